From an optimization exercise on the open Yosys and OpenROAD flow, aimed at small area, a short achievable clock period and few clock cycles; shortcuts taken in it are not production practice.
In this exercise RTL edits were held to simulation tests only and were not proved equivalent to the original.
Runs are listed by start time; runs that overlapped did not see each other's results, and the first one shown may already differ from the original design.
Some runs may be left out. An edit can pass the tests and still lose a function that they never use.
Power figures rest on the tool's default switching activity, not on a simulated workload.

$ cat flow/config.mk
export PLATFORM = sky130hd
export DESIGN_NAME = dcache_controller
export DESIGN_NICKNAME = dcache_controller
export VERILOG_FILES = /design/flow/design.v
export SDC_FILE = /design/flow/constraint.sdc
export NUM_CORES = 4
export LEC_CHECK = 0
export CAP_MARGIN = 20
export CORE_MARGIN = 2
export CORE_UTILIZATION = 40
export SLEW_MARGIN = 20
export SYNTH_MEMORY_MAX_BITS = 16384
$ cat flow/constraint.sdc
create_clock -name core_clock -period 12.0 [get_ports {clk_i}]
set_input_delay 2.4000 -clock core_clock [delete_from_list [all_inputs] [get_ports {clk_i}]]
set_output_delay 2.4000 -clock core_clock [all_outputs]
set_load 0.01 [all_outputs]
$ cat flow/design.v
module dcache_controller #(
   parameter int NUM_LINES = 16,
   parameter int LINE_BITS = 256,
   parameter int ADDR_W    = 32
) (
   input  logic                 clk_i,
   input  logic                 rst_i,
   input  logic                 cpu_req_i,
   input  logic                 cpu_we_i,
   input  logic [ADDR_W-1:0]    cpu_addr_i,
   input  logic [31:0]          cpu_data_i,
   output logic [31:0]          cpu_data_o,
   output logic                 cpu_stall_o,
   output logic                 mem_req_o,
   output logic                 mem_we_o,
   output logic [ADDR_W-1:0]    mem_addr_o,
   output logic [LINE_BITS-1:0] mem_data_o,
   input  logic [LINE_BITS-1:0] mem_data_i,
   input  logic                 mem_ack_i
);
   localparam int OFF_W  = $clog2(LINE_BITS / 8);
   localparam int IDX_W  = $clog2(NUM_LINES);
   localparam int TAG_W  = ADDR_W - OFF_W - IDX_W;
   localparam int WORDS  = LINE_BITS / 32;
   localparam int WSEL_W = $clog2(WORDS);
   typedef enum logic [1:0] {IDLE, WRITEBACK, REFILL} state_t;
   state_t               state_q;
   logic [NUM_LINES-1:0] valid_q;
   logic [NUM_LINES-1:0] dirty_q;
   logic [TAG_W-1:0]     tag_q  [NUM_LINES];
   logic [LINE_BITS-1:0] data_q [NUM_LINES];
   logic [ADDR_W-1:0]    miss_addr_q;
   logic                 mem_req_q;
   logic                 mem_we_q;
   logic [ADDR_W-1:0]    mem_addr_q;
   logic [LINE_BITS-1:0] mem_data_q;
   logic [TAG_W-1:0]     req_tag;
   logic [TAG_W-1:0]     miss_tag;
   logic [IDX_W-1:0]     req_idx;
   logic [IDX_W-1:0]     miss_idx;
   logic [WSEL_W-1:0]    req_wsel;
   logic [LINE_BITS-1:0] req_line;
   logic [LINE_BITS-1:0] store_line;
   logic [31:0]          req_words [WORDS];
   logic                 hit;
   logic                 idle_hit;
   logic                 store_hit;
   logic                 refill_done;
   logic                 unused_bits;
   assign req_tag  = cpu_addr_i[ADDR_W-1 -: TAG_W];
   assign req_idx  = cpu_addr_i[OFF_W +: IDX_W];
   assign req_wsel = cpu_addr_i[2 +: WSEL_W];
   assign miss_tag = miss_addr_q[ADDR_W-1 -: TAG_W];
   assign miss_idx = miss_addr_q[OFF_W +: IDX_W];
   assign req_line = data_q[req_idx];
   assign hit         = cpu_req_i & valid_q[req_idx] & (tag_q[req_idx] == req_tag);
   assign idle_hit    = (state_q == IDLE) & hit;
   assign store_hit   = idle_hit & cpu_we_i;
   assign refill_done = (state_q == REFILL) & mem_ack_i;
   for (genvar gi = 0; gi < WORDS; gi++) begin : g_words
      assign req_words[gi] = req_line[gi*32 +: 32];
      assign store_line[gi*32 +: 32] = (req_wsel == WSEL_W'(gi)) ? cpu_data_i : req_line[gi*32 +: 32];
   end
   assign cpu_stall_o = cpu_req_i & ~idle_hit;
   assign cpu_data_o  = (idle_hit & ~cpu_we_i) ? req_words[req_wsel] : 32'd0;
   assign mem_req_o  = mem_req_q;
   assign mem_we_o   = mem_we_q;
   assign mem_addr_o = mem_addr_q;
   assign mem_data_o = mem_data_q;
   assign unused_bits = ^{cpu_addr_i[1:0], miss_addr_q[OFF_W-1:0]};
   always_ff @(posedge clk_i) begin
      if (refill_done) begin
         data_q[miss_idx] <= mem_data_i;
         tag_q[miss_idx]  <= miss_tag;
      end else if (store_hit) begin
         data_q[req_idx] <= store_line;
      end
   end
   always_ff @(posedge clk_i or posedge rst_i) begin
      if (rst_i) begin
         state_q     <= IDLE;
         valid_q     <= '0;
         dirty_q     <= '0;
         miss_addr_q <= '0;
         mem_req_q   <= 1'b0;
         mem_we_q    <= 1'b0;
         mem_addr_q  <= '0;
         mem_data_q  <= '0;
      end else begin
         if (store_hit) begin
            dirty_q[req_idx] <= 1'b1;
         end
         unique case (state_q)
            IDLE: begin
               if (cpu_req_i && !hit) begin
                  miss_addr_q <= cpu_addr_i;
                  mem_req_q   <= 1'b1;
                  if (valid_q[req_idx] && dirty_q[req_idx]) begin
                     state_q    <= WRITEBACK;
                     mem_we_q   <= 1'b1;
                     mem_addr_q <= {tag_q[req_idx], req_idx, {OFF_W{1'b0}}};
                     mem_data_q <= req_line;
                  end else begin
                     state_q    <= REFILL;
                     mem_we_q   <= 1'b0;
                     mem_addr_q <= {req_tag, req_idx, {OFF_W{1'b0}}};
                  end
               end
            end
            WRITEBACK: begin
               if (mem_ack_i) begin
                  state_q    <= REFILL;
                  mem_we_q   <= 1'b0;
                  mem_addr_q <= {miss_tag, miss_idx, {OFF_W{1'b0}}};
               end
            end
            REFILL: begin
               if (mem_ack_i) begin
                  state_q           <= IDLE;
                  mem_req_q         <= 1'b0;
                  valid_q[miss_idx] <= 1'b1;
                  dirty_q[miss_idx] <= 1'b0;
               end
            end
            default: state_q <= IDLE;
         endcase
      end
   end
endmodule
$ cat flow/run.sh
#!/bin/bash
# synth_recipe.tcl (not shown) runs the flow's synth.tcl, then flattens the netlist and writes it again
# the make line also repeats each setting of config.mk as NAME=value (left out here)
make -C /OpenROAD-flow-scripts/flow DESIGN_CONFIG=/design/flow/config.mk WORK_HOME=/design/flow/orfs CLKGATE_MAP_FILE= SYNTH_SCRIPT=/design/flow/synth_recipe.tcl finish
==> impl_metrics.env, run 1 <==
export IMPL_yosysWarnings=2
export IMPL_critPathMaxStageDelay_ps=1310
export IMPL_final_max_slew_violation_count=0
export IMPL_die_area_um2=481600
export IMPL_postLayoutCoreUtil=0.4695
export IMPL_cp_start_kind="input pin"
export IMPL_power_density_nw_per_um2=184.0
export IMPL_num_rows=253
export IMPL_end_kind="primary output"
export IMPL_crit_fanout=70
export IMPL_yosysSeqAreaShare=0.7493
export IMPL_core_um2=474500
export IMPL_crit_arrival_ps=8810
export IMPL_finalCriticalPeriod_ps=11210
export IMPL_crit_type="input pin to primary output"
export IMPL_route_vias_total=102300
export IMPL_place_ws_ps=1167
export IMPL_fillers=38550
export IMPL_numClockSinks=4810
export IMPL_fin_crit_sh=0.9338
export IMPL_grt_pass1_wl_um=851400
export IMPL_seqCellArea_um2=142700
export IMPL_drtAntennaViolNets=0
export IMPL_worst_pin_slew_ps=1286
export IMPL_root_buffer="clkbuf_16"
export IMPL_required_ps=9600
export IMPL_finalWirelength_um=634300
export IMPL_path_cells="buf_8 > buf_4 > mux4_2 > xor2_1 > a221oi_1 > o21ai_0 > nor4_1 > nor4b_4 > nand3b_1 > a21oi_1 > clkdlybuf4s50_1"
export IMPL_path_depth=11
export IMPL_synthCells=8783
export IMPL_cp_top_family="compound AO/OA/AOI/OAI gates"
export IMPL_setup_viol=0
export IMPL_syn2layout_area_growth_pct=16.98
export IMPL_cts_resized=0
export IMPL_synth_cell_types=77
export IMPL_clkSlewWorstSetupHoldPaths_ps=70
export IMPL_finalPower_mw=40.99
export IMPL_hold_depth=1
export IMPL_max_freq_ghz=0.08924
export IMPL_finalHoldViolations=0
export IMPL_clk_latency_ps=1050
export IMPL_drc=0
export IMPL_layoutNonFillerInstCount=16390
export IMPL_syn_area_um2=190400
export IMPL_multi_input_area_um2=46050
export IMPL_ys_seq_elements=4810
export IMPL_nets=10000
export IMPL_first_iter_violations=16010
export IMPL_drv_cap=0
export IMPL_crit_slowest_cell="a21oi_1"
export IMPL_synthFlopType="edfxtp_1"
export IMPL_synthArstFlopShare=0.07193
export IMPL_cts_tree="built"
export IMPL_status="no timing/DRC/antenna violations"
export IMPL_antenna_found_initial=91
export IMPL_vdd_drop_max_mv=0.1470
export IMPL_dp_hpwl_um=389400
export IMPL_rsz0062_at_grt="no"
export IMPL_overflow=0
export IMPL_gp_congestion=0.8642
export IMPL_io_pins=648
export IMPL_wl_per_cell_um=38.69
export IMPL_cp_num_buf_inv=3
export IMPL_placed_cells=15420
export IMPL_die_height_um=694.0
export IMPL_drt_first_pass_iters=6
export IMPL_grt_max_degree=118
export IMPL_die_width_um=694.0
export IMPL_reg2reg_depth=12
export IMPL_io_buffers=640
export IMPL_initial_core_util=0.4013
export IMPL_drt_vias_per_instance=6.241
export IMPL_maxSlewHeadroom=0.1383
export IMPL_track_usage=0.2580
export IMPL_clockBufferDepth=4
export IMPL_p_leak_nw=71.13
export IMPL_hold_class="register to register"
export IMPL_synth_edf_count=4464
export IMPL_fin_ws_ps=794.5
export IMPL_cts_hold_buf=0
export IMPL_drive_gt1_frac=0.2950
export IMPL_grt_pass1_vias=98150
export IMPL_htreeDepth=5
export IMPL_syn_avg_cell_area_um2=21.68
export IMPL_skew_ps=97.35
export IMPL_postCtsSetupRepairBufs=0
export IMPL_cts_buffers=479
[layout by cell type (no fill, tap or decap), types with 58 or more instances in the layout]
cell / Yosys / routed
edfxtp_1: 4464 / 4464
a21oi_1: 265 / 181
dfrtp_1: 346 / 346
buf_12: 0 / 91
nor2_1: 132 / 110
clkbuf_16: 0 / 488
diode_2: 0 / 58
a21oi_2: 0 / 84
clkinv_2: 0 / 98
mux2i_1: 312 / 312
mux4_2: 1325 / 1325
a31oi_1: 240 / 213
buf_4: 17 / 231
nand2_1: 245 / 244
clkbuf_1: 222 / 92
clkdlybuf4s50_1: 0 / 616
mux2_2: 384 / 384
clkinv_1: 1 / 79
[per-stage QoR]
stage / instance area, um^2 / hold slack [ps] / TNS [ps]
floorplan: 190500 / 428.7 / -5398360
global placement: 205900 / 446.1 / 0
detailed placement: 206200 / 450.5 / 0
CTS: 222100 / 468.1 / 0
global route: 222700 / 474.8 / 0
finish: 222800 / 465.1 / 0
[state kept, by name (all words and copies together) (netlist names)]
| signal | count |
|---|---|
| tag_q | 368 |
| mem_addr_q | 27 |
| data_q | 4096 |
| mem_data_q | 256 |
| miss_addr_q | 27 |
| mem_we_q | 1 |
| dirty_q | 16 |
| mem_req_q | 1 |
| state_q | 2 |
| valid_q | 16 |
[per-layer routing]
| layer | vias to the layer above | GRT usage | routed length [um] |
|---|---|---|---|
| met1 | 55460 | 0.3568 | 237800 |
| met4 | 32 | 0.08823 | 23590 |
| met5 | - | 0.004800 | 520 |
| li1 | 38970 | - | - |
| met2 | 6909 | 0.3816 | 283200 |
| met3 | 939 | 0.08866 | 89180 |
[power by group]
part	switching (mW)	internal (mW)	leakage (nW)
combinational	3.09	2.23	19.0
clock	6.47	8.72	7.80
sequential	0.911	19.6	44.3
[cells in the mapped netlist, types with 6 or more instances]
cell type,count,area (um^2)
inv_1,30,112.6
a22o_1,13,113.9
clkbuf_1,222,833.3
o211ai_1,7,52.55
nor2b_1,15,93.84
nand4_1,17,106.4
mux2_2,384,4324
nand3_1,27,135.1
buf_4,17,127.6
a211oi_1,12,90.09
mux2i_1,312,3123
a22oi_1,46,345.3
a21oi_1,265,1326
a21o_1,7,52.55
nor3_1,24,120.1
a221o_1,12,120.1
xnor2_1,18,157.7
xor2_1,9,78.83
and3_1,27,168.9
buf_1,82,307.8
a31oi_1,240,1501
o22ai_1,7,43.79
o21a_1,14,105.1
mux4_2,1325,29840
nand2_1,245,919.6
dfrtp_1,346,8658
o21ai_0,53,265.3
a221oi_1,42,367.9
buf_2,231,1156
ha_1,9,112.6
and2_1,13,81.33
nand2b_1,21,131.4
a311oi_1,11,96.34
nor2_1,132,495.5
or2_2,6,37.54
edfxtp_1,4464,134000
buf_6,7,78.83
[kinds of logic after synthesis]
family,after synthesis,share of synthesized area
adder cells (fa/ha/maj),9,0.0005913
XOR/XNOR,27,0.001242
flip-flops,4810,0.7493
AO/OA/AOI/OAI,764,0.02527
other,1,0.00001969
AND/OR/NAND/NOR,552,0.01317
multiplexers,2026,0.1964
buffers and inverters,594,0.01395
[layout make-up]
class                           count  share of cell area
Antenna cell                       58           0.0006515
Clock inverter                    273             0.01219
Sequential cell                  4810              0.6406
Clock buffer                      626             0.05921
Timing Repair Buffer              962             0.04494
Tap cell                         6247             0.03509
Inverter                           33           0.0006290
Multi-Input combinational cell   3383              0.2067
[path summary, 6_finish.rpt]
path	slack (ps)	start	to
max in group asynchronous	7970	rst_i	mem_data_q[138]
min reg2reg	470	valid_q[7]	valid_q[7]
max reg2reg	5510	tag_q[8][21]	data_q[4][156]
min in group asynchronous	1940	rst_i	mem_data_q[29]
max	790	cpu_addr_i[6]	cpu_data_o[26]
min	470	valid_q[7]	valid_q[7]
[worst register-to-register path, stage by stage (launching register included)]
cell and delay, ps:
edfxtp_1 390, mux4_2 480, a22oi_1 180, nand2_1 120, xnor2_1 340, o2111ai_1 170
or4_1 610, nor4b_4 420, buf_12 480, buf_4 710, buf_4 670, a31oi_1 630
a21oi_1 1000
Testbench counts, summed over its fixed seeds: cycles 67,267.
==> run 2, diff against run 1 <==
==> flow/design.v (replaced) <==
module dcache_controller #(
   parameter int NUM_LINES = 16,
   parameter int LINE_BITS = 256,
   parameter int ADDR_W    = 32
) (
   input  logic                 clk_i,
   input  logic                 rst_i,
   input  logic                 cpu_req_i,
   input  logic                 cpu_we_i,
   input  logic [ADDR_W-1:0]    cpu_addr_i,
   input  logic [31:0]          cpu_data_i,
   output logic [31:0]          cpu_data_o,
   output logic                 cpu_stall_o,
   output logic                 mem_req_o,
   output logic                 mem_we_o,
   output logic [ADDR_W-1:0]    mem_addr_o,
   output logic [LINE_BITS-1:0] mem_data_o,
   input  logic [LINE_BITS-1:0] mem_data_i,
   input  logic                 mem_ack_i
);
   localparam int OFF_W  = $clog2(LINE_BITS / 8);
   localparam int IDX_W  = $clog2(NUM_LINES);
   localparam int TAG_W  = ADDR_W - OFF_W - IDX_W;
   localparam int WORDS  = LINE_BITS / 32;
   localparam int WSEL_W = $clog2(WORDS);
   logic [NUM_LINES-1:0] valid_q;
   logic [NUM_LINES-1:0] dirty_q;
   logic [TAG_W-1:0]     tag_q  [NUM_LINES];
   logic [LINE_BITS-1:0] data_q [NUM_LINES];
   logic [TAG_W-1:0]     req_tag;
   logic [IDX_W-1:0]     req_idx;
   logic [WSEL_W-1:0]    req_wsel;
   logic [LINE_BITS-1:0] req_line;
   logic [LINE_BITS-1:0] wr_line;
   logic [31:0]          req_words [WORDS];
   logic [31:0]          mem_words [WORDS];
   logic [WORDS-1:0]     word_sel;
   logic                 hit;
   logic                 victim_dirty;
   logic                 refill_ack;
   logic                 wb_ack;
   logic                 store_hit;
   logic                 unused_bits;
   assign req_tag  = cpu_addr_i[ADDR_W-1 -: TAG_W];
   assign req_idx  = cpu_addr_i[OFF_W +: IDX_W];
   assign req_wsel = cpu_addr_i[2 +: WSEL_W];
   assign req_line = data_q[req_idx];
   assign hit          = cpu_req_i & valid_q[req_idx] & (tag_q[req_idx] == req_tag);
   assign victim_dirty = valid_q[req_idx] & dirty_q[req_idx];
   assign refill_ack   = cpu_req_i & mem_ack_i & ~victim_dirty;
   assign wb_ack       = cpu_req_i & mem_ack_i & victim_dirty;
   assign store_hit    = hit & cpu_we_i;
   for (genvar gi = 0; gi < WORDS; gi++) begin : g_words
      assign word_sel[gi]  = (req_wsel == WSEL_W'(gi));
      assign req_words[gi] = req_line[gi*32 +: 32];
      assign mem_words[gi] = mem_data_i[gi*32 +: 32];
      assign wr_line[gi*32 +: 32] = (cpu_we_i & word_sel[gi]) ? cpu_data_i : mem_words[gi];
   end
   assign cpu_stall_o = cpu_req_i & ~hit & ~refill_ack;
   assign cpu_data_o  = mem_ack_i ? mem_words[req_wsel] : req_words[req_wsel];
   assign mem_req_o   = cpu_req_i & ~hit;
   assign mem_we_o    = victim_dirty;
   assign mem_addr_o  = {(victim_dirty ? tag_q[req_idx] : req_tag), req_idx, {OFF_W{1'b0}}};
   assign mem_data_o  = req_line;
   assign unused_bits = ^cpu_addr_i[1:0];
   for (genvar li = 0; li < NUM_LINES; li++) begin : g_lines
      for (genvar wi = 0; wi < WORDS; wi++) begin : g_wr
         always_ff @(posedge clk_i) begin
            if (req_idx == IDX_W'(li) && (refill_ack || (store_hit && word_sel[wi])))
               data_q[li][wi*32 +: 32] <= wr_line[wi*32 +: 32];
         end
      end
      always_ff @(posedge clk_i) begin
         if (req_idx == IDX_W'(li) && refill_ack)
            tag_q[li] <= req_tag;
      end
   end
   always_ff @(posedge clk_i or posedge rst_i) begin
      if (rst_i) begin
         valid_q <= '0;
         dirty_q <= '0;
      end else begin
         if (refill_ack) begin
            valid_q[req_idx] <= 1'b1;
            dirty_q[req_idx] <= cpu_we_i;
         end else if (wb_ack) begin
            dirty_q[req_idx] <= 1'b0;
         end else if (store_hit) begin
            dirty_q[req_idx] <= 1'b1;
         end
      end
   end
endmodule
==> run 2 against run 1 <==
Compared with the run above: critical path depth up 4; cell count rose by 5.8%; clock skew down 44 ps; count of clock-buffer cells in the layout shrank 93; maximum frequency increased by 0.30%; critical path type unchanged; critical endpoint is now cpu_data_o[5]; combinational power fell by 34%; utilization increased by 0.87 points.
==> impl_metrics.env, run 2 <==
export IMPL_maxSlewHeadroom=0.07343
export IMPL_crit_slowest_cell="and3b_4"
export IMPL_cp_common_cell="buf_4"
export IMPL_fin_ws_ps=828.2
export IMPL_dp_hpwl_um=509500
export IMPL_die_height_um=660.9
export IMPL_finalPower_mw=34.71
export IMPL_end_kind="primary output"
export IMPL_wirelength_met1_um=262200
export IMPL_grt_pass1_vias=107200
export IMPL_synth_area_leaders="edfxtp_1 78%, a22oi_1 4.5%, mux2_2 1.8%"
export IMPL_nets=11520
export IMPL_synth_compound_area_frac=0.1299
export IMPL_met3_wirelength_um=123500
export IMPL_fin_crit_sh=0.9310
export IMPL_finalCriticalPeriod_ps=11170
export IMPL_place_ws_ps=1160
export IMPL_post_synth_top_count_cell="edfxtp_1"
export IMPL_skew_ps=53.50
export IMPL_crit_fanout=27
export IMPL_yosysWarnings=5
export IMPL_cp_num_buf_inv=6
export IMPL_synth_comb_area_leader="compound AO/OA/AOI/OAI gates"
export IMPL_drtAntennaViolNets=0
export IMPL_critPathMaxStageDelay_ps=870
export IMPL_syn_area_um2=172600
export IMPL_numClockSinks=4496
export IMPL_overflow=0
export IMPL_drv_cap=0
export IMPL_io_pins=648
export IMPL_die_width_um=660.9
export IMPL_synth_cell_types=76
export IMPL_p_sw_mw=8.666
export IMPL_top_register="data_q"
export IMPL_tns_ps=0
export IMPL_clk_latency_ps=1030
export IMPL_p_clk_frac=0.391
export IMPL_status="no timing/DRC/antenna violations"
export IMPL_postLayoutCoreUtil=0.4782
export IMPL_final_common_cell="edfxtp_1"
export IMPL_wl_per_cell_um=45.25
export IMPL_yosys_area_share_simple=0.03773
export IMPL_root_buffer="clkbuf_16"
export IMPL_top_layer_used="met5"
export IMPL_ys_seq_elements=4496
export IMPL_cts_hold_buf=0
export IMPL_drt_vias_per_instance=6.824
export IMPL_initial_core_util=0.4011
export IMPL_layoutNonFillerInstCount=17350
export IMPL_route_vias_total=118400
export IMPL_cp_top_family="buffers and inverters"
export IMPL_rsz0062_at_grt="no"
export IMPL_synth_fa_ha_area_frac=0.0003625
export IMPL_die_area_um2=436700
export IMPL_final_max_slew_violation_count=0
export IMPL_track_usage=0.3484
export IMPL_route_met2_wl_um=335500
export IMPL_drive_gt1_frac=0.1619
export IMPL_crit_type="input pin to primary output"
export IMPL_syn2layout_area_growth_pct=19.22
export IMPL_io_buffers=640
export IMPL_power_density_nw_per_um2=168.7
export IMPL_antenna_found_initial=109
export IMPL_clkSlewWorstSetupHoldPaths_ps=60
export IMPL_htreeDepth=5
export IMPL_synth_edf_count=4464
export IMPL_synth_common_cells="4464 x edfxtp_1, 1036 x a22oi_1, 437 x clkbuf_1"
export IMPL_netlist_area_leader_share=0.7767
export IMPL_cts_resized=0
export IMPL_drc=0
export IMPL_finalHoldViolations=0
export IMPL_largest_reg_flops=4096
export IMPL_internal_power_mw=26.04
export IMPL_vdd_drop_max_mv=0.1367
export IMPL_grt_pass1_wl_um=1014000
export IMPL_crit_arrival_ps=8770
export IMPL_cp_start_kind="input pin"
export IMPL_num_rows=241
export IMPL_synthMuxAreaShare=0.03178
export IMPL_p_seq_frac=0.507
export IMPL_yosysSeqAreaShare=0.7813
export IMPL_drt_first_pass_iters=9
export IMPL_p_leak_nw=64.45
export IMPL_combinationalPowerShare=0.102
export IMPL_syn_avg_cell_area_um2=16.92
export IMPL_setup_viol=0
export IMPL_mostFrequentLayoutCells="4464 x edfxtp_1, 1036 x a22oi_1, 628 x clkdlybuf4s50_1, 553 x buf_4, 439 x clkbuf_16"
export IMPL_clockBufferDepth=4
export IMPL_synthXorXnorAreaFrac=0.0002537
export IMPL_max_freq_ghz=0.08951
export IMPL_core_um2=430300
export IMPL_swShare=0.2497
export IMPL_required_ps=9600
export IMPL_cts_buffers=436
export IMPL_cts_tree="built"
export IMPL_synthArstFlopShare=0.007117
export IMPL_placed_cells=16460
export IMPL_path_cells="clkdlybuf4s50_1 > inv_1 > ha_4 > buf_4 > and3b_4 > buf_4 > a22oi_1 > nand3_1 > nor3_1 > nor2_1 > buf_4 > mux4_2 > mux2i_1 > a21oi_1 > clkdlybuf4s50_1"
export IMPL_finalWirelength_um=784900
export IMPL_postCtsSetupRepairBufs=0
export IMPL_synthFlopType="edfxtp_1"
export IMPL_worst_pin_slew_ps=1387
export IMPL_top_regs="data_q (4096), tag_q (368)"
export IMPL_synthCells=10200
export IMPL_gp_congestion=1.009
export IMPL_first_iter_violations=24740
export IMPL_grt_max_degree=87
export IMPL_yosys_area_top_type="edfxtp_1"
export IMPL_hold_class="register to register"
-- run 2: cells by family after synthesis --
| group | Yosys count |
|---|---|
| buffers and inverters | 812 |
| other | 1 |
| AOI/OAI and AO/OA | 3008 |
| xor gates and xnor gates | 5 |
| DFF | 4496 |
| adders and majority gates | 5 |
| muxes | 459 |
| and+or+nand+nor | 1416 |
-- run 2: per-stage QoR --
step / area (um^2) / hold slack, ps
floorplan: 172600 / 423.3
global placement: 191500 / 443.5
detailed placement: 191600 / 448.1
CTS: 205500 / 463.7
global route: 205600 / 478.5
finish: 205800 / 464.7
-- run 2: worst paths after layout --
check	start	endpoint	slack, ps	cells past startpoint
worst max-delay path	cpu_addr_i[5]	cpu_data_o[5]	830	15
worst min-delay path	valid_q[4]	valid_q[4]	460	1
worst max register to register	tag_q[10][5]	data_q[14][97]	5920	11
worst min register to register	valid_q[4]	valid_q[4]	460	1
max in group asynchronous	rst_i	valid_q[6]	9890	3
min in group asynchronous	rst_i	dirty_q[6]	1790	3
-- run 2: worst reg2reg max path, cell delays in order (launching register included) --
cell and delay, ps:
edfxtp_1 360, mux2i_1 140, o2bb2ai_1 80, a221o_1 370
a2111oi_1 890, nor3_1 90, or4_1 560, nor4_4 390
buf_4 400, nand3_2 710, a21oi_4 1310, buf_4 470
-- run 2: power groups by stage --
stage          registers (mW)  logic, mW  clock network, mW
4_1_cts                  17.6       3.35               13.5
3_3_place_gp             17.9       3.31                  0
6_report                 17.6       3.53               13.6
2_1_floorplan            17.9       1.17                  0
5_1_grt                  17.6       3.49               14.1
3_5_place_dp             17.9       3.34                  0
-- run 2: final cells by class --
cell class	instances	area, um^2
multi-input cells	4898	36480
clock buffers	533	11340
well taps	5710	7144
diodes	84	210.2
fillers	35700	224500
inverters	50	207.7
flip-flops and latches	4496	134800
repair buffers	1309	12960
clock inverters	266	2580
-- run 2: metal layers --
metal / vias up / global-route usage
met4: 60 / 0.2329
met1: 60250 / 0.4367
met2: 11380 / 0.5088
li1: 44430 / -
met3: 2255 / 0.1231
met5: - / 0
Testbench counts for the RTL of run 2, summed over its fixed seeds: cycles 53,109.
==> run 3, diff against run 2 <==
--- a/flow/design.v
+++ b/flow/design.v
@@ -36,4 +36,5 @@
    logic [31:0]          mem_words [WORDS];
    logic [WORDS-1:0]     word_sel;
+   logic [NUM_LINES-1:0] line_match;
    logic                 hit;
    logic                 victim_dirty;
@@ -46,5 +47,8 @@
    assign req_wsel = cpu_addr_i[2 +: WSEL_W];
    assign req_line = data_q[req_idx];
-   assign hit          = cpu_req_i & valid_q[req_idx] & (tag_q[req_idx] == req_tag);
+   for (genvar li = 0; li < NUM_LINES; li++) begin : g_match
+      assign line_match[li] = valid_q[li] & (tag_q[li] == req_tag);
+   end
+   assign hit          = cpu_req_i & line_match[req_idx];
    assign victim_dirty = valid_q[req_idx] & dirty_q[req_idx];
    assign refill_ack   = cpu_req_i & mem_ack_i & ~victim_dirty;
--- a/flow/config.mk
+++ b/flow/config.mk
@@ -9,4 +9,5 @@
 export CORE_MARGIN = 2
 export CORE_UTILIZATION = 40
+export SETUP_SLACK_MARGIN = 4
 export SLEW_MARGIN = 20
 export SYNTH_MEMORY_MAX_BITS = 16384
==> run 3 against run 2 <==
Compared with the run above: count of clock-buffer cells in the layout increased by 2; clock skew decreased by 14 ps; highest routed layer unchanged; sequential power about the same; critical endpoint is now cpu_data_o[18]; global-route usage increased by 5.3 points; still clean; critical path type unchanged; sequential share of layout area decreased by 4.9 points; area after synthesis increased by 2.1%; via count increased by 12%; utilization increased by 2.9 points; maximum frequency increased by 29%.
==> impl_metrics.env, run 3 <==
export IMPL_status="no timing/DRC/antenna violations"
export IMPL_syn2layout_area_growth_pct=26.17
export IMPL_final_max_slew_violation_count=0
export IMPL_io_pins=648
export IMPL_cts_hold_buf=0
export IMPL_tns_ps=0
export IMPL_mostFrequentLayoutCells="4464 x edfxtp_1, 830 x a22oi_1, 756 x buf_4, 496 x clkdlybuf4s50_1, 461 x clkbuf_16"
export IMPL_synth_edf_count=4464
export IMPL_path_depth=10
export IMPL_crit_fanout=23
export IMPL_endpoint="cpu_data_o[18]"
export IMPL_fin_ws_ps=3352
export IMPL_yosys_area_top_type="edfxtp_1"
export IMPL_p_seq_frac=0.489
export IMPL_die_width_um=667.7
export IMPL_clkSlewWorstSetupHoldPaths_ps=60
export IMPL_post_synth_top_count_cell="edfxtp_1"
export IMPL_cp_start_kind="input pin"
export IMPL_r2r_start="tag_q[9][5]"
export IMPL_syn_area_um2=176200
export IMPL_internal_power_mw=26.49
export IMPL_synthCells=10530
export IMPL_swShare=0.2609
export IMPL_drc=0
export IMPL_nets=12460
export IMPL_setup_viol=0
export IMPL_worst_pin_slew_ps=1409
export IMPL_p_clk_frac=0.386
export IMPL_route_vias_total=132700
export IMPL_gp_congestion=1.025
export IMPL_path_cells="buf_4 > inv_2 > buf_4 > nor2_2 > o211ai_1 > nand3_2 > a222oi_1 > o31ai_2 > buf_6 > buf_12"
export IMPL_ys_seq_elements=4496
export IMPL_grt_pass1_vias=117100
export IMPL_cp_top_family="simple AND/OR/NAND/NOR gates"
export IMPL_required_ps=9600
export IMPL_num_rows=243
export IMPL_io_buffers=640
export IMPL_cts_tree="built"
export IMPL_clk_latency_ps=1050
export IMPL_drt_vias_per_instance=7.169
export IMPL_drv_cap=0
export IMPL_grt_max_degree=82
export IMPL_yosysWarnings=5
export IMPL_track_usage=0.4009
export IMPL_power_density_nw_per_um2=161.2
export IMPL_critPathLaunch="cpu_addr_i[4]"
export IMPL_synthArstFlopShare=0.007117
export IMPL_final_common_cell="edfxtp_1"
export IMPL_antenna_found_initial=127
export IMPL_fillers=35480
export IMPL_dp_hpwl_um=562500
export IMPL_grt_pass1_wl_um=1171000
export IMPL_combinationalPowerShare=0.125
export IMPL_reg2reg_depth=12
export IMPL_die_height_um=667.7
export IMPL_finalHoldViolations=0
export IMPL_place_ws_ps=810.4
export IMPL_syn_avg_cell_area_um2=16.74
export IMPL_rr_endpoint="data_q[15][170]"
export IMPL_root_buffer="clkbuf_16"
export IMPL_top_register="data_q"
export IMPL_cp_num_buf_inv=5
export IMPL_vdd_drop_max_mv=0.1426
export IMPL_drt_first_pass_iters=15
export IMPL_finalCriticalPeriod_ps=8648
export IMPL_critPathMaxStageDelay_ps=930
export IMPL_fin_crit_sh=0.7206
export IMPL_max_freq_ghz=0.1156
export IMPL_skew_ps=39.96
export IMPL_numClockSinks=4496
export IMPL_rrSetupSlack_ps=6160
export IMPL_synth_cell_types=82
export IMPL_initial_core_util=0.4019
export IMPL_overflow=0
export IMPL_top_regs="data_q (4096), tag_q (368)"
export IMPL_cts_buffers=436
export IMPL_netlist_area_leader_share=0.7607
export IMPL_synth_area_leaders="edfxtp_1 76%, a22oi_1 3.7%, mux2_2 2.0%"
export IMPL_htreeDepth=5
export IMPL_placed_cells=16950
export IMPL_finalWirelength_um=931700
export IMPL_p_sw_mw=9.353
export IMPL_p_leak_nw=71.51
export IMPL_rsz0062_at_grt="yes"
export IMPL_drtAntennaViolNets=0
export IMPL_end_kind="primary output"
export IMPL_synth_common_cells="4464 x edfxtp_1, 865 x a22oi_1, 516 x nor2_1"
export IMPL_crit_type="input pin to primary output"
export IMPL_cp_common_cell="buf_4"
export IMPL_core_um2=438400
export IMPL_die_area_um2=445900
export IMPL_drive_gt1_frac=0.2424
export IMPL_layoutNonFillerInstCount=18520
export IMPL_hold_start="dirty_q[7]"
export IMPL_crit_arrival_ps=6250
export IMPL_crit_slowest_cell="nor2_2"
export IMPL_maxSlewHeadroom=0.05775
export IMPL_hold_class="register to register"
export IMPL_first_iter_violations=29850
export IMPL_wl_per_cell_um=50.32
export IMPL_largest_reg_flops=4096
export IMPL_clockBufferDepth=4
export IMPL_yosysSeqAreaShare=0.7652
export IMPL_synthFlopType="edfxtp_1"
[run 3: cell types whose count changed in the layout (fill, tap and decap cells not counted), moves of 64 or more]
cell / previous run / this run
clkdlybuf4s50_1: 628 / 496
a21oi_4: 128 / 21
buf_4: 553 / 756
xnor2_1: 5 / 98
buf_12: 120 / 189
buf_6: 2 / 188
a21oi_1: 259 / 190
dlygate4sd2_1: 0 / 66
xor2_1: 0 / 262
nor2_4: 7 / 151
nand3_1: 203 / 127
buf_16: 2 / 87
a31oi_1: 107 / 43
a22oi_1: 1036 / 830
[run 3: metal layers]
metal,up-vias,routed length [um],global-route usage
li1,46970,-,-
met1,66360,289500,0.4694
met2,15420,368600,0.5408
met3,3919,170800,0.2050
met4,81,101300,0.3376
met5,-,1558,0.01715
[run 3: cell type report]
class | instances | area, um^2 | share of cell area
Antenna cell | 137 | 342.8 | 0.001542
Clock buffer | 535 | 11410 | 0.05132
Clock inverter | 275 | 2571 | 0.01156
Inverter | 17 | 92.59 | 0.0004164
Multi-Input combinational cell | 5235 | 43440 | 0.1954
Sequential cell | 4496 | 134800 | 0.6065
Tap cell | 5880 | 7357 | 0.03309
Timing Repair Buffer | 1941 | 22290 | 0.1002
[run 3: how the worst min path moves through the flow]
stage                  to  slack [ps]  cells past startpoint
6_report       dirty_q[7]         490                      1
5_1_grt        dirty_q[7]         500                      1
4_1_cts        dirty_q[7]         490                      1
3_5_place_dp   dirty_q[7]         470                      1
3_3_place_gp   dirty_q[7]         480                      1
2_1_floorplan  valid_q[0]         450                      1
[run 3: metrics by stage]
step / util / hold slack (ps) / total power [mW] / instance area (um^2)
2_1_floorplan: - / 449.0 / 19.06 / 176200
5_1_grt: 0.5066 / 499.5 / 36.15 / 222100
3_5_place_dp: 0.4430 / 473.5 / 21.33 / 194200
3_3_place_gp: 0.4423 / 484.4 / 21.29 / 193900
4_1_cts: 0.4980 / 492.8 / 35.20 / 218300
6_report: 0.5071 / 494.4 / 35.85 / 222300
[run 3: cell families (layout without fill, tap and decap cells)]
kind of cell / count (synthesis) / in the layout / synth area share
muxes: 482 / 484 / 0.03082
xor gates and xnor gates: 371 / 371 / 0.01844
DFF: 4496 / 4496 / 0.7652
buffers and inverters: 812 / 2768 / 0.02019
and+or+nand+nor: 1496 / 1507 / 0.03933
other: 1 / 142 / 0.00002128
AOI/OAI and AO/OA: 2863 / 2863 / 0.1256
adders and majority gates: 5 / 5 / 0.0003550
[run 3: timing repair]
item	in CTS	in global routing
setup buffers	395	137
gates cloned	69	19
pin swaps	223	256
endpoints found under the setup margin	399	166
gates resized for setup	1070	430
[run 3: power groups by stage]
stage	Combinational [mW]	Clock [mW]	Sequential [mW]
floorplan	1.22	0	17.8
global placement	3.44	0	17.9
detailed placement	3.47	0	17.9
CTS	3.97	13.7	17.5
global route	4.31	14.3	17.5
finish	4.47	13.8	17.5
Testbench counts for the RTL of run 3, summed over its fixed seeds: cycles 53,109.
==> run 4, diff against run 3 <==
--- a/flow/config.mk
+++ b/flow/config.mk
@@ -9,4 +9,6 @@
 export CORE_MARGIN = 2
 export CORE_UTILIZATION = 40
+export CTS_CLUSTER_DIAMETER = 60
+export CTS_CLUSTER_SIZE = 25
 export SETUP_SLACK_MARGIN = 4
 export SLEW_MARGIN = 20
==> run 4 against run 3 <==
Compared with the run above: still clean; first-iteration DRC count increased by 3.3%; sequential power about the same; via count about the same; critical path depth increased by 2; clock power decreased by about 20%; cell count decreased by 1.7%; worst hold slack improved by 6.3 ps; critical endpoint is now cpu_data_o[31]; largest cell class unchanged.
==> impl_metrics.env, run 4 <==
export IMPL_status="no timing/DRC/antenna violations"
export IMPL_core_um2=438400
export IMPL_synth_common_cells="4464 x edfxtp_1, 865 x a22oi_1, 516 x nor2_1"
export IMPL_syn2layout_area_growth_pct=23.66
export IMPL_cts_buffers=283
export IMPL_track_usage=0.3993
export IMPL_finalCriticalPeriod_ps=8614
export IMPL_cp_start_kind="input pin"
export IMPL_setup_viol=0
export IMPL_fillers=35870
export IMPL_crit_type="input pin to primary output"
export IMPL_largest_reg_flops=4096
export IMPL_htreeDepth=5
export IMPL_numClockSinks=4496
export IMPL_synthCells=10530
export IMPL_ys_seq_elements=4496
export IMPL_root_buffer="clkbuf_16"
export IMPL_internal_power_mw=23.94
export IMPL_io_buffers=640
export IMPL_fin_crit_sh=0.7179
export IMPL_synth_area_leaders="edfxtp_1 76%, a22oi_1 3.7%, mux2_2 2.0%"
export IMPL_power_density_nw_per_um2=151.7
export IMPL_top_regs="data_q (4096), tag_q (368)"
export IMPL_crit_slowest_cell="buf_6"
export IMPL_die_width_um=667.7
export IMPL_p_leak_nw=69.69
export IMPL_top_register="data_q"
export IMPL_drt_first_pass_iters=13
export IMPL_route_vias_total=132800
export IMPL_final_common_cell="edfxtp_1"
export IMPL_dp_hpwl_um=562500
export IMPL_p_clk_frac=0.336
export IMPL_die_height_um=667.7
export IMPL_first_iter_violations=30830
export IMPL_crit_fanout=24
export IMPL_wl_per_cell_um=51.22
export IMPL_skew_ps=69.65
export IMPL_critPathLaunch="cpu_addr_i[3]"
export IMPL_placed_cells=16950
export IMPL_clk_latency_ps=1050
export IMPL_yosys_area_top_type="edfxtp_1"
export IMPL_finalWirelength_um=932300
export IMPL_max_freq_ghz=0.1161
export IMPL_hold_class="register to register"
export IMPL_yosysWarnings=5
export IMPL_grt_max_degree=74
export IMPL_path_cells="buf_4 > buf_4 > inv_4 > buf_6 > nor2_4 > a221oi_1 > nor2_1 > o221a_2 > a221o_1 > a221o_2 > o32a_1 > buf_2"
export IMPL_p_seq_frac=0.530
export IMPL_overflow=0
export IMPL_netlist_area_leader_share=0.7607
export IMPL_required_ps=9600
export IMPL_r2r_start="tag_q[9][13]"
export IMPL_syn_area_um2=176200
export IMPL_hold_start="dirty_q[7]"
export IMPL_yosysSeqAreaShare=0.7652
export IMPL_clockBufferDepth=4
export IMPL_antenna_found_initial=141
export IMPL_syn_avg_cell_area_um2=16.74
export IMPL_grt_pass1_vias=115300
export IMPL_synth_edf_count=4464
export IMPL_end_kind="primary output"
export IMPL_mostFrequentLayoutCells="4464 x edfxtp_1, 843 x a22oi_1, 800 x buf_4, 473 x clkdlybuf4s50_1, 399 x nand2_1"
export IMPL_combinationalPowerShare=0.135
export IMPL_vdd_drop_max_mv=0.1276
export IMPL_rsz0062_at_grt="yes"
export IMPL_synth_cell_types=82
export IMPL_critPathMaxStageDelay_ps=480
export IMPL_nets=12310
export IMPL_drtAntennaViolNets=0
export IMPL_grt_pass1_wl_um=1165000
export IMPL_drv_cap=0
export IMPL_io_pins=648
export IMPL_initial_core_util=0.4019
export IMPL_cts_tree="built"
export IMPL_maxSlewHeadroom=0.08372
export IMPL_clkSlewWorstSetupHoldPaths_ps=80
export IMPL_layoutNonFillerInstCount=18200
export IMPL_drt_vias_per_instance=7.296
export IMPL_crit_arrival_ps=6210
export IMPL_p_sw_mw=9.119
export IMPL_tns_ps=0
export IMPL_synthFlopType="edfxtp_1"
export IMPL_postLayoutCoreUtil=0.4971
export IMPL_gp_congestion=1.025
export IMPL_post_synth_top_count_cell="edfxtp_1"
export IMPL_swShare=0.2758
export IMPL_drive_gt1_frac=0.2362
export IMPL_synthArstFlopShare=0.007117
export IMPL_final_max_slew_violation_count=0
export IMPL_cp_common_cell="buf_4"
export IMPL_worst_pin_slew_ps=1370
export IMPL_num_rows=243
export IMPL_drc=0
export IMPL_finalHoldViolations=0
export IMPL_die_area_um2=445900
run 4: cell counts after synthesis:
No cell type changed its count.
run 4: what timing repair did:
action / 4_1_cts / 5_1_grt
gates cloned: 67 / 21
resized for setup: 965 / 497
setup buffers: 397 / 136
pin swaps: 190 / 244
hold buffers: 0 / 0
setup endpoints to repair: 465 / 169
run 4: logic make-up after synthesis:
| kind of cell | count (synthesis) | share of synthesized area |
|---|---|---|
| AO/OA/AOI/OAI | 2863 | 0.1256 |
| AND/OR/NAND/NOR | 1496 | 0.03933 |
| other | 1 | 0.00002128 |
| buffers and inverters | 812 | 0.02019 |
| multiplexers | 482 | 0.03082 |
| XOR/XNOR | 371 | 0.01844 |
| adder cells (fa/ha/maj) | 5 | 0.0003550 |
| flip-flops | 4496 | 0.7652 |
run 4: per-stage QoR:
step                setup WS [ps]  area [um^2]  power [mW]  hold WS (ps)
global route                 3470       217700       33.28         505.1
floorplan                    4309       176200       19.06         449.0
detailed placement          810.4       194200       21.33         473.5
finish                       3386       217900       33.06         500.7
global placement            763.6       193900       21.29         484.4
CTS                          3648       213700       32.37         497.6
run 4: worst paths after layout:
check / end / slack [ps] / cells after the start
min in group asynchronous: dirty_q[8] / 1810 / 3
worst max-delay path: cpu_data_o[31] / 3390 / 12
worst max register to register: data_q[0][165] / 6190 / 12
max in group asynchronous: valid_q[13] / 9870 / 3
worst min register to register: dirty_q[7] / 500 / 1
worst min-delay path: dirty_q[7] / 500 / 1
run 4: final cells by class:
cell class	instances	area [um^2]	area share
inverters	17	93.84	0.0004306
clock inverters	191	2534	0.01163
flip-flops and latches	4496	134800	0.6188
clock buffers	306	7274	0.03338
multi-input cells	5236	43280	0.1986
repair buffers	1941	22200	0.1019
diodes	135	337.8	0.001550
well taps	5880	7357	0.03376
run 4: power by group through the flow:
stage / Clock, mW / Sequential [mW] / Combinational (mW)
5_1_grt: 11.5 / 17.5 / 4.28
2_1_floorplan: 0 / 17.8 / 1.22
3_5_place_dp: 0 / 17.9 / 3.47
6_report: 11.1 / 17.5 / 4.45
3_3_place_gp: 0 / 17.9 / 3.44
4_1_cts: 10.9 / 17.5 / 3.93
run 4: per-layer routing:
layer	part of all wire	vias to the layer above	GRT usage
met3	0.18	3985	0.2001
met5	0.0014	-	0.01172
met4	0.11	89	0.3301
met2	0.40	15670	0.5414
met1	0.31	66540	0.4707
li1	-	46510	-
run 4: critical path, delay by kind of cell:
kind / cells / cell delay [ps]
buffers and inverters: 5 / 1460
AOI/OAI and AO/OA: 5 / 2130
and+or+nand+nor: 2 / 130
==> run 5, diff against run 4 <==
==> flow/flow/run.sh (new file) <==
#!/bin/bash
# The standard layout (standard.sh, standard synthesis unchanged) with two changes:
#  - port buffers are plain buf_2 cells instead of the default delay buffers;
#  - CTS uses larger sink clusters and no dummy loads (clock tree cells only,
#    the same tree for every register).
set -euo pipefail
export BUFFER_PORTS_ARGS="-buffer_cell sky130_fd_sc_hd__buf_2"
export CTS_ARGS="-sink_clustering_enable -repair_clock_nets -dont_use_dummy_load -sink_clustering_size 25 -sink_clustering_max_diameter 60"
bash standard.sh > standard_make.log 2>&1
==> flow/standard.sh (new file) <==
#!/bin/bash
# synth_recipe.tcl (not shown) runs the flow's synth.tcl, then flattens the netlist and writes it again
# the make line also repeats each setting of config.mk as NAME=value (left out here)
make -C /OpenROAD-flow-scripts/flow DESIGN_CONFIG=/design/flow/config.mk WORK_HOME=/design/flow/orfs CLKGATE_MAP_FILE= SYNTH_SCRIPT=/design/flow/synth_recipe.tcl "${@:-finish}"
--- a/flow/config.mk
+++ b/flow/config.mk
@@ -9,6 +9,4 @@
 export CORE_MARGIN = 2
 export CORE_UTILIZATION = 40
-export CTS_CLUSTER_DIAMETER = 60
-export CTS_CLUSTER_SIZE = 25
 export SETUP_SLACK_MARGIN = 4
 export SLEW_MARGIN = 20
removed: flow/run.sh
==> run 5 against run 4 <==
Compared with the run above: die area did not move; first-iteration DRC count is 1.3% higher; area after synthesis stayed put; count of clock-buffer cells in the layout decreased by 37; global-route usage fell by 0.49 points; utilization down 1.9 points; routed wire length is 1.2% lower; largest power group unchanged; flip-flop and latch count is the same; largest cell class unchanged; worst hold slack gained 9.3 ps; synthesized cell count did not move; maximum frequency fell by 0.66%; critical path depth increased by 5.
==> impl_metrics.env, run 5 <==
export IMPL_finalCriticalPeriod_ps=8671
export IMPL_fin_ws_ps=3329
export IMPL_netlist_area_leader_share=0.7607
export IMPL_synth_edf_count=4464
export IMPL_overflow=0
export IMPL_drt_first_pass_iters=10
export IMPL_tns_ps=0
export IMPL_reg2reg_depth=11
export IMPL_htreeDepth=5
export IMPL_rrSetupSlack_ps=6180
export IMPL_cts_buffers=269
export IMPL_post_synth_top_count_cell="edfxtp_1"
export IMPL_p_seq_frac=0.570
export IMPL_final_common_cell="edfxtp_1"
export IMPL_cts_tree="built"
export IMPL_synthCells=10530
export IMPL_root_buffer="clkbuf_16"
export IMPL_vdd_drop_max_mv=0.1160
export IMPL_grt_pass1_wl_um=1148000
export IMPL_skew_ps=134.5
export IMPL_synthArstFlopShare=0.007117
export IMPL_syn_area_um2=176200
export IMPL_drv_cap=0
export IMPL_r2r_start="tag_q[9][5]"
export IMPL_drive_gt1_frac=0.2576
export IMPL_whs_ps=510.0
export IMPL_place_ws_ps=1431
export IMPL_fillers=36700
export IMPL_grt_max_degree=70
export IMPL_io_pins=648
export IMPL_syn2layout_area_growth_pct=19.05
export IMPL_largest_reg_flops=4096
export IMPL_drt_vias_per_instance=7.319
export IMPL_postLayoutCoreUtil=0.4785
export IMPL_synth_area_leaders="edfxtp_1 76%, a22oi_1 3.7%, mux2_2 2.0%"
export IMPL_die_height_um=667.7
export IMPL_cts_hold_buf=0
export IMPL_nets=12120
export IMPL_final_max_slew_violation_count=0
export IMPL_yosysWarnings=5
export IMPL_rr_endpoint="data_q[3][36]"
export IMPL_layoutNonFillerInstCount=17830
export IMPL_synthFlopType="edfxtp_1"
export IMPL_critPathLaunch="cpu_addr_i[6]"
export IMPL_placed_area_um2=190300
export IMPL_drtAntennaViolNets=0
export IMPL_crit_type="input pin to primary output"
export IMPL_syn_avg_cell_area_um2=16.74
export IMPL_top_register="data_q"
export IMPL_antenna_found_initial=132
export IMPL_required_ps=9600
export IMPL_combinationalPowerShare=0.135
export IMPL_die_width_um=667.7
export IMPL_clk_latency_ps=1080
export IMPL_yosysSeqAreaShare=0.7652
export IMPL_power_density_nw_per_um2=146.4
export IMPL_io_buffers=640
export IMPL_placed_cells=16840
export IMPL_mostFrequentLayoutCells="4464 x edfxtp_1, 838 x a22oi_1, 701 x buf_4, 613 x buf_2, 397 x nand2_1"
export IMPL_setup_viol=0
export IMPL_internal_power_mw=22.56
export IMPL_fin_area_um2=209800
export IMPL_fin_crit_sh=0.7226
export IMPL_clkSlewWorstSetupHoldPaths_ps=70
export IMPL_grt_pass1_vias=113500
export IMPL_core_um2=438400
export IMPL_end_kind="primary output"
export IMPL_gp_congestion=1.025
export IMPL_track_usage=0.3944
export IMPL_top_regs="data_q (4096), tag_q (368)"
export IMPL_p_sw_mw=8.162
export IMPL_crit_fanout=13
export IMPL_p_clk_frac=0.295
export IMPL_maxSlewHeadroom=0.09975
export IMPL_finalHoldViolations=0
export IMPL_die_area_um2=445900
export IMPL_numClockSinks=4496
export IMPL_wl_per_cell_um=51.65
export IMPL_finalWirelength_um=921000
export IMPL_initial_core_util=0.4019
export IMPL_p_leak_nw=66.51
export IMPL_dp_hpwl_um=556800
export IMPL_first_iter_violations=31210
export IMPL_status="no timing/DRC/antenna violations"
export IMPL_cp_start_kind="input pin"
export IMPL_ys_seq_elements=4496
export IMPL_yosys_area_top_type="edfxtp_1"
export IMPL_max_freq_ghz=0.1153
export IMPL_clockBufferDepth=4
export IMPL_num_rows=243
export IMPL_hold_class="register to register"
export IMPL_synth_common_cells="4464 x edfxtp_1, 865 x a22oi_1, 516 x nor2_1"
export IMPL_worst_pin_slew_ps=1347
export IMPL_crit_arrival_ps=6270
export IMPL_finalPower_mw=30.72
export IMPL_endpoint="cpu_data_o[16]"
export IMPL_rsz0062_at_grt="yes"
export IMPL_synth_cell_types=82
export IMPL_drc=0
export IMPL_route_vias_total=130500
export IMPL_swShare=0.2656
[run 5: cell counts after synthesis]
No cell type changed its count.
[run 5: area by class of cell]
type	count	area, um^2	area share
Inverter	17	117.6	0.0005606
Multi-Input combinational cell	5229	42880	0.2044
Tap cell	5880	7357	0.03507
Antenna cell	167	417.9	0.001992
Clock buffer	269	6731	0.03208
Timing Repair Buffer	1774	17440	0.08315
Sequential cell	4496	134800	0.6427
[run 5: what timing repair did]
action                     CTS  global route
pin swaps                  206           185
cloned                      60            18
setup buffers              337           137
gates resized for setup    790           241
setup endpoints to repair  314            37
[run 5: worst max-delay path: stages]
cell and delay (ps):
buf_16 120, clkinvlp_4 70, buf_6 120, buf_12 100, ha_4 220, buf_4 160
and3b_4 240, buf_12 250, buf_16 280, a22oi_1 110, o2111a_1 190, a31oi_4 190
o21ai_4 140, a21boi_1 180, o211ai_1 780, o31a_1 410, buf_2 200
[run 5: worst min-delay path by stage]
stage,to,cells past startpoint,slack (ps),from
5_1_grt,dirty_q[14],1,530,dirty_q[14]
3_3_place_gp,dirty_q[6],1,490,dirty_q[6]
6_report,dirty_q[14],1,510,dirty_q[14]
2_1_floorplan,valid_q[0],1,450,valid_q[0]
4_1_cts,valid_q[12],1,510,valid_q[12]
3_5_place_dp,valid_q[12],1,490,valid_q[12]
[run 5: power by group through the flow]
stage	logic, mW	clock network (mW)	registers (mW)
finish	4.14	9.07	17.5
floorplan	1.22	0	17.8
global placement	3.16	0	17.9
detailed placement	3.20	0	17.9
CTS	3.66	8.90	17.5
global route	3.97	9.40	17.5
[run 5: kinds of logic (layout without fill, tap and decap cells)]
logic type               count (synthesis)  in the layout  synth area share
AO/OA/AOI/OAI                         2863           2863            0.1256
XOR/XNOR                               371            371           0.01844
adder cells (fa/ha/maj)                  5              5         0.0003550
buffers and inverters                  812           2060           0.02019
flip-flops                            4496           4496            0.7652
multiplexers                           482            482           0.03082
other                                    1            172        0.00002128
AND/OR/NAND/NOR                       1496           1503           0.03933
[run 5: routing by layer]
| metal | global-route usage | routed length, um | up-vias |
|---|---|---|---|
| met5 | 0.02062 | 1446 | - |
| met4 | 0.3227 | 98770 | 70 |
| met3 | 0.2054 | 172800 | 3731 |
| met2 | 0.5332 | 363600 | 15060 |
| met1 | 0.4616 | 284300 | 65800 |
| li1 | - | - | 45860 |
==> run 6, diff against run 5 <==
--- a/flow/design.v
+++ b/flow/design.v
@@ -36,5 +36,4 @@
    logic [31:0]          mem_words [WORDS];
    logic [WORDS-1:0]     word_sel;
-   logic [NUM_LINES-1:0] line_match;
    logic                 hit;
    logic                 victim_dirty;
@@ -47,8 +46,5 @@
    assign req_wsel = cpu_addr_i[2 +: WSEL_W];
    assign req_line = data_q[req_idx];
-   for (genvar li = 0; li < NUM_LINES; li++) begin : g_match
-      assign line_match[li] = valid_q[li] & (tag_q[li] == req_tag);
-   end
-   assign hit          = cpu_req_i & line_match[req_idx];
+   assign hit          = cpu_req_i & valid_q[req_idx] & (tag_q[req_idx] == req_tag);
    assign victim_dirty = valid_q[req_idx] & dirty_q[req_idx];
    assign refill_ack   = cpu_req_i & mem_ack_i & ~victim_dirty;
--- a/flow/config.mk
+++ b/flow/config.mk
@@ -9,5 +9,5 @@
 export CORE_MARGIN = 2
 export CORE_UTILIZATION = 40
-export SETUP_SLACK_MARGIN = 4
+export SETUP_SLACK_MARGIN = 3.5
 export SLEW_MARGIN = 20
 export SYNTH_MEMORY_MAX_BITS = 16384
==> run 6 against run 5 <==
Compared with the run above: highest routed layer unchanged; flip-flop and latch count did not move; area after synthesis shrank 2.1%; final area down 5.0%.
==> impl_metrics.env, run 6 <==
export IMPL_status="no timing/DRC/antenna violations"
export IMPL_final_max_slew_violation_count=0
export IMPL_core_um2=430300
export IMPL_drv_cap=0
export IMPL_cp_common_cell="buf_4"
export IMPL_crit_arrival_ps=6430
export IMPL_netlist_area_leader_share=0.7767
export IMPL_syn2layout_area_growth_pct=15.51
export IMPL_synth_area_leaders="edfxtp_1 78%, a22oi_1 4.5%, mux2_2 1.8%"
export IMPL_io_pins=648
export IMPL_path_cells="buf_4 > inv_6 > nor2_2 > buf_4 > a221oi_1 > o22ai_1 > o211ai_1 > o31ai_1 > buf_4 > buf_2"
export IMPL_overflow=0
export IMPL_tns_ps=0
export IMPL_synthFlopType="edfxtp_1"
export IMPL_internal_power_mw=23.02
export IMPL_syn_area_um2=172600
export IMPL_hold_depth=1
export IMPL_finalCriticalPeriod_ps=8833
export IMPL_yosys_area_top_type="edfxtp_1"
export IMPL_io_buffers=640
export IMPL_yosysWarnings=5
export IMPL_p_clk_frac=0.316
export IMPL_crit_type="input pin to primary output"
export IMPL_numClockSinks=4496
export IMPL_placed_area_um2=186700
export IMPL_power_density_nw_per_um2=154.6
export IMPL_track_usage=0.3579
export IMPL_syn_avg_cell_area_um2=16.92
export IMPL_clkSlewWorstSetupHoldPaths_ps=60
export IMPL_largest_reg_flops=4096
export IMPL_final_common_cell="edfxtp_1"
export IMPL_layoutNonFillerInstCount=16960
export IMPL_clk_latency_ps=1020
export IMPL_top_regs="data_q (4096), tag_q (368)"
export IMPL_maxSlewHeadroom=0.1241
export IMPL_r2r_start="tag_q[2][5]"
export IMPL_finalHoldViolations=0
export IMPL_crit_fanout=39
export IMPL_end_kind="primary output"
export IMPL_mostFrequentLayoutCells="4464 x edfxtp_1, 1030 x a22oi_1, 633 x buf_2, 519 x buf_4, 408 x nand2_1"
export IMPL_fin_area_um2=199400
export IMPL_num_rows=241
export IMPL_dp_hpwl_um=506200
export IMPL_reg2reg_depth=13
export IMPL_gp_congestion=0.9939
export IMPL_drive_gt1_frac=0.2236
export IMPL_wl_per_cell_um=47.80
export IMPL_cp_start_kind="input pin"
export IMPL_placed_cells=16310
export IMPL_rr_endpoint="data_q[4][177]"
export IMPL_synth_edf_count=4464
export IMPL_fin_crit_sh=0.7360
export IMPL_first_iter_violations=26020
export IMPL_max_freq_ghz=0.1132
export IMPL_post_synth_top_count_cell="edfxtp_1"
export IMPL_drc=0
export IMPL_crit_slowest_cell="nor2_2"
export IMPL_rsz0062_at_grt="yes"
export IMPL_p_leak_nw=62.60
export IMPL_clockBufferDepth=4
export IMPL_grt_max_degree=87
export IMPL_worst_pin_slew_ps=1314
export IMPL_finalWirelength_um=810500
export IMPL_synthCells=10200
export IMPL_antenna_found_initial=145
export IMPL_die_height_um=660.9
export IMPL_ys_seq_elements=4496
export IMPL_cts_tree="built"
export IMPL_skew_ps=132.7
export IMPL_cp_num_buf_inv=5
export IMPL_setup_viol=0
export IMPL_endpoint="cpu_data_o[31]"
export IMPL_die_width_um=660.9
export IMPL_required_ps=9600
export IMPL_combinationalPowerShare=0.114
export IMPL_path_depth=10
export IMPL_synthArstFlopShare=0.007117
export IMPL_cp_top_family="buffers and inverters"
export IMPL_top_register="data_q"
export IMPL_rrSetupSlack_ps=6130
export IMPL_vdd_drop_max_mv=0.1121
export IMPL_root_buffer="clkbuf_16"
export IMPL_synth_cell_types=76
export IMPL_initial_core_util=0.4011
export IMPL_drtAntennaViolNets=0
export IMPL_drt_vias_per_instance=7.090
export IMPL_hold_class="register to register"
export IMPL_p_seq_frac=0.570
export IMPL_postLayoutCoreUtil=0.4633
export IMPL_route_vias_total=120200
export IMPL_grt_pass1_wl_um=1036000
export IMPL_p_sw_mw=7.802
export IMPL_fillers=36400
export IMPL_cts_buffers=315
export IMPL_critPathMaxStageDelay_ps=950
export IMPL_multi_input_area_um2=38000
export IMPL_critPathLaunch="cpu_addr_i[4]"
export IMPL_nets=11460
export IMPL_yosysSeqAreaShare=0.7813
export IMPL_synth_common_cells="4464 x edfxtp_1, 1036 x a22oi_1, 437 x clkbuf_1"
export IMPL_htreeDepth=5
export IMPL_grt_pass1_vias=107100
export IMPL_seqCellArea_um2=134800
export IMPL_swShare=0.2532
export IMPL_die_area_um2=436700
export IMPL_drt_first_pass_iters=7
[run 6: changes by cell type in the layout (fill, tap and decap cells not counted), sizes merged, moves of 63 or more]
cell,change
xor2,-273
xnor2,-93
nor2,-88
a21oi,+151
nor4,-63
a41oi,-106
buf,-376
nand3,+82
a22oi,+171
[run 6: logic make-up after synthesis]
group / share of synthesized area
other: 0.00002173
adder cells (fa/ha/maj): 0.0003625
flip-flops: 0.7813
AND/OR/NAND/NOR: 0.03773
multiplexers: 0.03178
buffers and inverters: 0.01866
XOR/XNOR: 0.0002537
AO/OA/AOI/OAI: 0.1299
[run 6: worst min-delay path by stage]
stage               startpoint    endpoint  slack, ps
floorplan           valid_q[4]  valid_q[4]        420
global placement    valid_q[4]  valid_q[4]        440
detailed placement  valid_q[8]  valid_q[8]        450
CTS                 valid_q[8]  valid_q[8]        460
global route        valid_q[3]  valid_q[3]        470
finish              valid_q[8]  valid_q[8]        460
[run 6: layout make-up]
cell class / count / area share
diodes: 113 / 0.001418
repair buffers: 1363 / 0.05507
clock buffers: 315 / 0.03954
inverters: 50 / 0.001130
multi-input cells: 4908 / 0.1906
flip-flops and latches: 4496 / 0.6764
well taps: 5710 / 0.03584
[run 6: worst register-to-register path, stage by stage, from the launching register on]
cell	delay, ps
edfxtp_1	370
mux2i_1	170
o2bb2ai_1	100
a221o_1	410
a2111oi_4	480
nor3_1	110
or4_4	520
nor4_4	280
buf_4	170
buf_4	100
buf_4	360
nand3_2	840
a21oi_4	1100
buf_4	490
[run 6: metrics by stage]
stage                     total power [mW]  worst slack (ps)  hold WS, ps
final                                30.82              3167        457.9
after global routing                 31.18              3436        468.2
after CTS                            30.46              3418        458.3
after detailed placement             20.97              1298        445.1
after global placement               20.92              1259        439.3
after floorplan                      19.08              3524        423.3
[run 6: power by group through the flow]
stage                     clock network (mW)  logic [mW]  registers (mW)
after floorplan                            0        1.17            17.9
after global placement                     0        3.01            17.9
after detailed placement                   0        3.04            17.9
after CTS                               9.66        3.23            17.6
after global routing                    10.2        3.43            17.6
final                                   9.73        3.51            17.6
[run 6: repair_timing]
item	in CTS	in global routing
resized for setup	356	104
setup endpoints to repair	3112	34
hold buffers	0	0
setup buffers	148	40
gates cloned	19	6
pin swaps	38	34
[run 6: layer usage]
metal,global-route usage,part of all wire,vias to the layer above
li1,-,-,43970
met4,0.2598,0.089,54
met2,0.5080,0.42,12190
met5,0.0009973,0.00046,-
met1,0.4409,0.32,61380
met3,0.1447,0.17,2615
Testbench counts for the RTL of run 6, summed over its fixed seeds: cycles 53,109.
==> run 7, diff against run 6 <==
--- a/flow/config.mk
+++ b/flow/config.mk
@@ -9,4 +9,5 @@
 export CORE_MARGIN = 2
 export CORE_UTILIZATION = 40
+export PLACE_DENSITY = 0.75
 export SETUP_SLACK_MARGIN = 3.5
 export SLEW_MARGIN = 20
==> run 7 against run 6 <==
Compared with the run above: register-to-register slack worse by 300 ps; critical path depth is 5 higher; sequential share of layout area grew 0.86 points; routed wire length fell by 6.2%; clock skew grew 13 ps; critical path type unchanged; largest cell class unchanged; highest routed layer unchanged.
==> impl_metrics.env, run 7 <==
export IMPL_status="no timing/DRC/antenna violations"
export IMPL_p_leak_nw=61.24
export IMPL_fin_ws_ps=3211
export IMPL_clk_latency_ps=1030
export IMPL_ys_seq_elements=4496
export IMPL_drive_gt1_frac=0.2107
export IMPL_die_width_um=660.9
export IMPL_dp_hpwl_um=465700
export IMPL_tns_ps=0
export IMPL_power_density_nw_per_um2=147.8
export IMPL_skew_ps=146.2
export IMPL_cts_buffers=230
export IMPL_gp_congestion=1.015
export IMPL_layoutNonFillerInstCount=16860
export IMPL_swShare=0.2529
export IMPL_placed_area_um2=185800
export IMPL_htreeDepth=4
export IMPL_cts_tree="built"
export IMPL_cp_start_kind="input pin"
export IMPL_p_sw_mw=7.358
export IMPL_synthCells=10200
export IMPL_finalWirelength_um=760600
export IMPL_crit_type="input pin to primary output"
export IMPL_syn2layout_area_growth_pct=14.06
export IMPL_busiest_layer="met2"
export IMPL_drt_first_pass_iters=15
export IMPL_yosysSeqAreaShare=0.7813
export IMPL_antenna_found_initial=111
export IMPL_top_register="data_q"
export IMPL_hold_class="register to register"
export IMPL_end_kind="primary output"
export IMPL_drv_cap=0
export IMPL_fillers=35400
export IMPL_yosys_area_top_type="edfxtp_1"
export IMPL_postLayoutCoreUtil=0.4575
export IMPL_max_freq_ghz=0.1138
export IMPL_setup_viol=0
export IMPL_wl_per_cell_um=45.12
export IMPL_initial_core_util=0.4011
export IMPL_finalHoldViolations=0
export IMPL_largest_reg_flops=4096
export IMPL_grtUsageMet2=0.4682
export IMPL_final_common_cell="edfxtp_1"
export IMPL_synth_cell_types=76
export IMPL_drc=0
export IMPL_num_rows=241
export IMPL_route_vias_total=120700
export IMPL_place_ws_ps=1909
export IMPL_whs_ps=467.8
export IMPL_grt_pass1_vias=106300
export IMPL_maxSlewHeadroom=0.1496
export IMPL_netlist_area_leader_share=0.7767
export IMPL_syn_area_um2=172600
export IMPL_crit_arrival_ps=6390
export IMPL_synthFlopType="edfxtp_1"
export IMPL_synth_common_cells="4464 x edfxtp_1, 1036 x a22oi_1, 437 x clkbuf_1"
export IMPL_numClockSinks=4496
export IMPL_use_met1=0.3698
export IMPL_finalPower_mw=29.10
export IMPL_drt_vias_per_instance=7.158
export IMPL_p_seq_frac=0.604
export IMPL_synth_area_leaders="edfxtp_1 78%, a22oi_1 4.5%, mux2_2 1.8%"
export IMPL_nets=11300
export IMPL_crit_fanout=16
export IMPL_syn_avg_cell_area_um2=16.92
export IMPL_p_clk_frac=0.279
export IMPL_cts_hold_buf=0
export IMPL_root_buffer="clkbuf_16"
export IMPL_die_area_um2=436700
export IMPL_mostFrequentLayoutCells="4464 x edfxtp_1, 1033 x a22oi_1, 633 x buf_2, 452 x buf_4, 411 x nand2_1"
export IMPL_finalCriticalPeriod_ps=8789
export IMPL_io_pins=648
export IMPL_fin_crit_sh=0.7324
export IMPL_drtAntennaViolNets=0
export IMPL_rsz0062_at_grt="yes"
export IMPL_fin_area_um2=196900
export IMPL_grt_util_met3=0.1501
export IMPL_grt_pass1_wl_um=973000
export IMPL_worst_pin_slew_ps=1273
export IMPL_io_buffers=640
export IMPL_core_um2=430300
export IMPL_grt_max_degree=88
export IMPL_overflow=0
export IMPL_final_max_slew_violation_count=0
export IMPL_die_height_um=660.9
export IMPL_synthArstFlopShare=0.007117
export IMPL_track_usage=0.3309
export IMPL_synth_edf_count=4464
export IMPL_combinationalPowerShare=0.117
export IMPL_clkSlewWorstSetupHoldPaths_ps=70
export IMPL_placed_cells=16220
export IMPL_top_regs="data_q (4096), tag_q (368)"
export IMPL_internal_power_mw=21.74
export IMPL_required_ps=9600
export IMPL_post_synth_top_count_cell="edfxtp_1"
export IMPL_vdd_drop_max_mv=0.1485
export IMPL_clockBufferDepth=4
export IMPL_yosysWarnings=5
export IMPL_first_iter_violations=27950
run 7: cell counts after synthesis:
Identical to the previous run, type by type.
run 7: logic make-up (layout without fill, tap and decap cells):
logic type	after synthesis	in the layout	share of synthesized area
muxes	459	459	0.03178
adders and majority gates	5	5	0.0003625
buffers and inverters	812	1564	0.01866
AOI/OAI and AO/OA	3008	3008	0.1299
other	1	183	0.00002173
DFF	4496	4496	0.7813
and+or+nand+nor	1416	1427	0.03773
xor gates and xnor gates	5	5	0.0002537
run 7: final cells by class:
class                           instances  area [um^2]  area share
Clock buffer                          230         5756     0.02924
Antenna cell                          178        445.4    0.002263
Timing Repair Buffer                 1284        10550     0.05359
Tap cell                             5710         7144     0.03629
Multi-Input combinational cell       4909        37890      0.1925
Inverter                               50        220.2    0.001119
Sequential cell                      4496       134800      0.6850
run 7: power by group through the flow:
stage	Clock (mW)	Combinational [mW]	Sequential (mW)
floorplan	0	1.17	17.9
global placement	0	2.85	17.9
detailed placement	0	2.88	17.9
CTS	7.96	3.04	17.6
global route	8.44	3.30	17.6
finish	8.12	3.40	17.6
run 7: final timing paths:
path / startpoint / to / slack [ps] / cells past startpoint
setup / recovery: cpu_addr_i[6] / cpu_data_o[12] / 3210 / 15
hold / removal: valid_q[3] / valid_q[3] / 470 / 1
setup reg to reg: tag_q[14][3] / data_q[8][132] / 5830 / 12
hold reg to reg: valid_q[3] / valid_q[3] / 470 / 1
max in group asynchronous: rst_i / dirty_q[6] / 10080 / 3
min in group asynchronous: rst_i / valid_q[9] / 1590 / 3
run 7: repair_timing:
action,4_1_cts,5_1_grt
endpoints found under the hold margin,0,0
endpoints found under the setup margin,1770,34
resized for setup,283,168
cloned,21,17
pin swaps,33,32
setup buffers,125,63
run 7: critical path: stages:
cell and delay, ps:
buf_16 130, clkinvlp_4 130, ha_4 280, buf_8 240
buf_4 180, buf_12 190, and3_2 690, a222oi_1 170
nand3_1 150, a221oi_1 90, a21oi_1 860, mux2i_1 160
o221ai_1 340, o2bb2ai_1 160, buf_2 160
run 7: routing by layer:
metal,up-vias,wire length (um)
li1,43680,-
met1,58600,215600
met2,14570,311600
met3,3757,140900
met4,61,91620
met5,-,914
==> run 8, diff against run 7 <==
--- a/flow/config.mk
+++ b/flow/config.mk
@@ -8,7 +8,7 @@
 export CAP_MARGIN = 20
 export CORE_MARGIN = 2
-export CORE_UTILIZATION = 40
+export CORE_UTILIZATION = 45
 export PLACE_DENSITY = 0.75
-export SETUP_SLACK_MARGIN = 3.5
+export SETUP_SLACK_MARGIN = 3.6
 export SLEW_MARGIN = 20
 export SYNTH_MEMORY_MAX_BITS = 16384
==> run 8 against run 7 <==
Compared with the run above: critical path type unchanged; utilization is 6.0 points higher; flip-flop and latch count stayed put; worst setup slack worse by 93 ps; non-clock buffer count is 87 higher; critical endpoint is now cpu_data_o[2]; count of clock-buffer cells in the layout is 1 higher; register-to-register slack better by 40 ps; worst hold slack worse by 2.6 ps; clock skew is 34 ps higher.
==> impl_metrics.env, run 8 <==
export IMPL_antenna_found_initial=110
export IMPL_combinationalPowerShare=0.120
export IMPL_skew_ps=179.8
export IMPL_mostFrequentLayoutCells="4464 x edfxtp_1, 1026 x a22oi_1, 631 x buf_2, 490 x buf_4, 408 x nand2_1"
export IMPL_final_max_slew_violation_count=0
export IMPL_critPathMaxStageDelay_ps=610
export IMPL_max_freq_ghz=0.1126
export IMPL_crit_slowest_cell="a21oi_2"
export IMPL_placed_cells=15590
export IMPL_clk_latency_ps=1040
export IMPL_first_iter_violations=30460
export IMPL_drtAntennaViolNets=0
export IMPL_crit_arrival_ps=6480
export IMPL_drc=0
export IMPL_path_cells="buf_16 > clkinvlp_4 > buf_6 > ha_4 > buf_6 > or3_2 > nor2_4 > buf_12 > buf_4 > a2111oi_1 > a21oi_2 > nor2_1 > a21oi_4 > nor2_1 > o32ai_2 > buf_2"
export IMPL_die_width_um=623.3
export IMPL_dp_hpwl_um=467600
export IMPL_r2r_start="tag_q[10][20]"
export IMPL_maxSlewHeadroom=0.1367
export IMPL_finalCriticalPeriod_ps=8882
export IMPL_place_ws_ps=1902
export IMPL_synth_common_cells="4464 x edfxtp_1, 1036 x a22oi_1, 437 x clkbuf_1"
export IMPL_initial_core_util=0.4518
export IMPL_netlist_area_leader_share=0.7767
export IMPL_largest_reg_flops=4096
export IMPL_status="no timing/DRC/antenna violations"
export IMPL_root_buffer="clkbuf_16"
export IMPL_clockBufferDepth=4
export IMPL_core_um2=382000
export IMPL_critPathLaunch="cpu_addr_i[6]"
export IMPL_synth_comb_area_leader="compound AO/OA/AOI/OAI gates"
export IMPL_setup_viol=0
export IMPL_final_common_cell="edfxtp_1"
export IMPL_fin_crit_sh=0.7401
export IMPL_grt_max_degree=87
export IMPL_overflow=0
export IMPL_syn2layout_area_growth_pct=14.43
export IMPL_cp_start_kind="input pin"
export IMPL_cts_buffers=231
export IMPL_drv_cap=0
export IMPL_placed_area_um2=185300
export IMPL_fillers=29270
export IMPL_die_area_um2=388500
export IMPL_fin_area_um2=197500
export IMPL_synthFlopType="edfxtp_1"
export IMPL_layoutNonFillerInstCount=16240
export IMPL_syn_area_um2=172600
export IMPL_post_synth_top_count_cell="edfxtp_1"
export IMPL_grt_pass1_wl_um=984200
export IMPL_wl_per_cell_um=47.52
export IMPL_end_kind="primary output"
export IMPL_htreeDepth=4
export IMPL_io_pins=648
export IMPL_cts_tree="built"
export IMPL_synth_fa_ha_area_frac=0.0003625
export IMPL_synth_edf_count=4464
export IMPL_p_clk_frac=0.279
export IMPL_numClockSinks=4496
export IMPL_synth_area_leaders="edfxtp_1 78%, a22oi_1 4.5%, mux2_2 1.8%"
export IMPL_rsz0062_at_grt="yes"
export IMPL_hold_start="valid_q[4]"
export IMPL_finalHoldViolations=0
export IMPL_finalWirelength_um=771600
export IMPL_die_height_um=623.3
export IMPL_clkSlewWorstSetupHoldPaths_ps=90
export IMPL_vdd_drop_max_mv=0.1462
export IMPL_synthCells=10200
export IMPL_fin_ws_ps=3118
export IMPL_track_usage=0.3777
export IMPL_seqCellArea_um2=134800
export IMPL_synthXorXnorAreaFrac=0.0002537
export IMPL_top_regs="data_q (4096), tag_q (368)"
export IMPL_swShare=0.2547
export IMPL_gp_congestion=1.043
export IMPL_crit_fanout=8
export IMPL_hold_class="register to register"
export IMPL_top_register="data_q"
export IMPL_tns_ps=0
export IMPL_cts_hold_buf=0
export IMPL_ys_seq_elements=4496
export IMPL_p_leak_nw=61.91
export IMPL_synth_cell_types=76
export IMPL_grt_pass1_vias=108300
export IMPL_yosysWarnings=5
export IMPL_yosysSeqAreaShare=0.7813
export IMPL_drive_gt1_frac=0.2232
export IMPL_required_ps=9600
export IMPL_synth_compound_area_frac=0.1299
export IMPL_drt_vias_per_instance=7.600
export IMPL_io_buffers=640
export IMPL_cp_num_buf_inv=7
export IMPL_power_density_nw_per_um2=148.1
export IMPL_yosys_area_top_type="edfxtp_1"
export IMPL_synthMuxAreaShare=0.03178
export IMPL_crit_type="input pin to primary output"
export IMPL_yosys_area_share_simple=0.03773
export IMPL_synthArstFlopShare=0.007117
export IMPL_route_vias_total=123400
export IMPL_multi_input_area_um2=38410
export IMPL_worst_pin_slew_ps=1292
export IMPL_drt_first_pass_iters=16
export IMPL_internal_power_mw=21.80
export IMPL_num_rows=227
export IMPL_cp_top_family="compound AO/OA/AOI/OAI gates"
export IMPL_syn_avg_cell_area_um2=16.92
export IMPL_nets=11390
export IMPL_p_sw_mw=7.450
export IMPL_p_seq_frac=0.601
-- run 8: cell counts after synthesis --
No cell type changed its count.
-- run 8: repair_timing --
| action | CTS | global route |
|---|---|---|
| setup endpoints to repair | 3293 | 34 |
| cloned | 26 | 17 |
| hold endpoints to repair | 0 | 0 |
| resized for setup | 306 | 281 |
| pin swaps | 40 | 90 |
| setup buffers | 144 | 82 |
-- run 8: worst paths after layout --
kind	endpoint	slack [ps]	cells after the start
min in group asynchronous	dirty_q[9]	1510	3
worst min-delay path	valid_q[4]	470	1
worst max register to register	data_q[15][132]	5870	11
max in group asynchronous	valid_q[7]	10130	3
worst min register to register	valid_q[4]	470	1
worst max-delay path	cpu_data_o[2]	3120	16
-- run 8: worst reg2reg max path, delay by kind of cell (launching register included) --
family	cells	cell delay, ps
flops	1	380
simple gates	4	1640
buf+inv	2	900
compound gates	5	2830
-- run 8: cells by family (layout without fill, tap and decap cells) --
family / after synthesis / count (layout)
xor gates and xnor gates: 5 / 5
buffers and inverters: 812 / 1652
other: 1 / 143
DFF: 4496 / 4496
AOI/OAI and AO/OA: 3008 / 3008
adders and majority gates: 5 / 5
muxes: 459 / 459
and+or+nand+nor: 1416 / 1430
-- run 8: stage by stage --
| step | util | hold WS [ps] | total power [mW] |
|---|---|---|---|
| 3_5_place_dp | 0.4851 | 444.4 | 20.79 |
| 2_1_floorplan | - | 423.3 | 19.08 |
| 5_1_grt | 0.5163 | 484.8 | 29.46 |
| 6_report | 0.5170 | 465.3 | 29.25 |
| 4_1_cts | 0.5090 | 463.0 | 28.57 |
| 3_3_place_gp | 0.4846 | 443.5 | 20.75 |
-- run 8: cell type report --
cell class	count	area share
flip-flops and latches	4496	0.6828
well taps	5038	0.03192
diodes	138	0.001749
repair buffers	1371	0.05871
inverters	50	0.001115
clock buffers	231	0.02927
multi-input cells	4912	0.1945
-- run 8: per-layer routing --
metal / routed length [um] / global-route usage / share of wire
met1: 214100 / 0.4214 / 0.28
met2: 304800 / 0.5114 / 0.39
met3: 158300 / 0.2071 / 0.21
met4: 92480 / 0.3436 / 0.12
met5: 1869 / 0.01803 / 0.0024
-- run 8: power groups by stage --
stage / Combinational [mW] / Clock, mW / Sequential (mW)
finish: 3.51 / 8.16 / 17.6
global route: 3.40 / 8.47 / 17.6
detailed placement: 2.86 / 0 / 17.9
floorplan: 1.17 / 0 / 17.9
CTS: 3.04 / 7.96 / 17.6
global placement: 2.83 / 0 / 17.9

## re-timing with driven ports
In the flow no input, the clock included, has a driving cell. The finished layouts below were timed again as built, in two steps.
Step 1 (the two cells are an assumption about what drives the block):
set clk [get_ports {clk_i}]
set_driving_cell -lib_cell sky130_fd_sc_hd__clkbuf_16 $clk
set_driving_cell -lib_cell sky130_fd_sc_hd__buf_2 [delete_from_list [all_inputs] $clk]
Step 2 moves the port delays by t, midway between the first and last clock arrival at a register: inputs arrive t later, outputs are due t later. That takes back most of the time a late clock gives input paths.
Slacks: ideal / step 1 / step 2; pairs: ideal / step 1.
run	t, ns	setup WS [ns]	worst hold slack (ns)	worst slew at a driven data input, ns
run 1	1.131	0.795 / 0.746 / 0.746	0.465 / 0.465 / 0.465	0.35
run 2	1.142	0.828 / 0.805 / 0.805	0.465 / 0.465 / 0.465	0.13
run 3	1.167	3.352 / 3.173 / 3.173	0.494 / 0.494 / 0.494	0.40
run 4	1.147	3.386 / 3.232 / 3.232	0.501 / 0.501 / 0.501	0.44
run 5	1.110	3.329 / 2.992 / 2.992	0.510 / 0.510 / 0.510	0.43
run 6	1.073	3.167 / 3.085 / 2.829	0.458 / 0.458 / 0.458	0.42
run 7	1.067	3.211 / 3.044 / 2.666	0.468 / 0.468 / 0.468	0.45
run 8	1.067	3.118 / 3.029 / 2.610	0.465 / 0.465 / 0.465	0.46
After both steps setup and hold are still met in every run listed. For run 7, which loses most, drivers alone change the setup slack by -0.167 ns; drivers and shift together by -0.545 ns.
